What follows belongs to an exercise in optimizing a design on an open flow for small area; a production flow would make more cautious choices.
Function was checked by simulation only, so behaviour that the tests miss may differ from the original.
Order is by start time. A run may have started before the one above it ended, and the first run may already hold edits.
Not every run is shown, and edits may drop behaviour that the tests do not exercise.
Power figures rest on the tool's default switching activity, not on a simulated workload. No driver is modelled on the clock port, so clocking that relies on it looks cheaper here than on a real chip.

### flow/run.sh
#!/bin/bash
# synth_recipe.tcl (not shown) runs the flow's synth.tcl, then flattens the netlist and writes it again
# the make line also repeats each setting of config.mk as NAME=value (left out here)
make -C /OpenROAD-flow-scripts/flow DESIGN_CONFIG=/design/flow/config.mk WORK_HOME=/design/flow/orfs CLKGATE_MAP_FILE= SYNTH_SCRIPT=/design/flow/synth_recipe.tcl finish
### flow/constraint.sdc
create_clock -name core_clock -period 6.0 [get_ports {sclk}]
set_input_delay 1.2000 -clock core_clock [delete_from_list [all_inputs] [get_ports {sclk}]]
set_output_delay 1.2000 -clock core_clock [all_outputs]
set_load 0.01 [all_outputs]
### flow/design.v
`default_nettype none
package pkt_framer_pkg;
  typedef logic [63:0] word_t;       
  typedef logic [23:0] byte_cnt_t;   
  typedef logic [5:0]  near_t;       
  localparam logic [27:0] HDR_MARK = 28'hFFF_FFFF;
  localparam logic [31:0] TRL_MARK = 32'hFFEE_DDC9;
  localparam int BUF_DEPTH = 16;                  
  localparam int BUF_SLACK = 3;                   
  localparam int BUF_AW    = $clog2(BUF_DEPTH);   
  typedef logic [BUF_AW-1:0] buf_ptr_t;    
  typedef logic [BUF_AW:0]   buf_fill_t;   
  localparam buf_fill_t FILL_LIMIT = buf_fill_t'(BUF_DEPTH - BUF_SLACK);
  typedef enum logic [1:0] {
    IDLE  = 2'd0,   
    HDR   = 2'd1,   
    DATA  = 2'd2,   
    TRAIL = 2'd3    
  } seq_state_t;
endpackage
`default_nettype wire
`timescale 1ns/10ps
`default_nettype none
module stream_buffer (
  input  logic      sclk,
  input  logic      rst_n_f,
  input  logic      w_en,          
  input  pkt_framer_pkg::word_t     w_data,        
  input  logic      eob,           
  input  pkt_framer_pkg::byte_cnt_t byte_cnt,      
  output logic      wfifo_ready,   
  output logic      buf_valid,     
  output pkt_framer_pkg::word_t     buf_word,
  output logic      buf_eob,
  output pkt_framer_pkg::byte_cnt_t buf_cnt,
  input  logic      buf_pop        
);
  logic      cap_vld;   
  pkt_framer_pkg::word_t     cap_word;
  logic      cap_eob;
  pkt_framer_pkg::byte_cnt_t cap_cnt;
  pkt_framer_pkg::word_t     mem_word [pkt_framer_pkg::BUF_DEPTH];
  logic      mem_eob  [pkt_framer_pkg::BUF_DEPTH];
  pkt_framer_pkg::byte_cnt_t mem_cnt  [pkt_framer_pkg::BUF_DEPTH];
  pkt_framer_pkg::buf_ptr_t  wr_ptr;
  pkt_framer_pkg::buf_ptr_t  rd_ptr;
  pkt_framer_pkg::buf_fill_t fill;      
  pkt_framer_pkg::buf_fill_t occ;       
  logic      buf_wr;    
  logic      buf_rd;    
  always_ff @(posedge sclk or negedge rst_n_f) begin : cap_ctrl
    if (!rst_n_f) begin
      cap_vld <= 1'b0;
    end else begin
      cap_vld <= w_en;   
    end
  end
  always_ff @(posedge sclk) begin : cap_data
    if (w_en) begin
      cap_word <= w_data;
      cap_eob  <= eob;
      cap_cnt  <= byte_cnt;   
    end
  end
  assign buf_wr = cap_vld;                  
  assign buf_rd = buf_pop & buf_valid;      
  always_ff @(posedge sclk) begin : ring_write
    if (buf_wr) begin
      mem_word[wr_ptr] <= cap_word;
      mem_eob[wr_ptr]  <= cap_eob;
      mem_cnt[wr_ptr]  <= cap_cnt;
    end
  end
  always_ff @(posedge sclk or negedge rst_n_f) begin : ring_ptrs
    if (!rst_n_f) begin
      wr_ptr <= '0;
      rd_ptr <= '0;
      fill   <= '0;
    end else begin
      if (buf_wr) begin
        wr_ptr <= wr_ptr + 1'b1;   
      end
      if (buf_rd) begin
        rd_ptr <= rd_ptr + 1'b1;
      end
      case ({buf_wr, buf_rd})
        2'b10:   fill <= fill + 1'b1;
        2'b01:   fill <= fill - 1'b1;
        default: fill <= fill;   
      endcase
    end
  end
  assign buf_valid = (fill != '0);
  assign buf_word  = mem_word[rd_ptr];
  assign buf_eob   = mem_eob[rd_ptr];
  assign buf_cnt   = mem_cnt[rd_ptr];
  assign occ = fill + pkt_framer_pkg::buf_fill_t'(cap_vld);
  always_ff @(posedge sclk or negedge rst_n_f) begin : ready_reg
    if (!rst_n_f) begin
      wfifo_ready <= 1'b0;   
    end else begin
      wfifo_ready <= (occ <= pkt_framer_pkg::FILL_LIMIT);
    end
  end
endmodule
`default_nettype wire
`timescale 1ns/10ps
`default_nettype none
module frame_seq (
  input  logic      sclk,
  input  logic      rst_n_f,
  input  logic      start_blk,    
  input  pkt_framer_pkg::near_t     quant_near,   
  input  logic      buf_valid,
  input  pkt_framer_pkg::word_t     buf_word,
  input  logic      buf_eob,
  input  pkt_framer_pkg::byte_cnt_t buf_cnt,
  output logic      buf_pop,      
  output logic      out_valid,
  output pkt_framer_pkg::word_t     out_data,
  input  logic      out_ready,
  output logic      block_done,   
  output logic      done_ack      
);
  pkt_framer_pkg::seq_state_t state;
  pkt_framer_pkg::seq_state_t state_nxt;
  logic start_q;      
  logic start_q2;     
  logic start_rise;   
  logic go;           
  logic      xfer;      
  pkt_framer_pkg::word_t     hdr_word;
  pkt_framer_pkg::word_t     trl_word;
  pkt_framer_pkg::byte_cnt_t trl_cnt;   
  always_ff @(posedge sclk or negedge rst_n_f) begin : start_sync
    if (!rst_n_f) begin
      start_q  <= 1'b0;
      start_q2 <= 1'b0;
    end else begin
      start_q  <= start_blk;
      start_q2 <= start_q;
    end
  end
  assign start_rise = start_q & ~start_q2;
  assign go = (state == pkt_framer_pkg::IDLE) & start_rise;
  assign xfer = out_valid & out_ready;
  assign hdr_word = {pkt_framer_pkg::HDR_MARK, 30'd0, quant_near};
  assign trl_word = {8'd0, trl_cnt, pkt_framer_pkg::TRL_MARK};
  always_comb begin : fsm_nxt
    state_nxt = state;
    case (state)
      pkt_framer_pkg::IDLE: begin
        if (go) begin
          state_nxt = pkt_framer_pkg::HDR;
        end
      end
      pkt_framer_pkg::HDR: begin
        if (xfer) begin
          state_nxt = pkt_framer_pkg::DATA;   
        end
      end
      pkt_framer_pkg::DATA: begin
        if (xfer && buf_eob) begin
          state_nxt = pkt_framer_pkg::TRAIL;   
        end
      end
      pkt_framer_pkg::TRAIL: begin
        if (xfer) begin
          state_nxt = pkt_framer_pkg::IDLE;
        end
      end
      default: begin
        state_nxt = pkt_framer_pkg::IDLE;
      end
    endcase
  end
  always_ff @(posedge sclk or negedge rst_n_f) begin : fsm_reg
    if (!rst_n_f) begin
      state <= pkt_framer_pkg::IDLE;
    end else begin
      state <= state_nxt;
    end
  end
  always_comb begin : out_mux
    out_valid = 1'b0;
    out_data  = buf_word;   
    case (state)
      pkt_framer_pkg::HDR: begin
        out_valid = 1'b1;
        out_data  = hdr_word;
      end
      pkt_framer_pkg::DATA: begin
        out_valid = buf_valid;   
        out_data  = buf_word;
      end
      pkt_framer_pkg::TRAIL: begin
        out_valid = 1'b1;
        out_data  = trl_word;
      end
      default: begin
        out_valid = 1'b0;
      end
    endcase
  end
  assign buf_pop = (state == pkt_framer_pkg::DATA) & buf_valid & out_ready;
  assign block_done = (state == pkt_framer_pkg::TRAIL);
  always_ff @(posedge sclk) begin : trl_latch
    if (buf_pop && buf_eob) begin
      trl_cnt <= buf_cnt;
    end
  end
  always_ff @(posedge sclk or negedge rst_n_f) begin : ack_reg
    if (!rst_n_f) begin
      done_ack <= 1'b0;
    end else begin
      done_ack <= block_done & out_ready;   
    end
  end
endmodule
`default_nettype wire
`timescale 1ns/10ps
`default_nettype none
module pkt_framer (
  input  logic      sclk,
  input  logic      rst_n_f,
  input  logic      w_en,
  input  pkt_framer_pkg::word_t     w_data,
  input  logic      eob,
  input  pkt_framer_pkg::byte_cnt_t byte_cnt,
  output logic      wfifo_ready,
  input  logic      start_blk,
  input  pkt_framer_pkg::near_t     quant_near,
  output logic      out_valid,
  output pkt_framer_pkg::word_t     out_data,
  input  logic      out_ready,
  output logic      block_done,
  output logic      done_ack
);
  logic      buf_valid;
  pkt_framer_pkg::word_t     buf_word;
  logic      buf_eob;
  pkt_framer_pkg::byte_cnt_t buf_cnt;
  logic      buf_pop;     
  stream_buffer i_buf (
    .sclk        (sclk),
    .rst_n_f     (rst_n_f),
    .w_en        (w_en),
    .w_data      (w_data),
    .eob         (eob),
    .byte_cnt    (byte_cnt),
    .wfifo_ready (wfifo_ready),
    .buf_valid   (buf_valid),
    .buf_word    (buf_word),
    .buf_eob     (buf_eob),
    .buf_cnt     (buf_cnt),
    .buf_pop     (buf_pop)
  );
  frame_seq i_seq (
    .sclk        (sclk),
    .rst_n_f     (rst_n_f),
    .start_blk   (start_blk),
    .quant_near  (quant_near),
    .buf_valid   (buf_valid),
    .buf_word    (buf_word),
    .buf_eob     (buf_eob),
    .buf_cnt     (buf_cnt),
    .buf_pop     (buf_pop),
    .out_valid   (out_valid),
    .out_data    (out_data),
    .out_ready   (out_ready),
    .block_done  (block_done),
    .done_ack    (done_ack)
  );
endmodule
`default_nettype wire
### flow/config.mk
export PLATFORM = sky130hd
export DESIGN_NAME = pkt_framer
export DESIGN_NICKNAME = pkt_framer
export VERILOG_FILES = /design/flow/design.v
export SDC_FILE = /design/flow/constraint.sdc
export NUM_CORES = 4
export LEC_CHECK = 0
export CAP_MARGIN = 20
export CORE_MARGIN = 2
export CORE_UTILIZATION = 40
export SLEW_MARGIN = 20
==> results of run 1 <==
## worst paths after layout
check / slack (ps) / endpoint / cells after the start
setup / recovery: 650 / out_data[50] / 6
hold / removal: 520 / i_seq.start_q2$_DFF_PN0_ / 0
setup reg to reg: 1660 / i_seq.trl_cnt[6]$_DFFE_PP_ / 7
hold reg to reg: 520 / i_seq.start_q2$_DFF_PN0_ / 0
max in group asynchronous: 4840 / i_buf.rd_ptr[1]$_DFFE_PN0N_ / 2
min in group asynchronous: 810 / i_seq.done_ack$_DFF_PN0_ / 2
## routing by layer
layer	share of wire	vias up	global-route usage
met1	0.42	15300	0.272
met4	0.018	2	0.0489
met5	0.000069	-	0
met2	0.48	1107	0.308
li1	-	11700	-
met3	0.075	193	0.0374
## flip-flops by register name (all words and copies together) (netlist names), 2 cells and up
signal / flops
i_buf.mem_word: 1024
i_buf.mem_cnt: 384
i_buf.cap_word: 64
i_buf.cap_cnt: 24
i_seq.trl_cnt: 24
i_buf.mem_eob: 16
i_buf.fill: 5
i_buf.rd_ptr: 4
i_buf.wr_ptr: 4
i_seq.state: 2
## where the power goes
part,switching (mW),internal (mW)
registers,0.683,13.3
clock network,3.98,5.20
logic,5.53,4.31
## cell usage after synthesis, types with 4 or more instances
cell | instances | area share
edfxtp_1 | 1537 | 0.78
mux4_2 | 311 | 0.12
mux2i_1 | 156 | 0.026
nand2_1 | 92 | 0.0058
clkbuf_1 | 74 | 0.0047
a21oi_1 | 57 | 0.0048
a221oi_1 | 50 | 0.0074
buf_2 | 49 | 0.0042
o31ai_1 | 33 | 0.0042
and3_1 | 32 | 0.0034
inv_1 | 31 | 0.0020
o221ai_1 | 30 | 0.0044
o21ai_0 | 28 | 0.0024
a22oi_1 | 25 | 0.0032
o21ai_1 | 22 | 0.0019
dfrtp_1 | 20 | 0.0085
and2_1 | 19 | 0.0020
buf_4 | 16 | 0.0020
ha_1 | 14 | 0.0030
a22o_1 | 8 | 0.0012
buf_6 | 8 | 0.0015
xor2_1 | 8 | 0.0012
nor2_1 | 5 | 0.00032
nor3_1 | 5 | 0.00042
xnor2_1 | 5 | 0.00074
buf_1 | 4 | 0.00025
## worst max-delay path, cell delays in order, from the launching register on
cell	delay (ps)
dfrtp_4	820
buf_12	540
mux4_2	400
mux4_2	490
inv_1	180
o21ai_1	160
clkdlybuf4s50_1	540
## final cells by class
class,instances,area (um^2),area share
Tap cell,1930,2410,0.0356
Sequential cell,1557,46700,0.688
Antenna cell,1,2.50,0.0000369
Inverter,32,125,0.00184
Clock buffer,205,4180,0.0616
Clock inverter,75,559,0.00824
Timing Repair Buffer,225,2300,0.0338
Multi-Input combinational cell,926,11600,0.171
## through the flow
step / power (mW) / std cells
after global routing: 34.3 / 4950
after floorplan: 20.1 / 2666
after global placement: 23.9 / 4670
final: 33.0 / 4951
after detailed placement: 24.1 / 4670
after CTS: 33.3 / 4950
## logic make-up after synthesis
group,after synthesis,share of synthesized area
mux,472,0.146
xor+xnor,13,0.00193
compound gates,259,0.0304
flops,1557,0.790
fa+ha+maj,15,0.00314
buf+inv,183,0.0147
simple gates,167,0.0135
==> impl_metrics.json, run 1 <==
{
  "status": "no timing/DRC/antenna violations",
  "worstHoldStart": "i_seq.start_q$_DFF_PN0_",
  "clockRootBuffer": "clkbuf_16",
  "wl_per_cell_um": 29.4,
  "core_area_mm2": 0.147,
  "maxCapViolCount": 0,
  "finalHoldViolations": 0,
  "synth_cells": 2666,
  "rsz0062_at_grt": "false",
  "drt_wl_total_mm": 145,
  "cts_tree": "built",
  "grt_first_pass_wirelength_mm": 209,
  "fin_crit_sh": 0.892,
  "start_util": 0.401,
  "final_layout_size_suffix_gt1_frac": 0.200,
  "cts_resized": 0,
  "gr-total-overflow": 0,
  "pre_cts_slack_ps": 1460,
  "crit_path_end_kind": "output port",
  "die_w_um": 388,
  "final_cell_mix": "1537 x edfxtp_1, 311 x mux4_2, 166 x clkdlybuf4s50_1",
  "cp_data_arrival_time_ps": 4150,
  "ys_seq_elements": 1557,
  "start_kind": "register",
  "drc_errors": 0,
  "die-area_mm2": 0.151,
  "dpl.hpwl_mm": 75.1,
  "reg2reg_from": "i_buf.rd_ptr[1]$_DFFE_PN0N_",
  "fp.dieH_um": 388,
  "fin_skew_ps": 28.8,
  "fillers": 12100,
  "slew_headroom": 0.297,
  "cts_buffers": 156,
  "layout_commonest_cell": "edfxtp_1",
  "ys_warn_count": 2,
  "area_growth_pct": 14.9,
  "final_cell_area_mm2": 0.0679,
  "syn_area_per_cell_um2": 22.2,
  "synth_edf_count": 1537,
  "ys_async_sr_fraction": 0.0128,
  "ant_nets": 0,
  "clk_pin_slew_worst_paths_ps": 60,
  "synth_cell_type_count": 44,
  "postCtsSetupRepairBufs": 0,
  "clock_latency_ps": 790,
  "synth_top_flop_cell": "edfxtp_1",
  "finalWorstSetupSlack_ps": 648,
  "row_count": 141,
  "setup.worst_path.start": "i_buf.rd_ptr[1]$_DFFE_PN0N_",
  "worstPathMaxFanout": 119,
  "postCtsHoldBufs": 0,
  "grt_max_degree": 120,
  "vias": 28300,
  "grt_pass1_vias": 29300,
  "track_usage": 0.192,
  "hold-worst-slack_ps": 522,
  "viasPerCell": 5.71,
  "antenna_found_initial": 8,
  "synth_area_mm2": 0.0591,
  "portBuffers": 167,
  "ir_drop_mv": 0.346,
  "hold_path_class": "register to register",
  "crit_required_ps": 4800,
  "firstDrtPassIters": 5,
  "synth-seq-area-share": 0.790,
  "clock_sinks": 1557,
  "htree_levels": 4,
  "fin_crit_ps": 5350,
  "max_freq_ghz": 0.187,
  "gp_congestion": 0.774,
  "drtIter0Drc": 2885,
  "nets": 3012,
  "place_area_mm2": 0.0631,
  "setup-violations-final": 0,
  "p_leak_nw": 21.7,
  "maxSlewViolCount": 0,
  "powerDensity_mw_per_mm2": 486,
  "cts_max_path_buffers": 3,
  "tns_ps": 0,
  "worst_slew_pin_slew_ps": 1050,
  "crit_type": "register to output port",
  "fin_util": 0.461,
  "io_pins": 168
}
==> inputs of run 2 (changes only) <==
--- a/flow/design.v
+++ b/flow/design.v
@@ -5,12 +5,8 @@
   typedef logic [5:0]  near_t;       
   localparam logic [27:0] HDR_MARK = 28'hFFF_FFFF;
   localparam logic [31:0] TRL_MARK = 32'hFFEE_DDC9;
-  localparam int BUF_DEPTH = 16;                  
-  localparam int BUF_SLACK = 3;                   
-  localparam int BUF_AW    = $clog2(BUF_DEPTH);   
-  typedef logic [BUF_AW-1:0] buf_ptr_t;    
-  typedef logic [BUF_AW:0]   buf_fill_t;   
-  localparam buf_fill_t FILL_LIMIT = buf_fill_t'(BUF_DEPTH - BUF_SLACK);
+  localparam int NSLOT = 15;
+  localparam logic [3:0] FILL_LIMIT = 4'd13;
   typedef enum logic [1:0] {
     IDLE  = 2'd0,   
     HDR   = 2'd1,   
@@ -25,9 +21,9 @@
   input  logic      sclk,
   input  logic      rst_n_f,
   input  logic      w_en,          
-  input  pkt_framer_pkg::word_t     w_data,        
-  input  logic      eob,           
-  input  pkt_framer_pkg::byte_cnt_t byte_cnt,      
+  input  pkt_framer_pkg::word_t     w_data,
+  input  logic      eob,
+  input  pkt_framer_pkg::byte_cnt_t byte_cnt,
   output logic      wfifo_ready,   
   output logic      buf_valid,     
   output pkt_framer_pkg::word_t     buf_word,
@@ -35,71 +31,63 @@
   output pkt_framer_pkg::byte_cnt_t buf_cnt,
   input  logic      buf_pop        
 );
-  logic      cap_vld;   
-  pkt_framer_pkg::word_t     cap_word;
-  logic      cap_eob;
-  pkt_framer_pkg::byte_cnt_t cap_cnt;
-  pkt_framer_pkg::word_t     mem_word [pkt_framer_pkg::BUF_DEPTH];
-  logic      mem_eob  [pkt_framer_pkg::BUF_DEPTH];
-  pkt_framer_pkg::byte_cnt_t mem_cnt  [pkt_framer_pkg::BUF_DEPTH];
-  pkt_framer_pkg::buf_ptr_t  wr_ptr;
-  pkt_framer_pkg::buf_ptr_t  rd_ptr;
-  pkt_framer_pkg::buf_fill_t fill;      
-  pkt_framer_pkg::buf_fill_t occ;       
-  logic      buf_wr;    
-  logic      buf_rd;    
-  always_ff @(posedge sclk or negedge rst_n_f) begin : cap_ctrl
-    if (!rst_n_f) begin
-      cap_vld <= 1'b0;
-    end else begin
-      cap_vld <= w_en;   
-    end
-  end
-  always_ff @(posedge sclk) begin : cap_data
-    if (w_en) begin
-      cap_word <= w_data;
-      cap_eob  <= eob;
-      cap_cnt  <= byte_cnt;   
-    end
-  end
-  assign buf_wr = cap_vld;                  
-  assign buf_rd = buf_pop & buf_valid;      
-  always_ff @(posedge sclk) begin : ring_write
-    if (buf_wr) begin
-      mem_word[wr_ptr] <= cap_word;
-      mem_eob[wr_ptr]  <= cap_eob;
-      mem_cnt[wr_ptr]  <= cap_cnt;
-    end
-  end
-  always_ff @(posedge sclk or negedge rst_n_f) begin : ring_ptrs
-    if (!rst_n_f) begin
-      wr_ptr <= '0;
-      rd_ptr <= '0;
-      fill   <= '0;
-    end else begin
-      if (buf_wr) begin
-        wr_ptr <= wr_ptr + 1'b1;   
-      end
-      if (buf_rd) begin
-        rd_ptr <= rd_ptr + 1'b1;
-      end
-      case ({buf_wr, buf_rd})
-        2'b10:   fill <= fill + 1'b1;
-        2'b01:   fill <= fill - 1'b1;
-        default: fill <= fill;   
+  localparam int N = pkt_framer_pkg::NSLOT;
+  pkt_framer_pkg::word_t     mem_word [N];
+  logic                      mem_eob  [N];
+  pkt_framer_pkg::byte_cnt_t mem_cnt  [N];
+  logic [3:0] wr_ptr;    
+  logic [3:0] rd_ptr;    
+  logic [3:0] occ;       
+  logic       cap_vld;   
+  logic [N-1:0] wr_sel;
+  logic [N-1:0] rd_sel;
+  always_comb begin
+    for (int i = 0; i < N; i++) begin
+      wr_sel[i] = (wr_ptr == 4'(i));
+      rd_sel[i] = (rd_ptr == 4'(i));
+    end
+  end
+  always_ff @(posedge sclk) begin : slot_write
+    for (int i = 0; i < N; i++) begin
+      if (w_en && wr_sel[i]) begin
+        mem_word[i] <= w_data;
+        mem_eob[i]  <= eob;
+        mem_cnt[i]  <= byte_cnt;
+      end
+    end
+  end
+  always_ff @(posedge sclk or negedge rst_n_f) begin : ctrl
+    if (!rst_n_f) begin
+      wr_ptr      <= '0;
+      rd_ptr      <= '0;
+      occ         <= '0;
+      cap_vld     <= 1'b0;
+      wfifo_ready <= 1'b0;
+    end else begin
+      cap_vld <= w_en;
+      if (w_en) begin
+        wr_ptr <= (wr_ptr == 4'(N-1)) ? 4'd0 : wr_ptr + 4'd1;
+      end
+      if (buf_pop) begin
+        rd_ptr <= (rd_ptr == 4'(N-1)) ? 4'd0 : rd_ptr + 4'd1;
+      end
+      case ({w_en, buf_pop})
+        2'b10:   occ <= occ + 4'd1;
+        2'b01:   occ <= occ - 4'd1;
+        default: occ <= occ;
       endcase
-    end
-  end
-  assign buf_valid = (fill != '0);
-  assign buf_word  = mem_word[rd_ptr];
-  assign buf_eob   = mem_eob[rd_ptr];
-  assign buf_cnt   = mem_cnt[rd_ptr];
-  assign occ = fill + pkt_framer_pkg::buf_fill_t'(cap_vld);
-  always_ff @(posedge sclk or negedge rst_n_f) begin : ready_reg
-    if (!rst_n_f) begin
-      wfifo_ready <= 1'b0;   
-    end else begin
       wfifo_ready <= (occ <= pkt_framer_pkg::FILL_LIMIT);
+    end
+  end
+  assign buf_valid = (occ > 4'(cap_vld));
+  always_comb begin
+    buf_word = '0;
+    buf_eob  = 1'b0;
+    buf_cnt  = '0;
+    for (int i = 0; i < N; i++) begin
+      buf_word = buf_word | (mem_word[i] & {64{rd_sel[i]}});
+      buf_eob  = buf_eob  | (mem_eob[i]  & rd_sel[i]);
+      buf_cnt  = buf_cnt  | (mem_cnt[i]  & {24{rd_sel[i]}});
     end
   end
 endmodule
@@ -205,7 +193,7 @@
   assign buf_pop = (state == pkt_framer_pkg::DATA) & buf_valid & out_ready;
   assign block_done = (state == pkt_framer_pkg::TRAIL);
   always_ff @(posedge sclk) begin : trl_latch
-    if (buf_pop && buf_eob) begin
+    if (buf_pop) begin
       trl_cnt <= buf_cnt;
     end
   end
--- a/flow/config.mk
+++ b/flow/config.mk
@@ -5,6 +5,7 @@
 export SDC_FILE = /design/flow/constraint.sdc
 export NUM_CORES = 4
 export LEC_CHECK = 0
+export ABC_AREA = 1
 export CAP_MARGIN = 20
 export CORE_MARGIN = 2
 export CORE_UTILIZATION = 40
==> impl_metrics.json, run 2 <==
{
  "status": "no timing/DRC/antenna violations",
  "drt_wl_total_mm": 155,
  "ir_drop_mv": 0.286,
  "track_usage": 0.234,
  "gp_congestion": 0.805,
  "start_util": 0.403,
  "cts_tree": "built",
  "reg2reg_depth": 16,
  "synth_top_flop_cell": "edfxtp_1",
  "postCtsHoldBufs": 0,
  "maxCapViolCount": 0,
  "die-area_mm2": 0.132,
  "ys_warn_count": 5,
  "yosys.area.top_type": "edfxtp_1",
  "die_w_um": 363,
  "io_pins": 168,
  "hold_depth": 1,
  "final_cell_mix": "1359 x edfxtp_1, 1122 x nand2_1, 214 x nor2_1",
  "start_kind": "register",
  "clock_sinks": 1378,
  "max_freq_ghz": 0.189,
  "cts_max_path_buffers": 3,
  "grt_max_degree": 74,
  "synth-seq-area-share": 0.802,
  "worst_slew_pin_slew_ps": 1040,
  "cp_data_arrival_time_ps": 4100,
  "crit_type": "register to output port",
  "final_layout_size_suffix_gt1_frac": 0.0862,
  "antenna_found_initial": 18,
  "postCtsSetupRepairBufs": 0,
  "drtIter0Drc": 3903,
  "finalHoldViolations": 0,
  "worstHoldStart": "i_buf.occ[0]$_DFFE_PN0P_",
  "crit_required_ps": 4800,
  "synth_area_leaders": "edfxtp_1 79%, nand2_1 8.2%, nor2_1 1.7%, a221oi_1 1.7%, inv_1 1.1%",
  "drc_errors": 0,
  "fin_crit_sh": 0.883,
  "yosysMostFrequentCell": "edfxtp_1",
  "cts_buffers": 141,
  "worstPathMaxFanout": 21,
  "clock_latency_ps": 750,
  "synth_cell_type_count": 39,
  "dpl.hpwl_mm": 87.6,
  "hold_path_class": "register to register",
  "synth_top_area_frac": 0.793,
  "wl_per_cell_um": 27.4,
  "clk_pin_slew_worst_paths_ps": 60,
  "clockRootBuffer": "clkbuf_16",
  "grt_first_pass_wirelength_mm": 220,
  "gr-total-overflow": 0,
  "crit_path_end_kind": "output port",
  "ys_seq_elements": 1378,
  "setup-violations-final": 0,
  "htree_levels": 4,
  "synthTopCellsByCount": "1359 x edfxtp_1, 1122 x nand2_1, 237 x nor2_1",
  "largest_reg_flops": 960,
  "r2r_setup_slack_ps": 2310,
  "fp.dieH_um": 363,
  "place_inst": 5389,
  "slew_headroom": 0.304,
  "synth_area_mm2": 0.0515,
  "ant_nets": 0,
  "largest_register": "i_buf.mem_word",
  "portBuffers": 167,
  "timing.rr.end": "i_buf.occ[3]$_DFFE_PN0P_",
  "powerDensity_mw_per_mm2": 457,
  "finalNonFillerCells": 5643,
  "rsz0062_at_grt": "false",
  "ys_async_sr_fraction": 0.0138,
  "maxSlewViolCount": 0,
  "vias": 31200,
  "nets": 3979,
  "reg2reg_from": "i_seq.state[0]$_DFFE_PN0P_",
  "reg_top3": "i_buf.mem_word x960, i_buf.mem_cnt x360, i_seq.trl_cnt x24",
  "viasPerCell": 5.54,
  "tns_ps": 0,
  "area_growth_pct": 17.5,
  "core_area_mm2": 0.128,
  "fin_skew_ps": 20.2,
  "fin_crit_ps": 5300,
  "row_count": 131,
  "cts_resized": 0,
  "layout_commonest_cell": "edfxtp_1",
  "firstDrtPassIters": 5,
  "p_leak_nw": 20.9,
  "syn_area_per_cell_um2": 14.4,
  "grt_pass1_vias": 30000,
  "synth_cells": 3587,
  "synth_edf_count": 1359,
  "whs_endpoint": "i_buf.occ[0]$_DFFE_PN0P_"
}
==> run 2: cell families (layout without fill, tap and decap cells) <==
group,Yosys count,in the layout,share of synthesized area
flops,1378,1378,0.802
xor+xnor,3,3,0.000510
other cells,0,3,0
simple gates,1541,1541,0.119
buf+inv,299,690,0.0237
fa+ha+maj,9,9,0.00233
compound gates,357,357,0.0524
==> run 2: worst max-delay path: stages, from the launching register on <==
cell and delay [ps]:
dfrtp_1 430, inv_2 100, nand2_1 230, nor2_4 660
buf_4 480, a221oi_1 150, nand2_1 90, nor2_1 40
nor2_1 470, clkdlybuf4s50_1 670
==> run 2: metrics by stage <==
step           total power [mW]  worst slack (ps)  utilization  instance area, um^2  hold slack, ps
4_1_cts                    27.8               623        0.474                60500             476
3_3_place_gp               19.4              1430        0.439                56000             455
6_report                   27.7               700        0.474                60500             474
3_5_place_dp               19.4              1410        0.440                56100             450
5_1_grt                    28.6               503        0.474                60500             487
2_1_floorplan              15.4               248            -                51500             354
==> run 2: area by class of cell <==
type                       instances  area [um^2]
antenna                            3         7.51
sequential                      1378        41300
fill                           10900        67200
multi-input combinational       1910         9200
clock inverter                    60          495
inverter                         157          591
tap                             1662         2080
clock buffer                     191         3910
timing repair buffer             282         2970
==> run 2: worst max-delay path by stage <==
stage / from / slack (ps) / to
final: i_buf.rd_ptr[0]$_DFFE_PN0P_ / 700 / out_data[50]
after global placement: i_buf.rd_ptr[2]$_DFFE_PN0P_ / 1430 / out_data[43]
after CTS: i_buf.rd_ptr[2]$_DFFE_PN0P_ / 620 / out_data[43]
after global routing: i_buf.rd_ptr[2]$_DFFE_PN0P_ / 500 / out_data[43]
after floorplan: w_en / 250 / i_buf.mem_cnt[0][0]$_DFFE_PP_
after detailed placement: i_buf.rd_ptr[2]$_DFFE_PN0P_ / 1410 / out_data[43]
==> run 2: power breakdown <==
group / total (mW) / internal (mW) / switching [mW]
clock: 8.45 / 4.86 / 3.59
combinational: 7.45 / 2.41 / 5.04
sequential: 11.8 / 11.5 / 0.216
==> run 2: routing by layer <==
layer	vias up	part of all wire	global-route usage
met2	1387	0.48	0.383
li1	13600	-	-
met4	22	0.025	0.0661
met5	-	0.00099	0
met1	16000	0.41	0.323
met3	258	0.082	0.0387
==> inputs of run 3 (changes only) <==
--- a/flow/config.mk
+++ b/flow/config.mk
@@ -8,5 +8,7 @@
 export ABC_AREA = 1
 export CAP_MARGIN = 20
 export CORE_MARGIN = 2
-export CORE_UTILIZATION = 40
+export CORE_UTILIZATION = 60
+export CTS_BUF_LIST = sky130_fd_sc_hd__clkbuf_8
+export CTS_CLUSTER_SIZE = 30
 export SLEW_MARGIN = 20
==> impl_metrics.json, run 3 <==
{
  "synth_cell_type_count": 39,
  "critPathMostFrequentCell": "nor2_1",
  "finalHoldViolations": 0,
  "synth_top_flop_cell": "edfxtp_1",
  "synth_cells": 3587,
  "synth_simple_gate_area_frac": 0.119,
  "ys_seq_elements": 1378,
  "clock_sinks": 1378,
  "rsz0062_at_grt": "false",
  "fin_crit_ps": 5430,
  "clock_latency_ps": 880,
  "synth_edf_count": 1359,
  "crit_end": "out_data[27]",
  "clockRootBuffer": "clkbuf_8",
  "synth_area_leaders": "edfxtp_1 79%, nand2_1 8.2%, nor2_1 1.7%, a221oi_1 1.7%, inv_1 1.1%",
  "reg_top3": "i_buf.mem_word x960, i_buf.mem_cnt x360, i_seq.trl_cnt x24",
  "critPathMaxStageDelay_ps": 680,
  "synth-seq-area-share": 0.802,
  "area_growth_pct": 14.7,
  "layout_commonest_cell": "edfxtp_1",
  "antenna_found_initial": 11,
  "crit_type": "register to output port",
  "htree_levels": 4,
  "setup.worst_path.start": "i_buf.rd_ptr[1]$_DFFE_PN0P_",
  "worst_slew_pin_slew_ps": 1150,
  "grt_pass1_vias": 31600,
  "die_w_um": 297,
  "cp_data_arrival_time_ps": 4230,
  "fp.dieH_um": 297,
  "synthAdderAreaFrac": 0.00233,
  "final_layout_size_suffix_gt1_frac": 0.0928,
  "grt_first_pass_wirelength_mm": 214,
  "pre_cts_slack_ps": 1430,
  "slew_headroom": 0.229,
  "hold_path_class": "input port to asynchronous set/reset pin",
  "p_leak_nw": 20.8,
  "gr-total-overflow": 0,
  "final_cell_mix": "1359 x edfxtp_1, 1121 x nand2_1, 226 x inv_1",
  "fin_crit_sh": 0.904,
  "clk_pin_slew_worst_paths_ps": 60,
  "reg2reg_from": "i_seq.state[0]$_DFFE_PN0P_",
  "postCtsSetupRepairBufs": 0,
  "synthTopCellsByCount": "1359 x edfxtp_1, 1122 x nand2_1, 237 x nor2_1",
  "setup-violations-final": 0,
  "postCtsHoldBufs": 0,
  "gp_congestion": 0.812,
  "r2r_setup_slack_ps": 2170,
  "maxSlewViolCount": 0,
  "synth_top_area_frac": 0.793,
  "cts_buffers": 212,
  "reg2reg_depth": 17,
  "die-area_mm2": 0.0882,
  "drc_errors": 0,
  "synth_compound_area_frac": 0.0524,
  "row_count": 107,
  "nets": 4026,
  "largest_reg_flops": 960,
  "cts_tree": "built",
  "dpl.hpwl_mm": 77.3,
  "cts_resized": 0,
  "syn_area_per_cell_um2": 14.4,
  "ir_drop_mv": 0.284,
  "synth_area_mm2": 0.0515,
  "crit_path_end_kind": "output port",
  "firstDrtPassIters": 7,
  "worstPathMaxFanout": 32,
  "ys_async_sr_fraction": 0.0138,
  "cp_slowest_cell": "buf_4",
  "vias": 31800,
  "wl_per_cell_um": 28.4,
  "synth_comb_area_leader": "simple AND/OR/NAND/NOR gates",
  "portBuffers": 167,
  "fin_skew_ps": 21.5,
  "largest_register": "i_buf.mem_word",
  "ys_warn_count": 5,
  "yosys.area.top_type": "edfxtp_1",
  "synthMuxAreaShare": 0,
  "hold-worst-slack_ps": 326,
  "finalWorstSetupSlack_ps": 574,
  "core_area_mm2": 0.0851,
  "drt_wl_total_mm": 149,
  "yosysMostFrequentCell": "edfxtp_1",
  "synth_xor_xnor_area_share": 0.000510,
  "start_kind": "register",
  "maxCapViolCount": 0,
  "timing.rr.end": "i_buf.occ[3]$_DFFE_PN0P_",
  "ant_nets": 0,
  "max_freq_ghz": 0.184,
  "status": "no timing/DRC/antenna violations",
  "cp_cell_sequence": "nor2_1 -> nand2_2 -> buf_4 -> o21ai_0 -> a211oi_1 -> nand2_1 -> nor2_1 -> nor2_1 -> clkdlybuf4s50_1",
  "grt_max_degree": 90,
  "viasPerCell": 6.09,
  "start_util": 0.605,
  "tns_ps": 0,
  "cts_max_path_buffers": 3,
  "drtIter0Drc": 3938,
  "track_usage": 0.339,
  "crit_required_ps": 4800,
  "powerDensity_mw_per_mm2": 441,
  "io_pins": 168
}
==> run 3: cell counts after synthesis <==
Identical to the previous run, type by type.
==> run 3: metal layers <==
metal	GRT usage	wire [um]	up-vias
met2	0.547	71500	1862
met3	0.0608	15400	303
met5	0	73	-
li1	-	-	13700
met1	0.478	57900	15900
met4	0.107	3780	10
==> run 3: worst min path at each step <==
stage                                    end  slack [ps]  cells past startpoint               startpoint
global placement    i_seq.start_q2$_DFF_PN0_         460                      0  i_seq.start_q$_DFF_PN0_
finish               i_seq.start_q$_DFF_PN0_         330                      1                  rst_n_f
detailed placement  i_seq.start_q2$_DFF_PN0_         440                      0  i_seq.start_q$_DFF_PN0_
global route         i_seq.start_q$_DFF_PN0_         320                      1                  rst_n_f
CTS                 i_seq.start_q2$_DFF_PN0_         470                      0  i_seq.start_q$_DFF_PN0_
floorplan           i_seq.start_q2$_DFF_PN0_         350                      0  i_seq.start_q$_DFF_PN0_
==> run 3: cells by family (layout without fill, tap and decap cells) <==
family                     Yosys count  in the layout
AOI/OAI and AO/OA                  357            357
xor gates and xnor gates             3              3
adders and majority gates            9              9
buffers and inverters              299            794
DFF                               1378           1378
other                                0              6
and+or+nand+nor                   1541           1541
==> run 3: power breakdown <==
| group | switching [mW] | leakage [nW] | internal [mW] |
|---|---|---|---|
| Sequential | 0.222 | 12.5 | 11.6 |
| Combinational | 4.81 | 6.07 | 2.38 |
| Clock | 3.51 | 2.19 | 3.56 |
| Total | 8.54 | 20.8 | 17.5 |
==> run 3: critical path, delay by kind of cell, from the launching register on <==
| kind | cells | cell delay (ps) |
|---|---|---|
| buf+inv | 2 | 1200 |
| compound gates | 2 | 1060 |
| flops | 1 | 440 |
| simple gates | 5 | 630 |
==> run 3: metrics by stage <==
step / cells / instance area, um^2 / utilization / power [mW]
CTS: 5226 / 59000 / 0.693 / 26.0
finish: 5232 / 59100 / 0.694 / 26.0
floorplan: 3587 / 51500 / - / 15.4
detailed placement: 4847 / 55200 / 0.649 / 19.1
global route: 5229 / 59000 / 0.693 / 27.0
global placement: 4846 / 55200 / 0.649 / 19.0
==> run 3: layout make-up <==
type	count	area (um^2)
Antenna cell	6	15.0
Clock buffer	218	3000
Clock inverter	161	801
Fill cell	5914	26100
Inverter	157	589
Multi-Input combinational cell	1910	9200
Sequential cell	1378	41300
Tap cell	1144	1430
Timing Repair Buffer	258	2740
==> inputs of run 4 (changes only) <==
--- a/flow/design.v
+++ b/flow/design.v
@@ -29,12 +29,15 @@
   output pkt_framer_pkg::word_t     buf_word,
   output logic      buf_eob,
   output pkt_framer_pkg::byte_cnt_t buf_cnt,
-  input  logic      buf_pop        
+  input  logic      buf_pop,       
+  input  logic      buf_show       
 );
   localparam int N = pkt_framer_pkg::NSLOT;
-  pkt_framer_pkg::word_t     mem_word [N];
-  logic                      mem_eob  [N];
-  pkt_framer_pkg::byte_cnt_t mem_cnt  [N];
+  localparam int W = 64 + 1 + 24;   
+  logic [W-1:0] mem [N];
+  logic [W-1:0] w_ent;
+  logic [W-1:0] rd_ent;
+  assign w_ent = {byte_cnt, eob, w_data};
   logic [3:0] wr_ptr;    
   logic [3:0] rd_ptr;    
   logic [3:0] occ;       
@@ -50,9 +53,7 @@
   always_ff @(posedge sclk) begin : slot_write
     for (int i = 0; i < N; i++) begin
       if (w_en && wr_sel[i]) begin
-        mem_word[i] <= w_data;
-        mem_eob[i]  <= eob;
-        mem_cnt[i]  <= byte_cnt;
+        mem[i] <= w_ent;
       end
     end
   end
@@ -80,16 +81,31 @@
     end
   end
   assign buf_valid = (occ > 4'(cap_vld));
-  always_comb begin
-    buf_word = '0;
-    buf_eob  = 1'b0;
-    buf_cnt  = '0;
-    for (int i = 0; i < N; i++) begin
-      buf_word = buf_word | (mem_word[i] & {64{rd_sel[i]}});
-      buf_eob  = buf_eob  | (mem_eob[i]  & rd_sel[i]);
-      buf_cnt  = buf_cnt  | (mem_cnt[i]  & {24{rd_sel[i]}});
-    end
-  end
+  logic [N-1:0] rd_gsel;
+  assign rd_gsel = rd_sel & {N{buf_show}};
+  for (genvar b = 0; b < W; b++) begin : g_rd
+    logic [N/3-1:0] grp_n;
+    for (genvar g = 0; g < N/3; g++) begin : g_grp
+      sel_aoi3 u_aoi (
+        .d0 (mem[3*g][b]),   .s0 (rd_gsel[3*g]),
+        .d1 (mem[3*g+1][b]), .s1 (rd_gsel[3*g+1]),
+        .d2 (mem[3*g+2][b]), .s2 (rd_gsel[3*g+2]),
+        .y_n(grp_n[g])
+      );
+    end
+    assign rd_ent[b] = ~&grp_n;
+  end
+  assign buf_word = rd_ent[63:0];
+  assign buf_eob  = rd_ent[64];
+  assign buf_cnt  = rd_ent[88:65];
+endmodule
+module sel_aoi3 (
+  input  logic d0, s0,
+  input  logic d1, s1,
+  input  logic d2, s2,
+  output logic y_n
+);
+  assign y_n = ~((d0 & s0) | (d1 & s1) | (d2 & s2));
 endmodule
 `default_nettype wire
 `timescale 1ns/10ps
@@ -104,6 +120,7 @@
   input  logic      buf_eob,
   input  pkt_framer_pkg::byte_cnt_t buf_cnt,
   output logic      buf_pop,      
+  output logic      buf_show,     
   output logic      out_valid,
   output pkt_framer_pkg::word_t     out_data,
   input  logic      out_ready,
@@ -169,27 +186,12 @@
       state <= state_nxt;
     end
   end
-  always_comb begin : out_mux
-    out_valid = 1'b0;
-    out_data  = buf_word;   
-    case (state)
-      pkt_framer_pkg::HDR: begin
-        out_valid = 1'b1;
-        out_data  = hdr_word;
-      end
-      pkt_framer_pkg::DATA: begin
-        out_valid = buf_valid;   
-        out_data  = buf_word;
-      end
-      pkt_framer_pkg::TRAIL: begin
-        out_valid = 1'b1;
-        out_data  = trl_word;
-      end
-      default: begin
-        out_valid = 1'b0;
-      end
-    endcase
-  end
+  assign buf_show  = (state == pkt_framer_pkg::DATA);
+  assign out_valid = (state == pkt_framer_pkg::HDR) | (state == pkt_framer_pkg::TRAIL) |
+                     (buf_show & buf_valid);
+  assign out_data  = buf_word |
+                     ({64{state == pkt_framer_pkg::HDR}}   & hdr_word) |
+                     ({64{state == pkt_framer_pkg::TRAIL}} & trl_word);
   assign buf_pop = (state == pkt_framer_pkg::DATA) & buf_valid & out_ready;
   assign block_done = (state == pkt_framer_pkg::TRAIL);
   always_ff @(posedge sclk) begin : trl_latch
@@ -229,6 +231,7 @@
   logic      buf_eob;
   pkt_framer_pkg::byte_cnt_t buf_cnt;
   logic      buf_pop;     
+  logic      buf_show;    
   stream_buffer i_buf (
     .sclk        (sclk),
     .rst_n_f     (rst_n_f),
@@ -241,7 +244,8 @@
     .buf_word    (buf_word),
     .buf_eob     (buf_eob),
     .buf_cnt     (buf_cnt),
-    .buf_pop     (buf_pop)
+    .buf_pop     (buf_pop),
+    .buf_show    (buf_show)
   );
   frame_seq i_seq (
     .sclk        (sclk),
@@ -253,6 +257,7 @@
     .buf_eob     (buf_eob),
     .buf_cnt     (buf_cnt),
     .buf_pop     (buf_pop),
+    .buf_show    (buf_show),
     .out_valid   (out_valid),
     .out_data    (out_data),
     .out_ready   (out_ready),
==> flow/config.mk (replaced) <==
export PLATFORM = sky130hd
export DESIGN_NAME = pkt_framer
export DESIGN_NICKNAME = pkt_framer
export VERILOG_FILES = /design/flow/design.v
export SDC_FILE = /design/flow/constraint.sdc
export NUM_CORES = 4
export LEC_CHECK = 0
export ABC_AREA = 0
export CAP_MARGIN = 20
export CORE_MARGIN = 2
export CORE_UTILIZATION = 60
export CTS_CLUSTER_DIAMETER = 80
export CTS_CLUSTER_SIZE = 25
export SLEW_MARGIN = 20
export SYNTH_HIERARCHICAL = 1
export SYNTH_MINIMUM_KEEP_SIZE = 0
==> impl_metrics.json, run 4 <==
{
  "area_growth_pct": 12.1,
  "fin_skew_ps": 16.9,
  "powerDensity_mw_per_mm2": 385,
  "clk_pin_slew_worst_paths_ps": 100,
  "cts_max_path_buffers": 3,
  "htree_levels": 2,
  "yosys.area.top_type": "edfxtp_1",
  "fin_util": 0.680,
  "ys_warn_count": 10,
  "synth_cell_type_count": 39,
  "drt_wl_total_mm": 123,
  "grt_max_degree": 90,
  "ys_seq_elements": 1378,
  "ir_drop_mv": 0.363,
  "final_layout_size_suffix_gt1_frac": 0.0858,
  "synth_top_flop_cell": "edfxtp_1",
  "hold_path_class": "register to register",
  "die-area_mm2": 0.0823,
  "max_freq_ghz": 0.181,
  "drc_errors": 0,
  "critPathMaxStageDelay_ps": 620,
  "tns_ps": 0,
  "final_cell_area_mm2": 0.0538,
  "start_util": 0.607,
  "setup-violations-final": 0,
  "cts_resized": 0,
  "antenna_found_initial": 9,
  "core_area_mm2": 0.0791,
  "finalHoldViolations": 0,
  "rsz0062_at_grt": "false",
  "io_pins": 168,
  "vias": 26100,
  "grt_first_pass_wirelength_mm": 175,
  "synth-seq-area-share": 0.860,
  "r2r_setup_slack_ps": 2110,
  "synthTopCellsByCount": "1359 x edfxtp_1, 445 x a222oi_1, 97 x nand3_1",
  "synth_top_area_frac": 0.850,
  "nets": 2587,
  "reg_top3": "i_buf.mem x1335, i_seq.trl_cnt x24",
  "slew_headroom": 0.287,
  "worstPathMaxFanout": 14,
  "fillers": 5031,
  "firstDrtPassIters": 12,
  "maxSlewViolCount": 0,
  "yosysMostFrequentCell": "edfxtp_1",
  "synth_cells": 2191,
  "crit_type": "register to output port",
  "fp.dieH_um": 287,
  "start_kind": "register",
  "fin_crit_sh": 0.921,
  "track_usage": 0.297,
  "ant_nets": 0,
  "syn_area_per_cell_um2": 21.9,
  "portBuffers": 167,
  "place_area_mm2": 0.0522,
  "die_w_um": 287,
  "gr-total-overflow": 0,
  "wl_per_cell_um": 34.6,
  "crit_path_end_kind": "output port",
  "postCtsSetupRepairBufs": 0,
  "grt_pass1_vias": 25200,
  "viasPerCell": 7.35,
  "synth_edf_count": 1359,
  "row_count": 103,
  "largest_register": "i_buf.mem",
  "clock_sinks": 1378,
  "largest_reg_flops": 1335,
  "layout_commonest_cell": "edfxtp_1",
  "fin_crit_ps": 5530,
  "p_leak_nw": 16.5,
  "postCtsHoldBufs": 0,
  "drtIter0Drc": 5036,
  "cp_data_arrival_time_ps": 4330,
  "synth_area_leaders": "edfxtp_1 85%, a222oi_1 9.3%, and3_1 1.2%, nand3_1 1.0%, dfrtp_1 0.99%",
  "crit_required_ps": 4800,
  "clock_latency_ps": 670,
  "dpl.hpwl_mm": 60.4,
  "maxCapViolCount": 0,
  "synth_area_mm2": 0.0480,
  "final_cell_mix": "1359 x edfxtp_1, 445 x a222oi_1, 167 x clkdlybuf4s50_1",
  "gp_congestion": 0.763,
  "ys_async_sr_fraction": 0.0138,
  "cp_slowest_cell": "nor2_4",
  "worst_slew_pin_slew_ps": 1070,
  "cts_buffers": 61,
  "cp_cell_sequence": "inv_1 -> ha_1 -> or3b_1 -> nor2_4 -> buf_4 -> a222oi_1 -> and3_1 -> nand3_1 -> a211o_1 -> clkdlybuf4s50_1",
  "status": "no timing/DRC/antenna violations",
  "cts_tree": "built",
  "clockRootBuffer": "clkbuf_16"
}
run 4: cell count changes after synthesis, moves of 34 or more:
cell,before,now
a211oi_1,73,0
a221oi_1,100,0
a222oi_1,0,445
a22o_1,61,0
and3_1,1,90
buf_2,70,2
clkbuf_1,61,13
inv_1,153,6
nand2_1,1122,6
nand3_1,63,97
nand4_1,79,0
nor2_1,237,24
run 4: routing by layer:
metal  global-route usage  wire length (um)  part of all wire  up-vias
met5                    0                83           0.00068        -
met4               0.0647              2270             0.018       12
met3               0.0544             14200              0.12      160
met2                0.460             57700              0.47     1640
met1                0.450             48300              0.39    13600
li1                     -                 -                 -    10600
run 4: cell type report:
| type | count | area, um^2 | area share |
|---|---|---|---|
| clock inverter | 6 | 45.0 | 0.000837 |
| clock buffer | 71 | 1560 | 0.0291 |
| multi-input combinational | 785 | 6840 | 0.127 |
| tap | 1050 | 1310 | 0.0244 |
| inverter | 6 | 22.5 | 0.000418 |
| sequential | 1378 | 41300 | 0.767 |
| antenna | 6 | 15.0 | 0.000279 |
| timing repair buffer | 247 | 2740 | 0.0508 |
run 4: final timing paths:
check,start,end,cells past startpoint
setup / recovery,i_seq.state[0]$_DFFE_PN0P_,out_data[46],10
hold reg to reg,i_seq.start_q$_DFF_PN0_,i_seq.start_q2$_DFF_PN0_,0
min in group asynchronous,rst_n_f,i_seq.start_q$_DFF_PN0_,1
max in group asynchronous,rst_n_f,i_buf.wr_ptr[1]$_DFFE_PN0P_,1
hold / removal,i_seq.start_q$_DFF_PN0_,i_seq.start_q2$_DFF_PN0_,0
setup reg to reg,i_seq.state[0]$_DFFE_PN0P_,i_seq.state[1]$_DFFE_PN0P_,11
run 4: where the power goes:
| part | switching (mW) | internal (mW) |
|---|---|---|
| Sequential | 0.294 | 11.5 |
| Clock | 2.70 | 1.85 |
| Combinational | 2.56 | 1.85 |
| Total | 5.55 | 15.2 |
run 4: critical path, delay by kind of cell (launching register included):
family,cells,cell delay [ps]
and+or+nand+nor,4,1450
buffers and inverters,3,1060
AOI/OAI and AO/OA,2,380
DFF,1,450
adders and majority gates,1,310
run 4: metrics by stage:
stage	std cells	worst slack [ps]	hold slack, ps	total power, mW
5_1_grt	3546	355	411	21.4
3_3_place_gp	3466	1270	372	16.3
3_5_place_dp	3466	1230	379	16.4
4_1_cts	3543	476	406	20.8
6_report	3549	472	400	20.7
2_1_floorplan	2191	104	355	14.1
run 4: cells by family (layout without fill, tap and decap cells):
| logic type | after synthesis | in the layout | share of synthesized area |
|---|---|---|---|
| other | 0 | 6 | 0 |
| buffers and inverters | 28 | 330 | 0.00302 |
| muxes | 3 | 3 | 0.000704 |
| and+or+nand+nor | 270 | 270 | 0.0313 |
| DFF | 1378 | 1378 | 0.860 |
| adders and majority gates | 8 | 8 | 0.00209 |
| AOI/OAI and AO/OA | 499 | 499 | 0.102 |
| xor gates and xnor gates | 5 | 5 | 0.000912 |
run 4: per-module statistics from Yosys, one instance, submodules excluded, excerpt:
module | area, um^2 | copies in the design | cells inside | flops+latches
stream_buffer | 42000 | 1 | 1628 | 1349
frame_seq | 1530 | 1 | 118 | 29
sel_aoi3 | 10.0 | 445 | 1 | 0
==> inputs of run 5 (changes only) <==
--- a/flow/design.v
+++ b/flow/design.v
@@ -33,11 +33,9 @@
   input  logic      buf_show       
 );
   localparam int N = pkt_framer_pkg::NSLOT;
-  localparam int W = 64 + 1 + 24;   
-  logic [W-1:0] mem [N];
-  logic [W-1:0] w_ent;
-  logic [W-1:0] rd_ent;
-  assign w_ent = {byte_cnt, eob, w_data};
+  pkt_framer_pkg::word_t     mem_word [N];
+  logic                      mem_eob  [N];
+  pkt_framer_pkg::byte_cnt_t mem_cnt  [N];
   logic [3:0] wr_ptr;    
   logic [3:0] rd_ptr;    
   logic [3:0] occ;       
@@ -53,7 +51,9 @@
   always_ff @(posedge sclk) begin : slot_write
     for (int i = 0; i < N; i++) begin
       if (w_en && wr_sel[i]) begin
-        mem[i] <= w_ent;
+        mem_word[i] <= w_data;
+        mem_eob[i]  <= eob;
+        mem_cnt[i]  <= byte_cnt;
       end
     end
   end
@@ -83,29 +83,16 @@
   assign buf_valid = (occ > 4'(cap_vld));
   logic [N-1:0] rd_gsel;
   assign rd_gsel = rd_sel & {N{buf_show}};
-  for (genvar b = 0; b < W; b++) begin : g_rd
-    logic [N/3-1:0] grp_n;
-    for (genvar g = 0; g < N/3; g++) begin : g_grp
-      sel_aoi3 u_aoi (
-        .d0 (mem[3*g][b]),   .s0 (rd_gsel[3*g]),
-        .d1 (mem[3*g+1][b]), .s1 (rd_gsel[3*g+1]),
-        .d2 (mem[3*g+2][b]), .s2 (rd_gsel[3*g+2]),
-        .y_n(grp_n[g])
-      );
-    end
-    assign rd_ent[b] = ~&grp_n;
-  end
-  assign buf_word = rd_ent[63:0];
-  assign buf_eob  = rd_ent[64];
-  assign buf_cnt  = rd_ent[88:65];
-endmodule
-module sel_aoi3 (
-  input  logic d0, s0,
-  input  logic d1, s1,
-  input  logic d2, s2,
-  output logic y_n
-);
-  assign y_n = ~((d0 & s0) | (d1 & s1) | (d2 & s2));
+  always_comb begin
+    buf_word = '0;
+    buf_eob  = 1'b0;
+    buf_cnt  = '0;
+    for (int i = 0; i < N; i++) begin
+      buf_word = buf_word | (mem_word[i] & {64{rd_gsel[i]}});
+      buf_eob  = buf_eob  | (mem_eob[i]  & rd_gsel[i]);
+      buf_cnt  = buf_cnt  | (mem_cnt[i]  & {24{rd_gsel[i]}});
+    end
+  end
 endmodule
 `default_nettype wire
 `timescale 1ns/10ps
--- a/flow/config.mk
+++ b/flow/config.mk
@@ -12,5 +12,3 @@
 export CTS_CLUSTER_DIAMETER = 80
 export CTS_CLUSTER_SIZE = 25
 export SLEW_MARGIN = 20
-export SYNTH_HIERARCHICAL = 1
-export SYNTH_MINIMUM_KEEP_SIZE = 0
==> impl_metrics.json, run 5 <==
{
  "clock_latency_ps": 680,
  "gp_congestion": 0.793,
  "postCtsSetupRepairBufs": 0,
  "drc_errors": 0,
  "drtIter0Drc": 3535,
  "ir_drop_mv": 0.315,
  "status": "no timing/DRC/antenna violations",
  "ys_async_sr_fraction": 0.0138,
  "p_leak_nw": 16.8,
  "cp_data_arrival_time_ps": 4320,
  "fin_util": 0.670,
  "worstPathMaxFanout": 18,
  "yosysMostFrequentCell": "edfxtp_1",
  "ys_warn_count": 5,
  "antenna_found_initial": 15,
  "start_util": 0.605,
  "cts_tree": "built",
  "grt_first_pass_wirelength_mm": 191,
  "cts_resized": 0,
  "fillers": 5423,
  "wl_per_cell_um": 34.5,
  "start_kind": "register",
  "synthTopCellsByCount": "1359 x edfxtp_1, 537 x a22oi_1, 107 x nand2_1",
  "firstDrtPassIters": 6,
  "synth_cell_type_count": 53,
  "worst_slew_pin_slew_ps": 1100,
  "gr-total-overflow": 0,
  "grt_pass1_vias": 26600,
  "maxCapViolCount": 0,
  "vias": 27200,
  "comb_power_share": 0.211,
  "maxSlewViolCount": 0,
  "hold_depth": 0,
  "fin_skew_ps": 11.8,
  "setup-violations-final": 0,
  "fp.dieH_um": 292,
  "clock_sinks": 1378,
  "reg_top3": "i_buf.mem_word x960, i_buf.mem_cnt x360, i_seq.trl_cnt x24",
  "portBuffers": 167,
  "finalNonFillerCells": 3881,
  "fin_crit_ps": 5520,
  "slew_headroom": 0.267,
  "pre_cts_slack_ps": 1210,
  "synth_area_leaders": "edfxtp_1 82%, a22oi_1 8.1%, nand4_1 1.2%, dfrtp_1 0.96%, buf_2 0.85%",
  "hold-worst-slack_ps": 380,
  "finalHoldViolations": 0,
  "largest_register": "i_buf.mem_word",
  "area_growth_pct": 10.7,
  "clk_pin_slew_worst_paths_ps": 90,
  "core_area_mm2": 0.0820,
  "ant_nets": 0,
  "layout_commonest_cell": "edfxtp_1",
  "grt_max_degree": 85,
  "reg2reg_from": "i_seq.state[0]$_DFFE_PN0P_",
  "nets": 2897,
  "ys_seq_elements": 1378,
  "total_power_mw": 20.7,
  "timing.rr.end": "i_buf.occ[3]$_DFFE_PN0P_",
  "cts_max_path_buffers": 3,
  "row_count": 105,
  "whs_endpoint": "i_seq.start_q2$_DFF_PN0_",
  "max_freq_ghz": 0.181,
  "rsz0062_at_grt": "false",
  "track_usage": 0.315,
  "synth_cells": 2629,
  "die_w_um": 292,
  "largest_reg_flops": 960,
  "powerDensity_mw_per_mm2": 377,
  "synth_top_flop_cell": "edfxtp_1",
  "syn_area_per_cell_um2": 18.9,
  "yosys.area.top_type": "edfxtp_1",
  "r2r_setup_slack_ps": 2440,
  "io_pins": 168,
  "worstHoldStart": "i_seq.start_q$_DFF_PN0_",
  "p_sw_mw": 5.70,
  "synth_top_area_frac": 0.823,
  "htree_levels": 2,
  "final_cell_mix": "1359 x edfxtp_1, 537 x a22oi_1, 167 x clkdlybuf4s50_1",
  "crit_required_ps": 4800,
  "tns_ps": 0,
  "dpl.hpwl_mm": 66.0,
  "switching_share": 0.276,
  "viasPerCell": 7.01,
  "synth_area_mm2": 0.0496,
  "place_area_mm2": 0.0532,
  "hold_path_class": "register to register",
  "synth-seq-area-share": 0.832,
  "final_cell_area_mm2": 0.0549,
  "synth_edf_count": 1359,
  "reg2reg_depth": 13,
  "cts_buffers": 61,
  "crit_type": "register to output port",
  "internal_power_mw": 15.0,
  "place_inst": 3793,
  "finalWorstSetupSlack_ps": 478,
  "final_layout_size_suffix_gt1_frac": 0.0707,
  "crit_path_end_kind": "output port",
  "postCtsHoldBufs": 0,
  "pwr-share-clk": 0.224,
  "clockRootBuffer": "clkbuf_16",
  "power_frac_seq": 0.566,
  "drt_wl_total_mm": 134,
  "die-area_mm2": 0.0850,
  "fin_crit_sh": 0.920
}
run 5: cell families (layout without fill, tap and decap cells):
kind of cell,after synthesis,in the layout,synth area share
mux,6,6,0.00151
simple gates,354,354,0.0386
flops,1378,1378,0.832
buf+inv,170,342,0.0157
compound gates,707,707,0.109
other cells,0,10,0
fa+ha+maj,10,10,0.00267
xor+xnor,4,4,0.000706
run 5: worst max-delay path by stage:
| stage | endpoint | depth (start not counted) | slack [ps] | from |
|---|---|---|---|---|
| after floorplan | i_buf.mem_cnt[3][0]$_DFFE_PP_ | 3 | 70 | w_en |
| after global placement | out_data[44] | 9 | 1290 | i_seq.state[0]$_DFFE_PN0P_ |
| after detailed placement | out_data[44] | 9 | 1210 | i_seq.state[0]$_DFFE_PN0P_ |
| after CTS | out_data[44] | 9 | 440 | i_seq.state[0]$_DFFE_PN0P_ |
| after global routing | out_data[54] | 9 | 250 | i_seq.state[0]$_DFFE_PN0P_ |
| final | out_data[44] | 9 | 480 | i_seq.state[0]$_DFFE_PN0P_ |
run 5: final cells by class:
type / instances / area, um^2 / area share
Multi-Input combinational cell: 1081 / 7760 / 0.141
Inverter: 11 / 41.3 / 0.000752
Tap cell: 1070 / 1340 / 0.0244
Sequential cell: 1378 / 41300 / 0.752
Timing Repair Buffer: 254 / 2830 / 0.0516
Clock buffer: 72 / 1590 / 0.0289
Antenna cell: 10 / 25.0 / 0.000456
Clock inverter: 5 / 45.0 / 0.000820
run 5: metal layers:
layer / vias up / track usage / part of all wire
met1: 14300 / 0.452 / 0.39
met3: 172 / 0.0531 / 0.097
met4: 10 / 0.0719 / 0.020
li1: 11300 / - / -
met5: - / 0 / 0.00046
met2: 1448 / 0.518 / 0.49
run 5: critical path, cell delays in order, from the launching register on:
cell	delay, ps
dfrtp_1	440
inv_1	160
ha_1	410
nand3b_1	420
nor2_4	820
buf_4	330
a22oi_1	90
and4_1	200
nand4_1	160
clkdlybuf4s50_1	590
run 5: power groups by stage:
| stage | clock (mW) | combinational [mW] | sequential (mW) |
|---|---|---|---|
| 2_1_floorplan | 0 | 2.07 | 11.9 |
| 3_3_place_gp | 0 | 4.32 | 11.9 |
| 3_5_place_dp | 0 | 4.36 | 11.9 |
| 4_1_cts | 4.67 | 4.38 | 11.7 |
| 5_1_grt | 5.01 | 4.62 | 11.8 |
| 6_report | 4.63 | 4.36 | 11.7 |
==> inputs of run 6 (changes only) <==
--- a/flow/design.v
+++ b/flow/design.v
@@ -33,9 +33,11 @@
   input  logic      buf_show       
 );
   localparam int N = pkt_framer_pkg::NSLOT;
-  pkt_framer_pkg::word_t     mem_word [N];
-  logic                      mem_eob  [N];
-  pkt_framer_pkg::byte_cnt_t mem_cnt  [N];
+  localparam int W = 64 + 1 + 24;   
+  logic [W-1:0] mem [N];
+  logic [W-1:0] w_ent;
+  logic [W-1:0] rd_ent;
+  assign w_ent = {byte_cnt, eob, w_data};
   logic [3:0] wr_ptr;    
   logic [3:0] rd_ptr;    
   logic [3:0] occ;       
@@ -51,9 +53,7 @@
   always_ff @(posedge sclk) begin : slot_write
     for (int i = 0; i < N; i++) begin
       if (w_en && wr_sel[i]) begin
-        mem_word[i] <= w_data;
-        mem_eob[i]  <= eob;
-        mem_cnt[i]  <= byte_cnt;
+        mem[i] <= w_ent;
       end
     end
   end
@@ -83,16 +83,29 @@
   assign buf_valid = (occ > 4'(cap_vld));
   logic [N-1:0] rd_gsel;
   assign rd_gsel = rd_sel & {N{buf_show}};
-  always_comb begin
-    buf_word = '0;
-    buf_eob  = 1'b0;
-    buf_cnt  = '0;
-    for (int i = 0; i < N; i++) begin
-      buf_word = buf_word | (mem_word[i] & {64{rd_gsel[i]}});
-      buf_eob  = buf_eob  | (mem_eob[i]  & rd_gsel[i]);
-      buf_cnt  = buf_cnt  | (mem_cnt[i]  & {24{rd_gsel[i]}});
-    end
-  end
+  for (genvar b = 0; b < W; b++) begin : g_rd
+    logic [N/3-1:0] grp_n;
+    for (genvar g = 0; g < N/3; g++) begin : g_grp
+      sel_aoi3 u_aoi (
+        .d0 (mem[3*g][b]),   .s0 (rd_gsel[3*g]),
+        .d1 (mem[3*g+1][b]), .s1 (rd_gsel[3*g+1]),
+        .d2 (mem[3*g+2][b]), .s2 (rd_gsel[3*g+2]),
+        .y_n(grp_n[g])
+      );
+    end
+    assign rd_ent[b] = ~&grp_n;
+  end
+  assign buf_word = rd_ent[63:0];
+  assign buf_eob  = rd_ent[64];
+  assign buf_cnt  = rd_ent[88:65];
+endmodule
+module sel_aoi3 (
+  input  logic d0, s0,
+  input  logic d1, s1,
+  input  logic d2, s2,
+  output logic y_n
+);
+  assign y_n = ~((d0 & s0) | (d1 & s1) | (d2 & s2));
 endmodule
 `default_nettype wire
 `timescale 1ns/10ps
==> flow/flow/run.sh (new file) <==
#!/bin/bash
# Standard ORFS layout (standard synthesis unchanged), with two tweaks passed
# to the ORFS steps through their own variables:
#  - port buffers use the smallest buffer instead of the default pick
#  - CTS without dummy loads, with explicit sink clustering
set -euo pipefail
export BUFFER_PORTS_ARGS="-buffer_cell sky130_fd_sc_hd__buf_1"
export CTS_ARGS="-sink_clustering_enable -repair_clock_nets -sink_clustering_size 30 -sink_clustering_max_diameter 80 -dont_use_dummy_load"
bash standard.sh > standard.log 2>&1
==> flow/standard.sh (new file) <==
#!/bin/bash
# synth_recipe.tcl (not shown) runs the flow's synth.tcl, then flattens the netlist and writes it again
# the make line also repeats each setting of config.mk as NAME=value (left out here)
make -C /OpenROAD-flow-scripts/flow DESIGN_CONFIG=/design/flow/config.mk WORK_HOME=/design/flow/orfs CLKGATE_MAP_FILE= SYNTH_SCRIPT=/design/flow/synth_recipe.tcl "${@:-finish}"
--- a/flow/config.mk
+++ b/flow/config.mk
@@ -12,3 +12,5 @@
 export CTS_CLUSTER_DIAMETER = 80
 export CTS_CLUSTER_SIZE = 25
 export SLEW_MARGIN = 20
+export SYNTH_HIERARCHICAL = 1
+export SYNTH_MINIMUM_KEEP_SIZE = 0
removed: flow/run.sh
==> impl_metrics.json, run 6 <==
{
  "comb_power_share": 0.192,
  "ir_drop_mv": 0.297,
  "maxCapViolCount": 0,
  "clock_latency_ps": 680,
  "synth_cells": 2191,
  "cp_data_arrival_time_ps": 3950,
  "area_growth_pct": 9.08,
  "final_cell_mix": "1359 x edfxtp_1, 445 x a222oi_1, 166 x buf_1",
  "synth_area_leaders": "edfxtp_1 85%, a222oi_1 9.3%, and3_1 1.2%, nand3_1 1.0%, dfrtp_1 0.99%",
  "viasPerCell": 7.33,
  "cts_buffers": 54,
  "pre_cts_slack_ps": 1540,
  "critPathMaxStageDelay_ps": 730,
  "pwr-share-clk": 0.214,
  "fin_crit_sh": 0.859,
  "p_leak_nw": 15.9,
  "synth_top_flop_cell": "edfxtp_1",
  "hold_path_class": "register to register",
  "crit_required_ps": 4800,
  "cp_num_cells": 10,
  "status": "no timing/DRC/antenna violations",
  "ys_seq_elements": 1378,
  "row_count": 103,
  "p_sw_mw": 5.43,
  "slew_headroom": 0.319,
  "synthTopCellsByCount": "1359 x edfxtp_1, 445 x a222oi_1, 97 x nand3_1",
  "cp_num_buf_inv": 3,
  "start_util": 0.607,
  "ys_async_sr_fraction": 0.0138,
  "maxSlewViolCount": 0,
  "worstHoldStart": "i_seq.start_q$_DFF_PN0_",
  "r2r_setup_slack_ps": 1960,
  "dpl.hpwl_mm": 58.3,
  "portBuffers": 167,
  "cts_resized": 0,
  "place_inst": 3452,
  "cp_slowest_cell": "nor2_4",
  "internal_power_mw": 14.4,
  "reg2reg_from": "i_seq.state[0]$_DFFE_PN0P_",
  "fp.dieH_um": 287,
  "ys_warn_count": 10,
  "die-area_mm2": 0.0823,
  "whs_endpoint": "i_seq.start_q2$_DFF_PN0_",
  "core_area_mm2": 0.0791,
  "cp_cell_sequence": "inv_1 -> ha_1 -> or3b_1 -> nor2_4 -> buf_12 -> a222oi_1 -> and3_1 -> nand3_1 -> a211o_1 -> buf_1",
  "clock_sinks": 1378,
  "powerDensity_mw_per_mm2": 378,
  "finalNonFillerCells": 3513,
  "syn_area_per_cell_um2": 21.9,
  "setup-violations-final": 0,
  "clockRootBuffer": "clkbuf_16",
  "grt_pass1_vias": 25200,
  "synth_edf_count": 1359,
  "cp_top_family": "simple AND/OR/NAND/NOR gates",
  "timing.rr.end": "i_seq.state[1]$_DFFE_PN0P_",
  "postCtsHoldBufs": 0,
  "hold-worst-slack_ps": 389,
  "gr-total-overflow": 0,
  "ant_nets": 0,
  "die_w_um": 287,
  "hold_depth": 0,
  "fin_crit_ps": 5150,
  "worst_slew_pin_slew_ps": 1020,
  "crit_type": "register to output port",
  "finalHoldViolations": 0,
  "switching_share": 0.275,
  "reg2reg_depth": 11,
  "yosysMostFrequentCell": "edfxtp_1",
  "layout_commonest_cell": "edfxtp_1",
  "reg_top3": "i_buf.mem x1335, i_seq.trl_cnt x24",
  "rsz0062_at_grt": "false",
  "worstPathMaxFanout": 37,
  "drt_wl_total_mm": 123,
  "setup.worst_path.start": "i_seq.state[0]$_DFFE_PN0P_",
  "wl_per_cell_um": 34.9,
  "cts_tree": "built",
  "synth_top_area_frac": 0.850,
  "postCtsSetupRepairBufs": 0,
  "crit_path_end_kind": "output port",
  "fin_skew_ps": 74.6,
  "largest_reg_flops": 1335,
  "vias": 25800,
  "synth_cell_type_count": 39,
  "final_layout_size_suffix_gt1_frac": 0.0781,
  "finalWorstSetupSlack_ps": 847,
  "synth_area_mm2": 0.0480,
  "htree_levels": 2,
  "drc_errors": 0,
  "power_frac_seq": 0.594,
  "grt_first_pass_wirelength_mm": 176,
  "max_freq_ghz": 0.194,
  "drtIter0Drc": 4911,
  "clk_pin_slew_worst_paths_ps": 90,
  "firstDrtPassIters": 10,
  "antenna_found_initial": 8,
  "tns_ps": 0,
  "grt_max_degree": 90,
  "fin_util": 0.662,
  "track_usage": 0.300,
  "largest_register": "i_buf.mem",
  "nets": 2568,
  "yosys.area.top_type": "edfxtp_1",
  "cts_max_path_buffers": 3,
  "synth-seq-area-share": 0.860,
  "gp_congestion": 0.734,
  "io_pins": 168,
  "start_kind": "register"
}
[run 6: logic make-up (layout without fill, tap and decap cells)]
group	Yosys count	count (layout)	synth area share
multiplexers	3	3	0.000704
AO/OA/AOI/OAI	499	499	0.102
AND/OR/NAND/NOR	270	270	0.0313
adder cells (fa/ha/maj)	8	8	0.00209
XOR/XNOR	5	5	0.000912
buffers and inverters	28	295	0.00302
flip-flops	1378	1378	0.860
other	0	5	0
[run 6: modules after synthesis, one instance, submodules excluded, excerpt]
| module | cells | times used | cell area (um^2) |
|---|---|---|---|
| frame_seq | 118 | 1 | 1530 |
| stream_buffer | 1628 | 1 | 42000 |
| sel_aoi3 | 1 | 445 | 10.0 |
[run 6: cell type report]
class,count,area [um^2]
Fill cell,5302,26800
Clock buffer,54,1350
Tap cell,1050,1310
Inverter,6,22.5
Timing Repair Buffer,235,1530
Multi-Input combinational cell,785,6840
Sequential cell,1378,41300
Antenna cell,5,12.5
[run 6: worst max-delay path by stage]
stage | to | slack (ps)
2_1_floorplan | i_buf.mem[2][0]$_DFFE_PP_ | 100
6_report | out_data[38] | 850
3_3_place_gp | out_data[46] | 1630
5_1_grt | out_data[38] | 710
3_5_place_dp | out_data[10] | 1540
4_1_cts | out_data[10] | 870
[run 6: per-layer routing]
layer,global-route usage,part of all wire
met5,0,0.00034
met3,0.0456,0.12
met4,0.0648,0.018
met1,0.455,0.39
met2,0.471,0.47
[run 6: stage by stage]
| step | cell area [um^2] | total power, mW |
|---|---|---|
| after detailed placement | 51000 | 15.8 |
| after floorplan | 48000 | 14.1 |
| after global routing | 52400 | 20.5 |
| after global placement | 50900 | 15.7 |
| after CTS | 52300 | 19.9 |
| final | 52400 | 19.8 |
[run 6: power groups by stage]
stage                     Sequential [mW]  Combinational (mW)  Clock [mW]
after CTS                            11.8                3.80        4.29
after global placement               11.9                3.74           0
after floorplan                      11.9                2.18           0
after detailed placement             12.0                3.78           0
final                                11.8                3.79        4.24
after global routing                 11.8                4.05        4.59
[run 6: worst reg2reg max path: stages (launching register included)]
cell and delay [ps]:
dfrtp_1 440, inv_1 110, ha_1 320, nand3b_1 360, nor2_4 810, buf_12 410, buf_4 270, a222oi_1 130
nand3_1 280, o311ai_4 150, a221oi_2 330, mux2_1 350
==> inputs of run 7 (changes only) <==
--- a/flow/design.v
+++ b/flow/design.v
@@ -26,7 +26,8 @@
   input  pkt_framer_pkg::byte_cnt_t byte_cnt,
   output logic      wfifo_ready,   
   output logic      buf_valid,     
-  output pkt_framer_pkg::word_t     buf_word,
+  output pkt_framer_pkg::word_t     buf_word,      
+  input  pkt_framer_pkg::word_t     ovr_n,         
   output logic      buf_eob,
   output pkt_framer_pkg::byte_cnt_t buf_cnt,
   input  logic      buf_pop,       
@@ -95,7 +96,9 @@
     end
     assign rd_ent[b] = ~&grp_n;
   end
-  assign buf_word = rd_ent[63:0];
+  for (genvar b = 0; b < 64; b++) begin : g_word
+    assign buf_word[b] = ~(&g_rd[b].grp_n & ovr_n[b]);
+  end
   assign buf_eob  = rd_ent[64];
   assign buf_cnt  = rd_ent[88:65];
 endmodule
@@ -116,7 +119,8 @@
   input  logic      start_blk,    
   input  pkt_framer_pkg::near_t     quant_near,   
   input  logic      buf_valid,
-  input  pkt_framer_pkg::word_t     buf_word,
+  input  pkt_framer_pkg::word_t     buf_word,     
+  output pkt_framer_pkg::word_t     buf_ovr_n,    
   input  logic      buf_eob,
   input  pkt_framer_pkg::byte_cnt_t buf_cnt,
   output logic      buf_pop,      
@@ -189,9 +193,9 @@
   assign buf_show  = (state == pkt_framer_pkg::DATA);
   assign out_valid = (state == pkt_framer_pkg::HDR) | (state == pkt_framer_pkg::TRAIL) |
                      (buf_show & buf_valid);
-  assign out_data  = buf_word |
-                     ({64{state == pkt_framer_pkg::HDR}}   & hdr_word) |
-                     ({64{state == pkt_framer_pkg::TRAIL}} & trl_word);
+  assign buf_ovr_n = ~(({64{state == pkt_framer_pkg::HDR}}   & hdr_word) |
+                       ({64{state == pkt_framer_pkg::TRAIL}} & trl_word));
+  assign out_data  = buf_word;
   assign buf_pop = (state == pkt_framer_pkg::DATA) & buf_valid & out_ready;
   assign block_done = (state == pkt_framer_pkg::TRAIL);
   always_ff @(posedge sclk) begin : trl_latch
@@ -232,6 +236,7 @@
   pkt_framer_pkg::byte_cnt_t buf_cnt;
   logic      buf_pop;     
   logic      buf_show;    
+  pkt_framer_pkg::word_t     buf_ovr_n;   
   stream_buffer i_buf (
     .sclk        (sclk),
     .rst_n_f     (rst_n_f),
@@ -242,6 +247,7 @@
     .wfifo_ready (wfifo_ready),
     .buf_valid   (buf_valid),
     .buf_word    (buf_word),
+    .ovr_n       (buf_ovr_n),
     .buf_eob     (buf_eob),
     .buf_cnt     (buf_cnt),
     .buf_pop     (buf_pop),
@@ -254,6 +260,7 @@
     .quant_near  (quant_near),
     .buf_valid   (buf_valid),
     .buf_word    (buf_word),
+    .buf_ovr_n   (buf_ovr_n),
     .buf_eob     (buf_eob),
     .buf_cnt     (buf_cnt),
     .buf_pop     (buf_pop),
--- a/flow/config.mk
+++ b/flow/config.mk
@@ -8,9 +8,9 @@
 export ABC_AREA = 0
 export CAP_MARGIN = 20
 export CORE_MARGIN = 2
-export CORE_UTILIZATION = 60
+export CORE_UTILIZATION = 75
 export CTS_CLUSTER_DIAMETER = 80
-export CTS_CLUSTER_SIZE = 25
+export CTS_CLUSTER_SIZE = 30
 export SLEW_MARGIN = 20
 export SYNTH_HIERARCHICAL = 1
 export SYNTH_MINIMUM_KEEP_SIZE = 0
==> impl_metrics.json, run 7 <==
{
  "status": "no timing/DRC/antenna violations",
  "drtIter0Drc": 5691,
  "r2r_setup_slack_ps": 1970,
  "synth_edf_count": 1359,
  "crit_type": "register to output port",
  "track_usage": 0.346,
  "cp_data_arrival_time_ps": 3860,
  "reg2reg_from": "i_seq.state[0]$_DFFE_PN0P_",
  "clk_pin_slew_worst_paths_ps": 110,
  "setup-violations-final": 0,
  "finalHoldViolations": 0,
  "largest_reg_flops": 1335,
  "synth_cell_type_count": 40,
  "ant_nets": 0,
  "io_pins": 168,
  "synth_cells": 2253,
  "grt_first_pass_wirelength_mm": 167,
  "drt_wl_total_mm": 116,
  "cts_max_path_buffers": 3,
  "maxSlewViolCount": 0,
  "nets": 2537,
  "start_kind": "register",
  "largest_register": "i_buf.mem",
  "yosysMostFrequentCell": "edfxtp_1",
  "p_leak_nw": 15.4,
  "grt_pass1_vias": 25600,
  "grt_max_degree": 90,
  "fin_crit_ps": 5060,
  "crit_path_end_kind": "output port",
  "wl_per_cell_um": 35.2,
  "area_growth_pct": 6.67,
  "worst_slew_pin_slew_ps": 1110,
  "crit_required_ps": 4800,
  "synth-seq-area-share": 0.851,
  "ir_drop_mv": 0.378,
  "layout_commonest_cell": "edfxtp_1",
  "htree_levels": 2,
  "postCtsSetupRepairBufs": 0,
  "max_freq_ghz": 0.197,
  "synth_area_leaders": "edfxtp_1 84%, a222oi_1 9.2%, buf_4 1.5%, and4_1 1.2%, nand3_1 1.0%",
  "synthTopCellsByCount": "1359 x edfxtp_1, 445 x a222oi_1, 98 x nand3_1",
  "fin_crit_sh": 0.844,
  "postCtsHoldBufs": 0,
  "ys_async_sr_fraction": 0.0138,
  "clock_latency_ps": 650,
  "row_count": 93,
  "fin_util": 0.806,
  "powerDensity_mw_per_mm2": 375,
  "firstDrtPassIters": 13,
  "clockRootBuffer": "clkbuf_16",
  "antenna_found_initial": 8,
  "drc_errors": 0,
  "syn_area_per_cell_um2": 21.5,
  "start_util": 0.755,
  "reg2reg_depth": 11,
  "gr-total-overflow": 0,
  "synth_top_flop_cell": "edfxtp_1",
  "ys_warn_count": 10,
  "timing.rr.end": "i_seq.state[1]$_DFFE_PN0P_",
  "maxCapViolCount": 0,
  "yosys.area.top_type": "edfxtp_1",
  "die-area_mm2": 0.0667,
  "viasPerCell": 7.96,
  "die_w_um": 258,
  "portBuffers": 167,
  "final_layout_size_suffix_gt1_frac": 0.0630,
  "reg_top3": "i_buf.mem x1335, i_seq.trl_cnt x24",
  "fin_skew_ps": 43.8,
  "tns_ps": 0,
  "cts_resized": 0,
  "vias": 26200,
  "gp_congestion": 0.753,
  "synth_top_area_frac": 0.841,
  "synth_area_mm2": 0.0485,
  "cts_tree": "built",
  "cts_buffers": 52,
  "slew_headroom": 0.260,
  "hold_depth": 0,
  "whs_endpoint": "i_seq.start_q2$_DFF_PN0_",
  "core_area_mm2": 0.0642,
  "dpl.hpwl_mm": 56.6,
  "clock_sinks": 1378,
  "final_cell_mix": "1359 x edfxtp_1, 445 x a222oi_1, 167 x buf_1",
  "worstHoldStart": "i_seq.start_q$_DFF_PN0_",
  "ys_seq_elements": 1378,
  "rsz0062_at_grt": "false",
  "fp.dieH_um": 258,
  "hold_path_class": "register to register",
  "worstPathMaxFanout": 35
}
==> run 7: layer usage <==
layer  GRT usage  up-vias  wire, um
met1       0.511    13200     40100
li1            -    10500         -
met4       0.116        6      3320
met2       0.551     2249     56000
met3      0.0497      236     16100
met5           0        -        41
==> run 7: how the worst max path moves through the flow <==
| stage | from | end | slack (ps) | cells after the start |
|---|---|---|---|---|
| after global routing | i_seq.state[0]$_DFFE_PN0P_ | out_data[48] | 860 | 9 |
| final | i_seq.state[0]$_DFFE_PN0P_ | out_data[48] | 940 | 9 |
| after floorplan | w_en | i_buf.mem[2][0]$_DFFE_PP_ | 100 | 3 |
| after detailed placement | i_seq.state[0]$_DFFE_PN0P_ | out_data[48] | 1720 | 9 |
| after CTS | i_seq.state[0]$_DFFE_PN0P_ | out_data[48] | 1020 | 9 |
| after global placement | i_seq.state[0]$_DFFE_PN0P_ | out_data[37] | 1880 | 8 |
==> run 7: critical path, cell delays in order (launching register included) <==
cell and delay, ps:
dfrtp_1 440, inv_1 110, ha_1 320, nand3b_1 380
nor3_4 520, buf_4 660, a222oi_1 230, and4_1 260
nand3_1 120, buf_1 170
==> run 7: area by class of cell <==
| type | instances | area [um^2] |
|---|---|---|
| diodes | 6 | 15.0 |
| clock buffers | 52 | 1300 |
| fillers | 3154 | 12500 |
| inverters | 8 | 30.0 |
| multi-input cells | 760 | 6690 |
| flip-flops and latches | 1378 | 41300 |
| well taps | 855 | 1070 |
| repair buffers | 229 | 1370 |
==> run 7: per-module statistics from Yosys, one instance, submodules excluded, excerpt <==
| module | flip-flops and latches | cell area [um^2] | cells inside |
|---|---|---|---|
| frame_seq | 29 | 1890 | 180 |
| sel_aoi3 | 0 | 10.0 | 1 |
| stream_buffer | 1349 | 42200 | 1628 |
==> run 7: metrics by stage <==
step / area (um^2) / total power, mW / cells / hold slack [ps] / worst slack [ps]
6_report: 51800 / 19.4 / 3288 / 399 / 937
2_1_floorplan: 48600 / 14.5 / 2256 / 355 / 104
3_5_place_dp: 50400 / 15.5 / 3229 / 383 / 1720
4_1_cts: 51700 / 19.4 / 3281 / 406 / 1020
3_3_place_gp: 50400 / 15.3 / 3229 / 366 / 1880
5_1_grt: 51800 / 20.0 / 3286 / 416 / 863
==> run 7: cells by family after synthesis <==
logic type,synth area share
and+or+nand+nor,0.0312
DFF,0.851
muxes,0.000696
other,0.0000773
AOI/OAI and AO/OA,0.0974
xor gates and xnor gates,0.000902
adders and majority gates,0.00206
buffers and inverters,0.0169
==> run 7: report_power, final <==
| part | switching [mW] | leakage, nW | internal [mW] | total (mW) |
|---|---|---|---|---|
| Combinational | 2.49 | 2.23 | 1.05 | 3.55 |
| Clock | 2.54 | 0.641 | 1.56 | 4.11 |
| Sequential | 0.288 | 12.5 | 11.5 | 11.8 |
==> inputs of run 8 (changes only) <==
--- a/flow/flow/run.sh
+++ b/flow/flow/run.sh
@@ -3,7 +3,10 @@
 # to the ORFS steps through their own variables:
 #  - port buffers use the smallest buffer instead of the default pick
 #  - CTS without dummy loads, with explicit sink clustering
+#  - after global route, downsize gates off the critical paths (ORFS's
+#    power-recovery step), which also gives back buffer and gate area
 set -euo pipefail
 export BUFFER_PORTS_ARGS="-buffer_cell sky130_fd_sc_hd__buf_1"
 export CTS_ARGS="-sink_clustering_enable -repair_clock_nets -sink_clustering_size 30 -sink_clustering_max_diameter 80 -dont_use_dummy_load"
+export RECOVER_POWER=100
 bash standard.sh > standard.log 2>&1
==> impl_metrics.json, run 8 <==
{
  "status": "finished with violations",
  "failed_checks": "capacitance limit, slew limit",
  "synth_top_flop_cell": "edfxtp_1",
  "powerDensity_mw_per_mm2": 377,
  "fin_skew_ps": 38.4,
  "largest_reg_flops": 1335,
  "synth_edf_count": 1359,
  "yosys.area.top_type": "edfxtp_1",
  "clk_pin_slew_worst_paths_ps": 100,
  "fin_crit_ps": 5350,
  "clockRootBuffer": "clkbuf_16",
  "die-area_mm2": 0.0667,
  "grt_first_pass_wirelength_mm": 167,
  "rsz0062_at_grt": "false",
  "htree_levels": 2,
  "worstHoldStart": "i_seq.start_q$_DFF_PN0_",
  "fp.dieH_um": 258,
  "ant_nets": 0,
  "io_pins": 168,
  "drc_errors": 0,
  "viasPerCell": 7.92,
  "core_area_mm2": 0.0642,
  "crit_required_ps": 6260,
  "clock_sinks": 1378,
  "syn_area_per_cell_um2": 21.5,
  "reg_top3": "i_buf.mem x1335, i_seq.trl_cnt x24",
  "ir_drop_mv": 0.380,
  "finalHoldViolations": 0,
  "firstDrtPassIters": 14,
  "worstPathMaxFanout": 40,
  "synth_area_mm2": 0.0485,
  "drtIter0Drc": 5660,
  "synth_top_area_frac": 0.841,
  "reg2reg_from": "i_buf.wr_ptr[1]$_DFFE_PN0P_",
  "worst_slew_pin_slew_ps": 4010,
  "nets": 2537,
  "final_layout_size_suffix_gt1_frac": 0.0474,
  "max_freq_ghz": 0.187,
  "area_growth_pct": 6.06,
  "track_usage": 0.346,
  "synth_cell_type_count": 40,
  "start_util": 0.755,
  "gp_congestion": 0.753,
  "fin_crit_sh": 0.892,
  "row_count": 93,
  "hold_path_class": "register to register",
  "p_leak_nw": 15.3,
  "cp_data_arrival_time_ps": 5610,
  "grt_pass1_vias": 25600,
  "clock_latency_ps": 650,
  "cts_buffers": 52,
  "synthTopCellsByCount": "1359 x edfxtp_1, 445 x a222oi_1, 98 x nand3_1",
  "tns_ps": 0,
  "postCtsHoldBufs": 0,
  "crit_type": "input port to register",
  "vias": 26100,
  "postCtsSetupRepairBufs": 0,
  "yosysMostFrequentCell": "edfxtp_1",
  "synth_cells": 2253,
  "wl_per_cell_um": 35.1,
  "synth_area_leaders": "edfxtp_1 84%, a222oi_1 9.2%, buf_4 1.5%, and4_1 1.2%, nand3_1 1.0%",
  "cts_max_path_buffers": 3,
  "ys_seq_elements": 1378,
  "synth-seq-area-share": 0.851,
  "portBuffers": 167,
  "antenna_found_initial": 9,
  "timing.rr.end": "i_buf.mem[9][55]$_DFFE_PP_",
  "whs_endpoint": "i_seq.start_q2$_DFF_PN0_",
  "setup.worst_path.start": "w_en",
  "ys_warn_count": 10,
  "finalNonFillerCells": 3292,
  "grt_max_degree": 90,
  "maxSlewViolCount": 1178,
  "r2r_setup_slack_ps": 1100,
  "reg2reg_depth": 3,
  "place_inst": 3229,
  "start_kind": "input port",
  "hold_depth": 0,
  "crit_path_end_kind": "register",
  "drt_wl_total_mm": 116,
  "setup-violations-final": 0,
  "cts_tree": "built",
  "dpl.hpwl_mm": 56.6,
  "die_w_um": 258,
  "maxCapViolCount": 29,
  "layout_commonest_cell": "edfxtp_1",
  "gr-total-overflow": 0,
  "total_power_mw": 19.4,
  "slew_headroom": -1.68,
  "ys_async_sr_fraction": 0.0138,
  "final_cell_mix": "1359 x edfxtp_1, 445 x a222oi_1, 112 x clkbuf_1",
  "largest_register": "i_buf.mem",
  "cts_resized": 0
}
run 8: metrics by stage:
step / hold slack (ps) / instance area [um^2] / utilization / worst slack, ps
final: 399 / 51500 / 0.801 / 649
after global routing: 416 / 51500 / 0.801 / 497
after CTS: 406 / 51700 / 0.805 / 1020
after detailed placement: 383 / 50400 / 0.785 / 1720
after global placement: 366 / 50400 / 0.785 / 1880
after floorplan: 355 / 48600 / - / 104
run 8: worst max path at each step:
| stage | end | slack [ps] | depth (start not counted) |
|---|---|---|---|
| 2_1_floorplan | i_buf.mem[2][0]$_DFFE_PP_ | 100 | 3 |
| 3_3_place_gp | out_data[37] | 1880 | 8 |
| 3_5_place_dp | out_data[48] | 1720 | 9 |
| 4_1_cts | out_data[48] | 1020 | 9 |
| 5_1_grt | i_buf.mem[9][52]$_DFFE_PP_ | 500 | 6 |
| 6_report | i_buf.mem[9][55]$_DFFE_PP_ | 650 | 6 |
run 8: kinds of logic after synthesis:
kind of cell,count (synthesis),synth area share
AO/OA/AOI/OAI,490,0.0974
XOR/XNOR,5,0.000902
adder cells (fa/ha/maj),8,0.00206
buffers and inverters,118,0.0169
flip-flops,1378,0.851
multiplexers,3,0.000696
other,1,0.0000773
AND/OR/NAND/NOR,250,0.0312
run 8: where the power goes:
part | switching [mW] | internal (mW) | leakage (nW) | total, mW
logic | 2.46 | 1.01 | 2.11 | 3.47
registers | 0.281 | 11.5 | 12.5 | 11.8
clock network | 2.55 | 1.56 | 0.641 | 4.11
total | 5.29 | 14.1 | 15.3 | 19.4
run 8: Yosys stat by module (local to each module, per instance), a selection:
| module | flip-flops and latches | copies in the design | cells | area, um^2 |
|---|---|---|---|---|
| sel_aoi3 | 0 | 445 | 1 | 10.0 |
| frame_seq | 29 | 1 | 180 | 1890 |
| stream_buffer | 1349 | 1 | 1628 | 42200 |
run 8: layout make-up:
class | count | area, um^2
sequential | 1378 | 41300
fill | 3219 | 12800
multi-input combinational | 760 | 6580
clock buffer | 52 | 1300
timing repair buffer | 229 | 1170
tap | 855 | 1070
inverter | 8 | 30.0
antenna | 10 | 25.0
run 8: critical path, cell delays in order:
cell	delay (ps)
clkbuf_1	250
inv_1	180
nor2_1	170
nand2_1	170
nor2_1	2220
clkbuf_2	1370
run 8: layer usage:
metal  track usage  up-vias  part of all wire
met1         0.511    13100              0.35
met3        0.0497      228              0.14
met2         0.551     2242              0.48
met5             0        -           0.00035
li1              -    10500                 -
met4         0.116        6             0.027

==> re-timing with driven ports <==
Ports are ideal in the flow. The routed layouts listed here were re-timed in OpenROAD.
Step 1, drivers: a clkbuf_16 drives sclk and a buf_2 each remaining input, both assumed.
Step 2, shift: input delay + t, output delay - t, t = (earliest + latest rising clock arrival at the registers) / 2. This alone moves slack from input paths to output paths.
Slacks: no drivers / after step 1 / after step 2; pairs: no drivers / after step 1.
run | t (ns) | slack for setup (ns) | worst register clock-pin slew, ns
run 1 | 0.846 | 0.648 / 0.576 / 1.422 | 0.07 / 0.07
run 2 | 0.811 | 0.700 / 0.622 / 1.433 | 0.06 / 0.06
run 3 | 0.940 | 0.574 / 0.505 / 1.444 | 0.07 / 0.07
run 4 | 0.728 | 0.472 / 0.403 / 1.131 | 0.10 / 0.10
run 5 | 0.738 | 0.478 / 0.407 / 1.145 | 0.10 / 0.10
run 6 | 0.714 | 0.847 / 0.777 / 1.491 | 0.11 / 0.11
run 7 | 0.698 | 0.936 / 0.870 / 1.568 | 0.11 / 0.11
run 8 | 0.701 | 0.649 / 0.643 / -0.016 | 0.11 / 0.11
For run 8, which loses most, drivers alone change the setup slack by -0.006 ns; drivers and shift together by -0.665 ns.
